This design comes from an exercise in tuning for a short achievable clock period and few clock cycles on the open sky130 flow, not from production work. The RTL was checked by simulation tests, not by an equivalence proof against the original design. Order is by start time. A run may have started before the one above it ended, and the first run may already hold edits. The series may have gaps, and a smaller design here may also do less where the tests do not look. Power is estimated from default activity; no workload was simulated.

File: flow/config.mk
export PLATFORM = sky130hd
export DESIGN_NAME = simpleRiscCore
export DESIGN_NICKNAME = simpleRiscCore
export VERILOG_FILES = /design/flow/design.v
export SDC_FILE = /design/flow/constraint.sdc
export NUM_CORES = 4
export LEC_CHECK = 0
export CAP_MARGIN = 20
export CORE_MARGIN = 2
export CORE_UTILIZATION = 35
export SLEW_MARGIN = 20
export SYNTH_MEMORY_MAX_BITS = 16384
File: flow/constraint.sdc
create_clock -name core_clock -period 4.5 [get_ports {clk}]
set_input_delay 0.9000 -clock core_clock [delete_from_list [all_inputs] [get_ports {clk}]]
set_output_delay 0.9000 -clock core_clock [all_outputs]
set_load 0.01 [all_outputs]
File: flow/design.v
package coreDefs;
  localparam int XLEN       = 32;   
  localparam int REG_ADDR_W = 4;
  localparam int NUM_REGS   = 16;
  localparam int OPC_W      = 5;
  localparam int IMM_W      = 16;   
  localparam int OPC_LSB   = 27;   
  localparam int IMM_BIT   = 26;   
  localparam int RD_LSB    = 22;
  localparam int RS1_LSB   = 18;
  localparam int RS2_LSB   = 14;
  localparam int MOD_U_BIT = 16;   
  localparam int MOD_H_BIT = 17;   
  localparam int OFFSET_W  = 27;   
  typedef enum logic [OPC_W-1:0] {
    OP_ADD = 5'b00000,
    OP_SUB = 5'b00001,
    OP_CMP = 5'b00101,
    OP_AND = 5'b00110,
    OP_OR  = 5'b00111,
    OP_NOT = 5'b01000,
    OP_MOV = 5'b01001,
    OP_LSL = 5'b01010,
    OP_LSR = 5'b01011,
    OP_ASR = 5'b01100,
    OP_NOP = 5'b01101,
    OP_BEQ = 5'b10000,
    OP_BGT = 5'b10001,
    OP_B   = 5'b10010
  } opcodeT;
  typedef enum logic [3:0] {
    ALU_ADD,
    ALU_SUB,
    ALU_CMP,
    ALU_AND,
    ALU_OR,
    ALU_NOT,
    ALU_MOV,
    ALU_LSL,
    ALU_LSR,
    ALU_ASR,
    ALU_NONE
  } aluOpT;
  typedef enum logic [1:0] {
    BR_NONE,
    BR_EQ,
    BR_GT,
    BR_ALWAYS
  } brKindT;
endpackage
`timescale 1ns/1ps
import coreDefs::*;
module fetchUnit #(
  parameter int IMEM_DEPTH = 256
) (
  input  logic                          clk,
  input  logic                          rst,
  input  logic                          progWr,
  input  logic [$clog2(IMEM_DEPTH)-1:0] progAddr,
  input  logic [XLEN-1:0]               progData,
  input  logic                          taken,
  input  logic [XLEN-1:0]               target,
  output logic [XLEN-1:0]               pc,
  output logic [XLEN-1:0]               instr
);
  localparam int AW = $clog2(IMEM_DEPTH);
  logic [XLEN-1:0] imem [IMEM_DEPTH];
  logic [AW-1:0]   wordAddr;
  always_ff @(posedge clk) begin
    if (progWr) begin
      imem[progAddr] <= progData;
    end
  end
  assign wordAddr = pc[AW+1:2];   
  assign instr    = imem[wordAddr];
  always_ff @(posedge clk or posedge rst) begin
    if (rst) begin
      pc <= '0;
    end else if (taken) begin
      pc <= target;   
    end else begin
      pc <= pc + XLEN'(4);
    end
  end
endmodule
`timescale 1ns/1ps
import coreDefs::*;
module decodeUnit (
  input  logic [XLEN-1:0]       instr,
  input  logic [XLEN-1:0]       pc,
  output logic [REG_ADDR_W-1:0] rdAddr1,
  output logic [REG_ADDR_W-1:0] rdAddr2,
  output logic [REG_ADDR_W-1:0] rd,
  output coreDefs::aluOpT                 aluOp,
  output coreDefs::brKindT                brKind,
  output logic                  immSel,
  output logic                  writeEn,
  output logic [XLEN-1:0]       imm,
  output logic [XLEN-1:0]       branchTarget
);
  logic [OPC_W-1:0]    opcode;
  logic                isAluOp;
  logic [IMM_W-1:0]    imm16;
  logic                modU;
  logic                modH;
  logic [OFFSET_W-1:0] offset;
  logic [XLEN-1:0]     offsetBytes;
  assign opcode  = instr[XLEN-1:OPC_LSB];
  assign rd      = instr[RD_LSB +: REG_ADDR_W];
  assign rdAddr1 = instr[RS1_LSB +: REG_ADDR_W];
  assign rdAddr2 = instr[RS2_LSB +: REG_ADDR_W];
  always_comb begin
    aluOp  = ALU_NONE;
    brKind = BR_NONE;
    case (opcode)
      OP_ADD:  aluOp = ALU_ADD;
      OP_SUB:  aluOp = ALU_SUB;
      OP_CMP:  aluOp = ALU_CMP;
      OP_AND:  aluOp = ALU_AND;
      OP_OR:   aluOp = ALU_OR;
      OP_NOT:  aluOp = ALU_NOT;
      OP_MOV:  aluOp = ALU_MOV;
      OP_LSL:  aluOp = ALU_LSL;
      OP_LSR:  aluOp = ALU_LSR;
      OP_ASR:  aluOp = ALU_ASR;
      OP_BEQ:  brKind = BR_EQ;
      OP_BGT:  brKind = BR_GT;
      OP_B:    brKind = BR_ALWAYS;
      default: aluOp = ALU_NONE;   
    endcase
  end
  assign isAluOp = (aluOp != ALU_NONE);
  assign writeEn = isAluOp && (aluOp != ALU_CMP);   
  assign immSel  = isAluOp && instr[IMM_BIT];
  assign imm16 = instr[IMM_W-1:0];
  assign modU  = instr[MOD_U_BIT];
  assign modH  = instr[MOD_H_BIT];
  always_comb begin
    case ({modH, modU})
      2'b01:   imm = {{(XLEN-IMM_W){1'b0}}, imm16};
      2'b10:   imm = {imm16, {(XLEN-IMM_W){1'b0}}};
      default: imm = {{(XLEN-IMM_W){imm16[IMM_W-1]}}, imm16};   
    endcase
  end
  assign offset       = instr[OFFSET_W-1:0];
  assign offsetBytes  = {{(XLEN-OFFSET_W-2){offset[OFFSET_W-1]}}, offset, 2'b00};
  assign branchTarget = pc + offsetBytes;
endmodule
`timescale 1ns/1ps
import coreDefs::*;
module regFile (
  input  logic                  clk,
  input  logic                  rst,
  input  logic [REG_ADDR_W-1:0] rdAddr1,
  input  logic [REG_ADDR_W-1:0] rdAddr2,
  input  logic                  wrEn,
  input  logic [REG_ADDR_W-1:0] wrAddr,
  input  logic [XLEN-1:0]       wrData,
  output logic [XLEN-1:0]       rdData1,
  output logic [XLEN-1:0]       rdData2
);
  logic [XLEN-1:0] regs [NUM_REGS];
  assign rdData1 = regs[rdAddr1];
  assign rdData2 = regs[rdAddr2];
  always_ff @(posedge clk or posedge rst) begin
    if (rst) begin
      for (int i = 0; i < NUM_REGS; i++) begin
        regs[i] <= '0;
      end
    end else if (wrEn) begin
      regs[wrAddr] <= wrData;
    end
  end
endmodule
`timescale 1ns/1ps
import coreDefs::*;
module aluUnit (
  input  logic [XLEN-1:0] a,
  input  logic [XLEN-1:0] b,
  input  coreDefs::aluOpT           aluOp,
  output logic [XLEN-1:0] result,
  output logic            cmpGt,
  output logic            cmpEq
);
  localparam int SH_W = $clog2(XLEN);
  logic            subMode;
  logic [XLEN-1:0] bOperand;
  logic [XLEN-1:0] sum;
  logic            overflow;
  logic            lessThan;
  logic            equal;
  logic            isCmp;
  logic [SH_W-1:0] shamt;
  logic            shiftSat;
  logic [XLEN-1:0] shlRes;
  logic [XLEN-1:0] shrRes;
  logic [XLEN-1:0] sraRes;
  assign subMode  = (aluOp == ALU_SUB) || (aluOp == ALU_CMP);
  assign bOperand = subMode ? ~b : b;
  assign sum      = a + bOperand + XLEN'(subMode);   
  assign overflow = (a[XLEN-1] ^ b[XLEN-1]) & (sum[XLEN-1] ^ a[XLEN-1]);
  assign lessThan = sum[XLEN-1] ^ overflow;
  assign equal    = (a == b);
  assign isCmp = (aluOp == ALU_CMP);
  assign cmpEq = isCmp && equal;
  assign cmpGt = isCmp && !lessThan && !equal;
  assign shamt    = b[SH_W-1:0];
  assign shiftSat = |b[XLEN-1:SH_W];   
  assign shlRes = shiftSat ? '0 : (a << shamt);
  assign shrRes = shiftSat ? '0 : (a >> shamt);
  always_comb begin
    if (shiftSat) begin
      sraRes = {XLEN{a[XLEN-1]}};   
    end else begin
      sraRes = $signed(a) >>> shamt;
    end
  end
  always_comb begin
    case (aluOp)
      ALU_ADD,
      ALU_SUB,
      ALU_CMP: result = sum;
      ALU_AND: result = a & b;
      ALU_OR:  result = a | b;
      ALU_NOT: result = ~b;   
      ALU_MOV: result = b;
      ALU_LSL: result = shlRes;
      ALU_LSR: result = shrRes;
      ALU_ASR: result = sraRes;
      default: result = '0;
    endcase
  end
endmodule
`timescale 1ns/1ps
import coreDefs::*;
module branchUnit (
  input  logic            clk,
  input  logic            rst,
  input  logic            isCmp,
  input  logic            cmpGt,
  input  logic            cmpEq,
  input  coreDefs::brKindT          brKind,
  input  logic [XLEN-1:0] branchTarget,
  output logic            taken,
  output logic [XLEN-1:0] target,
  output logic            flagGt,
  output logic            flagEq
);
  always_ff @(posedge clk or posedge rst) begin
    if (rst) begin
      flagGt <= 1'b0;
      flagEq <= 1'b0;
    end else if (isCmp) begin
      flagGt <= cmpGt;
      flagEq <= cmpEq;
    end
  end
  always_comb begin
    case (brKind)
      BR_EQ:     taken = flagEq;
      BR_GT:     taken = flagGt;
      BR_ALWAYS: taken = 1'b1;
      default:   taken = 1'b0;
    endcase
  end
  assign target = branchTarget;   
endmodule
`timescale 1ns/1ps
import coreDefs::*;
module simpleRiscCore #(
  parameter int IMEM_DEPTH = 256
) (
  input  logic                          clk,
  input  logic                          rst,
  input  logic                          progWr,
  input  logic [$clog2(IMEM_DEPTH)-1:0] progAddr,
  input  logic [XLEN-1:0]               progData,
  output logic                          wbValid,
  output logic [REG_ADDR_W-1:0]         wbReg,
  output logic [XLEN-1:0]               wbData,
  output logic                          flagGt,
  output logic                          flagEq
);
  localparam logic [XLEN-1:0] NOP_INSTR = {OP_NOP, {OPC_LSB{1'b0}}};
  logic [XLEN-1:0]       ifPc;
  logic [XLEN-1:0]       ifInstr;
  logic                  brTaken;
  logic [XLEN-1:0]       brTarget;
  logic [XLEN-1:0]       ofPc;
  logic [XLEN-1:0]       ofInstr;
  logic [REG_ADDR_W-1:0] ofRdAddr1;
  logic [REG_ADDR_W-1:0] ofRdAddr2;
  logic [REG_ADDR_W-1:0] ofRd;
  coreDefs::aluOpT                 ofAluOp;
  coreDefs::brKindT                ofBrKind;
  logic                  ofImmSel;
  logic                  ofWriteEn;
  logic [XLEN-1:0]       ofImm;
  logic [XLEN-1:0]       ofBranchTarget;
  logic [XLEN-1:0]       ofRs1Val;
  logic [XLEN-1:0]       ofRs2Val;
  logic [XLEN-1:0]       exRs1Val;
  logic [XLEN-1:0]       exRs2Val;
  logic [XLEN-1:0]       exImm;
  logic [XLEN-1:0]       exBranchTarget;
  logic [REG_ADDR_W-1:0] exRd;
  coreDefs::aluOpT                 exAluOp;
  coreDefs::brKindT                exBrKind;
  logic                  exImmSel;
  logic                  exWriteEn;
  logic [XLEN-1:0]       exOpB;
  logic [XLEN-1:0]       exResult;
  logic                  exCmpGt;
  logic                  exCmpEq;
  logic                  rwWriteEn;
  logic [REG_ADDR_W-1:0] rwRd;
  logic [XLEN-1:0]       rwResult;
  fetchUnit #(.IMEM_DEPTH(IMEM_DEPTH)) u_fetch (
    .clk(clk), .rst(rst), .progWr(progWr), .progAddr(progAddr), .progData(progData),
    .taken(brTaken), .target(brTarget), .pc(ifPc), .instr(ifInstr)
  );
  always_ff @(posedge clk or posedge rst) begin
    if (rst) begin
      ofInstr <= NOP_INSTR;
    end else begin
      ofInstr <= ifInstr;
    end
  end
  always_ff @(posedge clk) begin
    ofPc <= ifPc;
  end
  decodeUnit u_decode (
    .instr(ofInstr), .pc(ofPc), .rdAddr1(ofRdAddr1), .rdAddr2(ofRdAddr2), .rd(ofRd),
    .aluOp(ofAluOp), .brKind(ofBrKind), .immSel(ofImmSel), .writeEn(ofWriteEn),
    .imm(ofImm), .branchTarget(ofBranchTarget)
  );
  regFile u_regs (
    .clk(clk), .rst(rst), .rdAddr1(ofRdAddr1), .rdAddr2(ofRdAddr2),
    .wrEn(rwWriteEn), .wrAddr(rwRd), .wrData(rwResult),
    .rdData1(ofRs1Val), .rdData2(ofRs2Val)
  );
  always_ff @(posedge clk or posedge rst) begin
    if (rst) begin
      exAluOp   <= ALU_NONE;
      exBrKind  <= BR_NONE;
      exImmSel  <= 1'b0;
      exWriteEn <= 1'b0;
    end else begin
      exAluOp   <= ofAluOp;
      exBrKind  <= ofBrKind;
      exImmSel  <= ofImmSel;
      exWriteEn <= ofWriteEn;
    end
  end
  always_ff @(posedge clk) begin
    exRs1Val       <= ofRs1Val;
    exRs2Val       <= ofRs2Val;
    exImm          <= ofImm;
    exBranchTarget <= ofBranchTarget;
    exRd           <= ofRd;
  end
  assign exOpB = exImmSel ? exImm : exRs2Val;
  aluUnit u_alu (
    .a(exRs1Val), .b(exOpB), .aluOp(exAluOp),
    .result(exResult), .cmpGt(exCmpGt), .cmpEq(exCmpEq)
  );
  branchUnit u_branch (
    .clk(clk), .rst(rst), .isCmp(exAluOp == ALU_CMP), .cmpGt(exCmpGt), .cmpEq(exCmpEq),
    .brKind(exBrKind), .branchTarget(exBranchTarget),
    .taken(brTaken), .target(brTarget), .flagGt(flagGt), .flagEq(flagEq)
  );
  always_ff @(posedge clk or posedge rst) begin
    if (rst) begin
      rwWriteEn <= 1'b0;
    end else begin
      rwWriteEn <= exWriteEn;
    end
  end
  always_ff @(posedge clk) begin
    rwRd     <= exRd;
    rwResult <= exResult;
  end
  assign wbValid = rwWriteEn;
  assign wbReg   = rwRd;
  assign wbData  = rwResult;
endmodule
File: flow/run.sh
#!/bin/bash
# synth_recipe.tcl (not shown) runs the flow's synth.tcl, then flattens the netlist and writes it again
# the make line also repeats each setting of config.mk as NAME=value (left out here)
make -C /OpenROAD-flow-scripts/flow DESIGN_CONFIG=/design/flow/config.mk WORK_HOME=/design/flow/orfs CLKGATE_MAP_FILE= SYNTH_SCRIPT=/design/flow/synth_recipe.tcl finish
==> key figures, run 1 <==
Timing
  – Setup tns final: 0 ps
  – Clk_skew: 147 ps
  – Highest clock rate: approximately 230 MHz
  – Final hold slack: 132 ps
  – Final Hold Fails: 0
  – Endpoints failing setup: 0
  – Final WS setup: 123 ps
  – Final worst path period share: 0.973
  – Relative max-transition margin: 0.130
  – Min Tclk post-route: 4380 ps
  – Slew Limit Fails: 0
  – RSZ-0062 raised after global routing: false
  – Least-Margin Pin Slew: 1300 ps

Setup path
  – Reg2reg start: u_fetch.pc[3]$_DFF_PP0_
  – CP startpoint kind: register
  – Reg2reg end: ofInstr[6]$_DFF_PP0_
  – CP peak stage delay: between 800 and 900 ps
  – Reg2Reg Depth: 8
  – Crit path buf inv count: 2
  – Crit path cell chain: buf_12 -> buf_4 -> mux4_2 -> mux4_2 -> mux4_2 -> mux2_2 -> nand2_1 -> o21ai_0
  – Crit Path Category: reg2reg
  – Maximum net fanout on the critical path: 22
  – CP endpoint kind: register
  – Slowest CP cell: dfrtp_4
  – CP dominant cell by count: mux4_2
  – Setup slack, reg-to-reg: ~120 ps
  – Worst path top cell family by delay: multiplexers
  – CP Data Required Time: 5420 ps
  – Crit path DAT: between 5000 and 6000 ps

Route
  – Post-DR vias/cell: 5.77
  – Avg WL per Cell: 33.7 um
  – Routed via count: about 180k
  – Pre-antenna DRT Iters: 7
  – Total Wirelength: between 1000 and 1500 mm
  – DRC errors left: 0
  – Antenna viol nets, final: 0
  – Initial drt markers: ~27,000

Clock tree
  – Clk Latency, worst-skew pair: 1200 ps
  – Clock sink total: 8,907
  – CTS tree: done
  – Clock Path Buffers: 5
  – Cts hold-fix bufs: 0
  – CTS buffer count: 907
  – Root buffer cell: clkbuf_16
  – H-tree depth: 6
  – Clk pin slew, worst setup/hold paths: 60 ps

Final layout
  – Area of the multi-input gates: roughly 85,000 um^2
  – Area Growth Syn to Fin: 16.7%
  – Fin cells: around 31,000
  – Nets: approximately 17,000
  – Fillers: slightly below 90,000
  – Ratio of cells with drive above 1 in the final layout: 0.334
  – Register Area: between 200,000 and 300,000 um^2

Die
  – Die area: between 1,000,000 and 1,500,000 um^2
  – Die height: 1.01 mm
  – Num ports: between 80 and 90
  – Die width: between 1 and 1.5 mm
  – Starting Density: 0.351
  – Row cnt: about 370
  – CORE AREA: 999,000 um^2

Global route
  – Vias in the first global route: 178,000
  – Global Route Usage Sum: 0.201
  – GR Overflow Total: 0
  – Antenna violations before repair: 91
  – Largest net degree at the start of global routing: approximately 180
  – First-pass GRT wire length: 1440 mm

Pwr
  – Power per standard cell area: 616 nW/um^2
  – Max VDD drop: 0.000494 V
  – Leak: around 130 nW
  – Total power: about 250 mW

Synth
  – Xor and xnor area share after synthesis: 0.00167
  – Flops & latches, synth: ~8,900
  – Post-synthesis mux area share: 0.192
  – Number of flops mapped to enable cells by yosys: between 8,000 and 9,000
  – Register area share after synthesis: 0.750
  – Mean Syn Cell Area: 22.2 um^2
  – Netlist cell types: between 70 and 80
  – Fraction of registers with async set/reset: 0.0632
  – Synth Warn #: 7
  – Largest family of logic cells by synthesized area: multiplexers
  – Synth Net Count: around 16,000
  – Post-Syn Area: between 300,000 and 400,000 um^2
  – Area share of and/or/nand/nor cells after synthesis: 0.0142
  – Compound-Gate Fraction of Synth Area: 0.0238
  – Prevailing post-synth register cell: edfxtp_1
  – Post-Syn Instances: ~16,000
  – Adder-cell share of the synthesized area: 0.00440

Placed design
  – Pre-CTS setup slack: -261 ps
  – Placed insts: a little under 30,000
  – DP HPWL: between 600 and 700 mm
  – Port Buf Inserts: 81
  – RePlAce Congestion: approximately 0.90

Flow run
  – Max_cap viols: 0

Min path
  – Hold Crit Class: in2reg
  – Worst Hold Depth: 1
  – Hold endpoint: u_fetch.imem[141][1]$_DFFE_PP_
  – Hold_sp: progData[1]

Status
  – Status: no timing/DRC/antenna violations
==> what timing repair did <==
| item | 4_1_cts | 5_1_grt |
|---|---|---|
| gates resized for setup | 2 | 1 |
| endpoints found under the setup margin | 2 | 4 |
| pin swaps | 0 | 1 |
| setup buffers | 0 | 2 |
==> per-stage QoR <==
stage               cell area (um^2)   util
floorplan                     351000      -
global placement              380000  0.381
detailed placement            380000  0.381
CTS                           409000  0.409
global route                  409000  0.410
finish                        409000  0.410
==> cells by family after synthesis <==
family                     Yosys count
adders and majority gates          122
xor gates and xnor gates            67
AOI/OAI and AO/OA                 1154
buffers and inverters             1065
and+or+nand+nor                   1100
muxes                             3407
DFF                               8907
==> state kept, by name, indices dropped and copies added, names as in the netlist, 32 cells and up <==
register and count:
u_regs.regs 512, rwResult 32, exImm 32, exRs1Val 32
exRs2Val 32, u_fetch.imem 8192, ofInstr 32
==> how the worst max path moves through the flow <==
stage	from	end	slack (ps)	cells past startpoint
2_1_floorplan	rst	exAluOp[0]$_DFF_PP0_	-4060	1
6_report	u_fetch.pc[3]$_DFF_PP0_	ofInstr[6]$_DFF_PP0_	120	8
5_1_grt	exImmSel$_DFF_PP0_	rwResult[28]$_DFF_P_	20	14
4_1_cts	u_fetch.pc[2]$_DFF_PP0_	ofInstr[11]$_DFF_PP0_	-70	11
3_3_place_gp	u_fetch.pc[2]$_DFF_PP0_	ofInstr[11]$_DFF_PP0_	-190	11
3_5_place_dp	u_fetch.pc[2]$_DFF_PP0_	ofInstr[11]$_DFF_PP0_	-260	11
==> cells in the mapped netlist, types with 35 or more instances <==
master | number | area share
xnor2_1 | 54 | 0.0013
mux2_2 | 532 | 0.017
o22ai_1 | 36 | 0.00064
edfxtp_1 | 8192 | 0.70
nand3_1 | 87 | 0.0012
dfrtp_1 | 558 | 0.040
a22oi_1 | 282 | 0.0060
buf_1 | 99 | 0.0011
mux4_2 | 2615 | 0.17
and2_1 | 35 | 0.00062
a221oi_1 | 97 | 0.0024
clkbuf_1 | 541 | 0.0058
a22o_1 | 79 | 0.0020
o211ai_1 | 36 | 0.00077
a211oi_1 | 44 | 0.00094
and3_1 | 35 | 0.00062
inv_1 | 89 | 0.00095
nor3_1 | 52 | 0.00074
nor2b_1 | 37 | 0.00066
a21oi_1 | 177 | 0.0025
nand4_1 | 70 | 0.0012
buf_2 | 250 | 0.0036
nand2_1 | 240 | 0.0026
dfxtp_1 | 152 | 0.0087
nor2_1 | 470 | 0.0050
buf_4 | 75 | 0.0016
o21ai_0 | 134 | 0.0019
mux2i_1 | 260 | 0.0074
ha_1 | 120 | 0.0043
==> cell type report <==
type                    instances  share of cell area
diodes                         54            0.000330
clock buffers                1140              0.0587
clock inverters               511              0.0119
flip-flops and latches       8907               0.643
repair buffers               1206              0.0359
inverters                      90            0.000835
multi-input cells            5850               0.209
well taps                   13300              0.0406
==> metal layers <==
metal	vias up	global-route usage	part of all wire
li1	69700	-	-
met1	97900	0.282	0.40
met2	9580	0.315	0.46
met3	1786	0.0415	0.096
met4	20	0.0712	0.039
met5	-	0	0.00012
==> where the power goes <==
| part | switching, mW | leakage, nW | total (mW) | internal (mW) |
|---|---|---|---|---|
| combinational | 46.0 | 34.2 | 81.3 | 35.2 |
| clock | 32.0 | 14.1 | 74.1 | 42.1 |
| sequential | 4.01 | 82.4 | 96.7 | 92.7 |
| total | 82.0 | 131 | 252 | 170 |
==> cells in the final DEF, fill, tap and decap left out, drive strengths merged, types with 52 or more instances in the layout <==
cell / instances
a21oi: 177
a221oi: 97
a22o: 79
a22oi: 282
buf: 1156
bufinv: 77
clkbuf: 1141
clkinv: 392
dfrtp: 558
dfxtp: 152
diode: 54
edfxtp: 8192
ha: 120
inv: 105
mux2: 532
mux2i: 260
mux4: 2615
nand2: 240
nand3: 87
nand4: 70
nor2: 470
nor3: 52
o21ai: 140
xnor2: 54
Testbench counts, summed over its fixed seeds: cycles 46,635.
==> run 2, diff against run 1 <==
==> flow/design.v (replaced) <==
package coreDefs;
  localparam int XLEN       = 32;   
  localparam int REG_ADDR_W = 4;
  localparam int NUM_REGS   = 16;
  localparam int OPC_W      = 5;
  localparam int IMM_W      = 16;   
  localparam int OPC_LSB   = 27;   
  localparam int IMM_BIT   = 26;   
  localparam int RD_LSB    = 22;
  localparam int RS1_LSB   = 18;
  localparam int RS2_LSB   = 14;
  localparam int MOD_U_BIT = 16;   
  localparam int MOD_H_BIT = 17;   
  localparam int OFFSET_W  = 27;   
  typedef enum logic [OPC_W-1:0] {
    OP_ADD = 5'b00000,
    OP_SUB = 5'b00001,
    OP_CMP = 5'b00101,
    OP_AND = 5'b00110,
    OP_OR  = 5'b00111,
    OP_NOT = 5'b01000,
    OP_MOV = 5'b01001,
    OP_LSL = 5'b01010,
    OP_LSR = 5'b01011,
    OP_ASR = 5'b01100,
    OP_NOP = 5'b01101,
    OP_BEQ = 5'b10000,
    OP_BGT = 5'b10001,
    OP_B   = 5'b10010
  } opcodeT;
  typedef enum logic [3:0] {
    ALU_ADD,
    ALU_SUB,
    ALU_CMP,
    ALU_AND,
    ALU_OR,
    ALU_NOT,
    ALU_MOV,
    ALU_LSL,
    ALU_LSR,
    ALU_ASR,
    ALU_NONE
  } aluOpT;
  typedef enum logic [1:0] {
    BR_NONE,
    BR_EQ,
    BR_GT,
    BR_ALWAYS
  } brKindT;
endpackage
`timescale 1ns/1ps
module simpleRiscCore #(
  parameter int IMEM_DEPTH = 256
) (
  input  logic                          clk,
  input  logic                          rst,
  input  logic                          progWr,
  input  logic [$clog2(IMEM_DEPTH)-1:0] progAddr,
  input  logic [31:0]                   progData,
  output logic                          wbValid,
  output logic [3:0]                    wbReg,
  output logic [31:0]                   wbData,
  output logic                          flagGt,
  output logic                          flagEq
);
  localparam int SW = 36;
  localparam logic [3:0] OPI_ADD = 4'd0;
  localparam logic [3:0] OPI_SUB = 4'd1;
  localparam logic [3:0] OPI_AND = 4'd2;
  localparam logic [3:0] OPI_OR  = 4'd3;
  localparam logic [3:0] OPI_NOT = 4'd4;
  localparam logic [3:0] OPI_MOV = 4'd5;
  localparam logic [3:0] OPI_LSL = 4'd6;
  localparam logic [3:0] OPI_LSR = 4'd7;
  localparam logic [3:0] OPI_ASR = 4'd8;
  logic        wV;
  logic [7:0]  wA;
  logic [31:0] wD;
  always_ff @(posedge clk) begin
    wV <= progWr;
    wA <= progAddr;
    wD <= progData;
  end
  logic [SW-1:0] wWord;
  logic          pdWr, pdCmp, pdBeq, pdBgt, pdBalw, pdBr;
  logic [3:0]    pdOp;
  always_comb begin
    pdWr   = 1'b1;
    pdCmp  = 1'b0;
    pdBeq  = 1'b0;
    pdBgt  = 1'b0;
    pdBalw = 1'b0;
    pdOp   = OPI_ADD;
    case (wD[31:27])
      5'b00000: pdOp = OPI_ADD;
      5'b00001: pdOp = OPI_SUB;
      5'b00110: pdOp = OPI_AND;
      5'b00111: pdOp = OPI_OR;
      5'b01000: pdOp = OPI_NOT;
      5'b01001: pdOp = OPI_MOV;
      5'b01010: pdOp = OPI_LSL;
      5'b01011: pdOp = OPI_LSR;
      5'b01100: pdOp = OPI_ASR;
      5'b00101: begin pdWr = 1'b0; pdCmp = 1'b1; end
      5'b10000: begin pdWr = 1'b0; pdBeq = 1'b1; end
      5'b10001: begin pdWr = 1'b0; pdBgt = 1'b1; end
      5'b10010: begin pdWr = 1'b0; pdBalw = 1'b1; end
      default:  pdWr = 1'b0;
    endcase
    pdBr  = pdBeq | pdBgt | pdBalw;
    wWord = {pdWr, pdCmp, pdBeq, pdBgt, pdBalw, pdOp,
             wD[26:8], pdBr ? (wA + wD[7:0]) : wD[7:0]};
  end
  logic [SW-1:0] imem [256];
  always_ff @(posedge clk) begin
    if (wV) begin
      imem[wA] <= wWord;
    end
  end
  logic [7:0]    pc;
  logic [SW-1:0] l1 [16];
  logic [3:0]    l1Hi;
  logic          l1V;
  logic [SW-1:0] ir;
  logic          irV;
  always_ff @(posedge clk) begin
    for (int g = 0; g < 16; g++) begin
      l1[g] <= imem[{4'(g), pc[3:0]}];
    end
    l1Hi <= pc[7:4];
    ir   <= l1[l1Hi];
  end
  always_ff @(posedge clk or posedge rst) begin
    if (rst) begin
      l1V <= 1'b0;
      irV <= 1'b0;
    end else begin
      l1V <= 1'b1;
      irV <= l1V;
    end
  end
  logic        opWr, opCmp, opBeq, opBgt, opBalw;
  logic [3:0]  opOp;
  logic [3:0]  opRd, opRs1, opRs2;
  logic [31:0] opImm;
  logic [31:0] rf [16];
  logic [31:0] opA, opBr, opB;
  logic        a1Cmp;
  logic        cmpGt, cmpEq;
  logic        flGt, flEq;
  logic        rsWr;
  logic [3:0]  rsRd;
  logic [31:0] rsData;
  logic        rsGt, rsEq;
  assign opWr   = irV & ir[35];
  assign opCmp  = irV & ir[34];
  assign opBeq  = irV & ir[33];
  assign opBgt  = irV & ir[32];
  assign opBalw = irV & ir[31];
  assign opOp   = ir[30:27];
  assign opRd   = ir[25:22];
  assign opRs1  = ir[21:18];
  assign opRs2  = ir[17:14];
  always_comb begin
    case (ir[17:16])
      2'b01:   opImm = {16'd0, ir[15:0]};
      2'b10:   opImm = {ir[15:0], 16'd0};
      default: opImm = {{16{ir[15]}}, ir[15:0]};
    endcase
  end
  assign opA  = (rsWr && rsRd == opRs1) ? rsData : rf[opRs1];
  assign opBr = (rsWr && rsRd == opRs2) ? rsData : rf[opRs2];
  assign opB  = ir[26] ? opImm : opBr;
  logic curGt, curEq, taken;
  assign curGt = a1Cmp ? cmpGt : flGt;
  assign curEq = a1Cmp ? cmpEq : flEq;
  assign taken = opBalw | (opBeq & curEq) | (opBgt & curGt);
  always_ff @(posedge clk or posedge rst) begin
    if (rst) begin
      pc <= '0;
    end else begin
      pc <= taken ? ir[7:0] : pc + 8'd1;
    end
  end
  logic        a1Wr;
  logic        a1Sub, a1Add, a1Logic, a1Lsl, a1Lsr, a1Asr;
  logic [1:0]  a1LogSel;
  logic [3:0]  a1Rd;
  logic [31:0] a1A, a1B;
  always_ff @(posedge clk or posedge rst) begin
    if (rst) begin
      a1Wr  <= 1'b0;
      a1Cmp <= 1'b0;
    end else begin
      a1Wr  <= opWr;
      a1Cmp <= opCmp;
    end
  end
  always_ff @(posedge clk) begin
    a1A      <= opA;
    a1B      <= opB;
    a1Rd     <= opRd;
    a1Sub    <= (opOp == OPI_SUB);
    a1Add    <= (opOp == OPI_ADD) || (opOp == OPI_SUB);
    a1Logic  <= (opOp == OPI_AND) || (opOp == OPI_OR) || (opOp == OPI_NOT) || (opOp == OPI_MOV);
    a1LogSel <= opOp[1:0];
    a1Lsl    <= (opOp == OPI_LSL);
    a1Lsr    <= (opOp == OPI_LSR);
    a1Asr    <= (opOp == OPI_ASR);
  end
  assign cmpEq = (a1A == a1B);
  assign cmpGt = ($signed(a1A) > $signed(a1B));
  always_ff @(posedge clk or posedge rst) begin
    if (rst) begin
      flGt <= 1'b0;
      flEq <= 1'b0;
    end else if (a1Cmp) begin
      flGt <= cmpGt;
      flEq <= cmpEq;
    end
  end
  logic [31:0] a1Bx;
  logic [16:0] a1Lo;
  logic [15:0] a1Hi0, a1Hi1;
  logic [31:0] a1Log;
  logic [31:0] a1Shl, a1Shr;
  logic        a1Sat;
  assign a1Bx  = a1Sub ? ~a1B : a1B;
  assign a1Lo  = {1'b0, a1A[15:0]} + {1'b0, a1Bx[15:0]} + {16'd0, a1Sub};
  assign a1Hi0 = a1A[31:16] + a1Bx[31:16];
  assign a1Hi1 = a1A[31:16] + a1Bx[31:16] + 16'd1;
  always_comb begin
    case (a1LogSel)
      2'b10:   a1Log = a1A & a1B;    
      2'b11:   a1Log = a1A | a1B;    
      2'b00:   a1Log = ~a1B;         
      default: a1Log = a1B;          
    endcase
  end
  logic a1Fill;
  assign a1Fill = a1Asr & a1A[31];
  assign a1Sat  = |a1B[31:5];
  assign a1Shl  = a1A << {a1B[4:2], 2'b00};
  assign a1Shr  = 32'($signed({a1Fill, a1A}) >>> {a1B[4:2], 2'b00});
  logic        a2Wr;
  logic [3:0]  a2Rd;
  logic        a2Gt, a2Eq;
  logic        a2Add, a2Logic, a2Lsl, a2Rsh, a2Sat, a2Fill;
  logic [16:0] a2Lo;
  logic [15:0] a2Hi0, a2Hi1;
  logic [31:0] a2Log, a2Shl, a2Shr;
  logic [1:0]  a2Sh;
  always_ff @(posedge clk or posedge rst) begin
    if (rst) begin
      a2Wr <= 1'b0;
    end else begin
      a2Wr <= a1Wr;
    end
  end
  always_ff @(posedge clk) begin
    a2Rd    <= a1Rd;
    a2Gt    <= flGt;
    a2Eq    <= flEq;
    a2Add   <= a1Add;
    a2Logic <= a1Logic;
    a2Lsl   <= a1Lsl;
    a2Rsh   <= a1Lsr | a1Asr;
    a2Sat   <= a1Sat;
    a2Fill  <= a1Fill;
    a2Lo    <= a1Lo;
    a2Hi0   <= a1Hi0;
    a2Hi1   <= a1Hi1;
    a2Log   <= a1Log;
    a2Shl   <= a1Shl;
    a2Shr   <= a1Shr;
    a2Sh    <= a1B[1:0];
  end
  logic [31:0] a2Sum, a2ShlF, a2ShrF, a2Res;
  assign a2Sum  = {a2Lo[16] ? a2Hi1 : a2Hi0, a2Lo[15:0]};
  assign a2ShlF = a2Sat ? 32'd0 : (a2Shl << a2Sh);
  assign a2ShrF = a2Sat ? {32{a2Fill}} : 32'($signed({a2Fill, a2Shr}) >>> a2Sh);
  always_comb begin
    a2Res = '0;
    if (a2Add)   a2Res = a2Res | a2Sum;
    if (a2Logic) a2Res = a2Res | a2Log;
    if (a2Lsl)   a2Res = a2Res | a2ShlF;
    if (a2Rsh)   a2Res = a2Res | a2ShrF;
  end
  always_ff @(posedge clk or posedge rst) begin
    if (rst) begin
      rsWr <= 1'b0;
    end else begin
      rsWr <= a2Wr;
    end
  end
  always_ff @(posedge clk) begin
    rsRd   <= a2Rd;
    rsData <= a2Res;
    rsGt   <= a2Gt;
    rsEq   <= a2Eq;
  end
  always_ff @(posedge clk or posedge rst) begin
    if (rst) begin
      for (int i = 0; i < 16; i++) begin
        rf[i] <= '0;
      end
    end else if (rsWr) begin
      rf[rsRd] <= rsData;
    end
  end
  assign wbValid = rsWr;
  assign wbReg   = rsRd;
  assign wbData  = rsData;
  assign flagGt  = rsGt;
  assign flagEq  = rsEq;
endmodule
--- a/flow/config.mk
+++ b/flow/config.mk
@@ -10,2 +10,3 @@
 export CORE_UTILIZATION = 35
+export SETUP_SLACK_MARGIN = 2.0
 export SLEW_MARGIN = 20
==> key figures, run 2 <==
Status
  – Status: finished with violations
  – Fail Reasons: max-slew violations

Timing
  – Highest clock rate: 316 MHz
  – Min Tclk post-route: about 3200 ps
  – Slew Limit Fails: between 60 and 70
  – Least-Margin Pin Slew: 1640 ps
  – Final Hold Fails: 0
  – RSZ-0062 raised after global routing: true
  – Endpoints failing setup: 0
  – Clk_skew: 159 ps
  – Final worst path period share: 0.703
  – Relative max-transition margin: -0.0912

Clock tree
  – Clock Path Buffers: 6
  – CTS tree: done
  – CTS buffer count: around 1,200
  – H-tree depth: 7
  – Clk pin slew, worst setup/hold paths: around 60 ps
  – Clk Latency, worst-skew pair: around 1300 ps
  – Root buffer cell: clkbuf_16
  – Clock sink total: 10,700

Synth
  – Compound-Gate Fraction of Synth Area: 0.0240
  – Xor and xnor area share after synthesis: 0.00261
  – Post-Syn Instances: 18,100
  – Synth Net Count: about 18,000
  – Synth top area cells: edfxtp_1, mux4_2, dfxtp_1
  – Top-count cell post-synth: edfxtp_1
  – Register area share after synthesis: 0.765
  – Netlist cell types: 76
  – Prevailing post-synth register cell: edfxtp_1
  – Mean Syn Cell Area: about 22 um^2
  – Number of flops mapped to enable cells by yosys: 9,216
  – Adder-cell share of the synthesized area: 0.00455
  – Fraction of registers with async set/reset: 0.0494
  – Post-synthesis mux area share: 0.180
  – Flops & latches, synth: 10,700
  – Largest family of logic cells by synthesized area: multiplexers
  – Synth top area share: 0.686
  – Post-Syn Area: 403,000 um^2
  – Synth cell count leaders: edfxtp_1, mux4_2, dfxtp_1
  – Synth Warn #: 3
  – Area share of and/or/nand/nor cells after synthesis: 0.0124
  – Cell accounting for the most synthesized area: edfxtp_1

Global route
  – Antenna violations before repair: 143
  – First-pass GRT wire length: ~1800 mm
  – Largest net degree at the start of global routing: roughly 180
  – Global Route Usage Sum: 0.225
  – Vias in the first global route: ~210k
  – GR Overflow Total: 0

Route
  – Avg WL per Cell: approximately 37 um
  – Initial drt markers: between 30,000 and 40,000
  – Total Wirelength: around 1400 mm
  – Post-DR vias/cell: a little under 6
  – DRC errors left: 0
  – Antenna viol nets, final: 0
  – Pre-antenna DRT Iters: 17
  – Routed via count: 215,000

Die
  – Die width: roughly 1.1 mm
  – Row cnt: 394
  – Num ports: 82
  – Starting Density: 0.351
  – Die area: 1,160,000 um^2
  – CORE AREA: between 1,000,000 and 1,500,000 um^2
  – Die height: 1.08 mm

Setup path
  – Worst path top cell family by delay: compound AO/OA/AOI/OAI gates
  – Crit path DAT: between 4000 and 5000 ps
  – Crit Path Category: reg2reg
  – CP peak stage delay: ~360 ps
  – CP startpoint kind: register
  – CP endpoint kind: register
  – Maximum net fanout on the critical path: 5
  – Slowest CP cell: dfxtp_4
  – CP Data Required Time: ~5400 ps
  – Crit path cell chain: ha_4 -> a21o_1 -> a21oi_2 -> o21bai_1 -> a21oi_2 -> o21bai_1 -> a21oi_1 -> xor2_1 -> nor2_2 -> xor2_4 -> buf_12 -> buf_4 -> buf_16 -> buf_12 -> buf_16
  – Crit path buf inv count: 5

Pwr
  – Power per standard cell area: around 630 nW/um^2
  – Leak: around 160 nW
  – Total power: between 300 and 400 mW
  – Max VDD drop: 0.000403 V

Final layout
  – Most frequent cells in the layout: edfxtp_1, mux4_2, clkbuf_16
  – Fillers: slightly below 100k
  – Ratio of cells with drive above 1 in the final layout: 0.390
  – Area of the multi-input gates: 95,000 um^2
  – Nets: 20,900
  – Top Registers: imem (9216), l1 (576), rf (512)
  – Register Area: between 300,000 and 400,000 um^2
  – Reg with most FFs: imem
  – Area Growth Syn to Fin: 23.6%
  – Most common cell after layout, fill and taps aside: edfxtp_1
  – Final instance area: roughly 500,000 um^2
  – Number of flip-flops in the largest register: just over 9,000
  – Fin cells: ~37,000

Placed design
  – Placed inst area: between 400,000 and 500,000 um^2
  – Placed insts: between 30,000 and 40,000
  – DP HPWL: 749 mm
  – Port Buf Inserts: 81
  – RePlAce Congestion: about 0.9

Flow run
  – Max_cap viols: 0

Min path
  – Hold Crit Class: in2reg
==> run 2: final cells by class <==
class / instances / area share
flip-flops and latches: 10700 / 0.620
well taps: 15200 / 0.0383
repair buffers: 2432 / 0.0744
repair inverters: 1 / 0.0000100
clock buffers: 1585 / 0.0653
clock inverters: 463 / 0.00947
multi-input cells: 6248 / 0.191
diodes: 134 / 0.000673
inverters: 125 / 0.00101
==> run 2: worst paths after layout <==
path / startpoint / endpoint / slack (ps) / depth (start not counted)
setup / recovery: wD[1]$_DFF_P_ / imem[11][7]$_DFFE_PP_ / 1340 / 15
hold / removal: progData[13] / wD[13]$_DFF_P_ / 110 / 1
setup reg to reg: wD[1]$_DFF_P_ / imem[11][7]$_DFFE_PP_ / 1340 / 15
hold reg to reg: a1Rd[2]$_DFF_P_ / a2Rd[2]$_DFF_P_ / 240 / 0
max in group asynchronous: rst / rf[2][20]$_DFFE_PP0P_ / 3140 / 4
min in group asynchronous: rst / rf[11][13]$_DFFE_PP0P_ / 120 / 2
==> run 2: what timing repair did <==
action | 4_1_cts | 5_1_grt
setup buffers | 771 | 195
endpoints found under the hold margin | 1 | 0
setup endpoints to repair | 12200 | 3665
gates cloned | 305 | 71
hold buffers | 1 | 0
pin swaps | 233 | 142
resized for setup | 1925 | 498
==> run 2: layer usage <==
metal,vias up,part of all wire,track usage
met4,46,0.061,0.110
met2,14100,0.45,0.341
met1,116000,0.37,0.299
met5,-,0.00081,0
li1,82000,-,-
met3,2853,0.12,0.0636
==> run 2: worst register-to-register path: cells and delay by family (launching register included) <==
kind            cells  cell delay [ps]
xor+xnor            2              370
compound gates      6              950
buf+inv             5              850
simple gates        1               90
fa+ha+maj           1              230
flops               1              360
==> run 2: stage by stage <==
step / utilization / TNS [ps] / hold slack (ps) / setup WS [ps]
2_1_floorplan: - / -2097420 / 310 / -3580
3_3_place_gp: 0.376 / -2320 / 311 / -493
3_5_place_dp: 0.376 / 0 / 312 / 440
4_1_cts: 0.429 / 0 / 17.3 / 1470
5_1_grt: 0.433 / 0 / 70.1 / 1280
6_report: 0.433 / 0 / 107 / 1340
==> run 2: cell families after synthesis <==
kind of cell             after synthesis
AO/OA/AOI/OAI                       1375
XOR/XNOR                             120
adder cells (fa/ha/maj)              145
buffers and inverters               1186
flip-flops                         10700
multiplexers                        3531
other                                  1
AND/OR/NAND/NOR                     1073
==> run 2: where the power goes <==
group	switching, mW	leakage (nW)	total (mW)	internal (mW)
sequential	11.1	93.8	125	114
combinational	47.7	46.2	95.2	47.5
clock	39.1	18.3	94.6	55.6
Testbench counts for the RTL of run 2, summed over its fixed seeds: cycles 46,699.
==> run 3, diff against run 2 <==
--- a/flow/design.v
+++ b/flow/design.v
@@ -65,3 +65,2 @@
 );
-  localparam int SW = 36;
   localparam logic [3:0] OPI_ADD = 4'd0;
@@ -83,47 +82,55 @@
   end
-  logic [SW-1:0] wWord;
-  logic          pdWr, pdCmp, pdBeq, pdBgt, pdBalw, pdBr;
-  logic [3:0]    pdOp;
+  logic [4:0]  pdCtl;
+  logic        pdBr;
+  logic [31:0] pdWord;
   always_comb begin
-    pdWr   = 1'b1;
-    pdCmp  = 1'b0;
-    pdBeq  = 1'b0;
-    pdBgt  = 1'b0;
-    pdBalw = 1'b0;
-    pdOp   = OPI_ADD;
+    pdCtl = 5'b00000;
     case (wD[31:27])
-      5'b00000: pdOp = OPI_ADD;
-      5'b00001: pdOp = OPI_SUB;
-      5'b00110: pdOp = OPI_AND;
-      5'b00111: pdOp = OPI_OR;
-      5'b01000: pdOp = OPI_NOT;
-      5'b01001: pdOp = OPI_MOV;
-      5'b01010: pdOp = OPI_LSL;
-      5'b01011: pdOp = OPI_LSR;
-      5'b01100: pdOp = OPI_ASR;
-      5'b00101: begin pdWr = 1'b0; pdCmp = 1'b1; end
-      5'b10000: begin pdWr = 1'b0; pdBeq = 1'b1; end
-      5'b10001: begin pdWr = 1'b0; pdBgt = 1'b1; end
-      5'b10010: begin pdWr = 1'b0; pdBalw = 1'b1; end
-      default:  pdWr = 1'b0;
+      5'b00000: pdCtl = {1'b1, OPI_ADD};
+      5'b00001: pdCtl = {1'b1, OPI_SUB};
+      5'b00110: pdCtl = {1'b1, OPI_AND};
+      5'b00111: pdCtl = {1'b1, OPI_OR};
+      5'b01000: pdCtl = {1'b1, OPI_NOT};
+      5'b01001: pdCtl = {1'b1, OPI_MOV};
+      5'b01010: pdCtl = {1'b1, OPI_LSL};
+      5'b01011: pdCtl = {1'b1, OPI_LSR};
+      5'b01100: pdCtl = {1'b1, OPI_ASR};
+      5'b00101: pdCtl = 5'b01000;
+      5'b10000: pdCtl = 5'b00100;
+      5'b10001: pdCtl = 5'b00010;
+      5'b10010: pdCtl = 5'b00001;
+      default:  pdCtl = 5'b00000;
     endcase
-    pdBr  = pdBeq | pdBgt | pdBalw;
-    wWord = {pdWr, pdCmp, pdBeq, pdBgt, pdBalw, pdOp,
-             wD[26:8], pdBr ? (wA + wD[7:0]) : wD[7:0]};
-  end
-  logic [SW-1:0] imem [256];
-  always_ff @(posedge clk) begin
-    if (wV) begin
-      imem[wA] <= wWord;
-    end
-  end
-  logic [7:0]    pc;
-  logic [SW-1:0] l1 [16];
-  logic [3:0]    l1Hi;
-  logic          l1V;
-  logic [SW-1:0] ir;
-  logic          irV;
+    pdBr   = (wD[31:29] == 3'b100) && (wD[28:27] != 2'b11);
+    pdWord = {pdCtl, wD[26:8], pdBr ? (wA + wD[7:0]) : wD[7:0]};
+  end
+  logic [15:0] wRow, wCol;
+  logic [31:0] wWord;
+  always_ff @(posedge clk) begin
+    for (int i = 0; i < 16; i++) begin
+      wRow[i] <= wV && (wA[7:4] == 4'(i));
+      wCol[i] <= (wA[3:0] == 4'(i));
+    end
+    wWord <= pdWord;
+  end
+  logic [15:0][15:0][31:0] imem;
+  for (genvar r = 0; r < 16; r++) begin : g_row
+    for (genvar c = 0; c < 16; c++) begin : g_col
+      always_ff @(posedge clk) begin
+        if (wRow[r] && wCol[c]) begin
+          imem[r][c] <= wWord;
+        end
+      end
+    end
+  end
+  logic                go;
+  logic [7:0]          pc;
+  logic [15:0][31:0]   l1;
+  logic [3:0]          l1Hi;
+  logic                l1V;
+  logic [31:0]         ir;
+  logic                irV;
   always_ff @(posedge clk) begin
     for (int g = 0; g < 16; g++) begin
-      l1[g] <= imem[{4'(g), pc[3:0]}];
+      l1[g] <= imem[g][pc[3:0]];
     end
@@ -134,2 +141,3 @@
     if (rst) begin
+      go  <= 1'b0;
       l1V <= 1'b0;
@@ -137,3 +145,4 @@
     end else begin
-      l1V <= 1'b1;
+      go  <= 1'b1;
+      l1V <= go;
       irV <= l1V;
@@ -141,8 +150,8 @@
   end
-  logic        opWr, opCmp, opBeq, opBgt, opBalw;
-  logic [3:0]  opOp;
-  logic [3:0]  opRd, opRs1, opRs2;
-  logic [31:0] opImm;
-  logic [31:0] rf [16];
-  logic [31:0] opA, opBr, opB;
+  logic              opWr, opCmp, opBeq, opBgt, opBalw;
+  logic [3:0]        opOp;
+  logic [3:0]        opRd, opRs1, opRs2;
+  logic [31:0]       opImm;
+  logic [15:0][31:0] rf;
+  logic [31:0]       opA, opBr, opB;
   logic        a1Cmp;
@@ -154,7 +163,7 @@
   logic        rsGt, rsEq;
-  assign opWr   = irV & ir[35];
-  assign opCmp  = irV & ir[34];
-  assign opBeq  = irV & ir[33];
-  assign opBgt  = irV & ir[32];
-  assign opBalw = irV & ir[31];
+  assign opWr   = irV & ir[31];
+  assign opCmp  = irV & ~ir[31] & ir[30];
+  assign opBeq  = irV & ~ir[31] & ir[29];
+  assign opBgt  = irV & ~ir[31] & ir[28];
+  assign opBalw = irV & ~ir[31] & ir[27];
   assign opOp   = ir[30:27];
@@ -180,3 +189,3 @@
       pc <= '0;
-    end else begin
+    end else if (go) begin
       pc <= taken ? ir[7:0] : pc + 8'd1;
@@ -188,3 +197,4 @@
   logic [3:0]  a1Rd;
-  logic [31:0] a1A, a1B;
+  logic [31:0] a1A, a1B, a1Bx;
+  logic [31:0] cA, cB;
   always_ff @(posedge clk or posedge rst) begin
@@ -198,2 +208,11 @@
   end
+  always_ff @(posedge clk or posedge rst) begin
+    if (rst) begin
+      cA <= '0;
+      cB <= '0;
+    end else begin
+      cA <= opA;
+      cB <= opB;
+    end
+  end
   always_ff @(posedge clk) begin
@@ -201,2 +220,3 @@
     a1B      <= opB;
+    a1Bx     <= (opOp == OPI_SUB) ? ~opB : opB;
     a1Rd     <= opRd;
@@ -210,4 +230,4 @@
   end
-  assign cmpEq = (a1A == a1B);
-  assign cmpGt = ($signed(a1A) > $signed(a1B));
+  assign cmpEq = (cA == cB);
+  assign cmpGt = ($signed(cA) > $signed(cB));
   always_ff @(posedge clk or posedge rst) begin
@@ -221,3 +241,2 @@
   end
-  logic [31:0] a1Bx;
   logic [16:0] a1Lo;
@@ -227,3 +246,2 @@
   logic        a1Sat;
-  assign a1Bx  = a1Sub ? ~a1B : a1B;
   assign a1Lo  = {1'b0, a1A[15:0]} + {1'b0, a1Bx[15:0]} + {16'd0, a1Sub};
@@ -301,9 +319,9 @@
   end
-  always_ff @(posedge clk or posedge rst) begin
-    if (rst) begin
-      for (int i = 0; i < 16; i++) begin
+  for (genvar i = 0; i < 16; i++) begin : g_rf
+    always_ff @(posedge clk or posedge rst) begin
+      if (rst) begin
         rf[i] <= '0;
+      end else if (rsWr && rsRd == 4'(i)) begin
+        rf[i] <= rsData;
       end
-    end else if (rsWr) begin
-      rf[rsRd] <= rsData;
     end
--- a/flow/config.mk
+++ b/flow/config.mk
@@ -9,5 +9,6 @@
 export CORE_MARGIN = 2
-export CORE_UTILIZATION = 35
+export CORE_UTILIZATION = 45
+export CTS_CLUSTER_SIZE = 30
+export PLACE_DENSITY = 0.65
 export SETUP_SLACK_MARGIN = 2.0
 export SLEW_MARGIN = 20
-export SYNTH_MEMORY_MAX_BITS = 16384
==> key figures, run 3 <==
Status
  – Status: no timing/DRC/antenna violations

Setup path
  – CP startpoint kind: register
  – Maximum net fanout on the critical path: 7
  – CP endpoint kind: register
  – CP Capture Point: pc[1]$_DFFE_PP0P_
  – Reg2reg start: cB[31]$_DFF_PP0_
  – CP peak stage delay: 570 ps
  – Reg2reg end: pc[1]$_DFFE_PP0P_
  – Crit path from: cB[31]$_DFF_PP0_
  – Crit path cell chain: inv_1 -> ha_4 -> nand4_1 -> or4_4 -> nor3_4 -> nor2_2 -> a22oi_2 -> o311ai_4 -> a41oi_4 -> buf_12 -> buf_16 -> mux2i_1 -> a21oi_1
  – Worst path top cell family by delay: simple AND/OR/NAND/NOR gates
  – CP Data Required Time: 5530 ps
  – Slowest CP cell: or4_4
  – Levels on crit path: 13
  – Crit path DAT: 4180 ps
  – Crit Path Category: reg2reg
  – Setup slack, reg-to-reg: between 1000 and 1500 ps
  – Reg2Reg Depth: 13
  – Crit path buf inv count: 3

Die
  – Die height: around 900 um
  – Die area: 827,000 um^2
  – Die width: 910 um
  – Row cnt: between 300 and 400
  – CORE AREA: just over 800,000 um^2
  – Starting Density: 0.452
  – Num ports: 82

Timing
  – Least-Margin Pin Slew: 1240 ps
  – Clk_skew: between 100 and 150 ps
  – Setup tns final: 0 ps
  – Highest clock rate: ~320 MHz
  – Slew Limit Fails: 0
  – Final worst path period share: 0.700
  – Final Hold Fails: 0
  – Min Tclk post-route: roughly 3200 ps
  – Relative max-transition margin: 0.175
  – Endpoints failing setup: 0
  – RSZ-0062 raised after global routing: true

Pwr
  – Sequential Power Share: 0.412
  – Total power: 266 mW
  – Pint: ~190 mW
  – Power per standard cell area: between 600 and 700 nW/um^2
  – Net Sw Power: between 70 and 80 mW
  – Clock share of power: 0.304
  – Switching share of total power: 0.291
  – Logic pwr share: 0.284
  – Leak: between 100 and 150 nW
  – Max VDD drop: around 0.00057 V

Synth
  – Synth top area cells: edfxtp_1, mux4_2, dfxtp_1
  – Flops & latches, synth: 9,743
  – Register area share after synthesis: 0.759
  – Number of flops mapped to enable cells by yosys: between 8,000 and 9,000
  – Prevailing post-synth register cell: edfxtp_1
  – Post-Syn Instances: between 15,000 and 20,000
  – Fraction of registers with async set/reset: 0.0609
  – Post-Syn Area: about 370,000 um^2
  – Netlist cell types: 74
  – Top-count cell post-synth: edfxtp_1
  – Synth Net Count: approximately 16,000
  – Synth top area share: 0.667
  – Cell accounting for the most synthesized area: edfxtp_1
  – Mean Syn Cell Area: roughly 23 um^2
  – Synth Warn #: 1
  – Synth cell count leaders: edfxtp_1, mux4_2, dfxtp_1

Final layout
  – Area Growth Syn to Fin: 18.3%
  – Final Util: 0.534
  – Reg with most FFs: imem
  – Top Registers: imem (8192), l1 (512), rf (512)
  – Number of flip-flops in the largest register: slightly above 8,000
  – Most common cell after layout, fill and taps aside: edfxtp_1
  – Nets: between 15,000 and 20,000
  – Ratio of cells with drive above 1 in the final layout: 0.395
  – Fin cells: about 29,000
  – Most frequent cells in the layout: edfxtp_1, mux4_2, clkbuf_16

Clock tree
  – Cts hold-fix bufs: 0
  – Clk Latency, worst-skew pair: roughly 1200 ps
  – Root buffer cell: clkbuf_16
  – Clock Path Buffers: 4
  – CTS tree: done
  – Clock sink total: between 9,000 and 10,000
  – Clk pin slew, worst setup/hold paths: around 70 ps
  – H-tree depth: 6
  – CTS buffer count: 945

Route
  – Post-DR vias/cell: between 6 and 7
  – Antenna viol nets, final: 0
  – Total Wirelength: roughly 1000 mm
  – Initial drt markers: approximately 27,000
  – Routed via count: 182,000
  – Avg WL per Cell: 35.8 um
  – DRC errors left: 0
  – Pre-antenna DRT Iters: 8

Flow run
  – Max_cap viols: 0

Global route
  – Largest net degree at the start of global routing: approximately 160
  – Antenna violations before repair: between 100 and 150
  – Global Route Usage Sum: 0.247
  – Vias in the first global route: 178,000
  – GR Overflow Total: 0
  – First-pass GRT wire length: between 1000 and 1500 mm

Min path
  – Hold Crit Class: in2async

Placed design
  – RePlAce Congestion: a little under 0.9
  – Placed insts: between 20,000 and 30,000
  – DP HPWL: around 600 mm
  – Port Buf Inserts: 81
==> run 3: per-layer routing <==
| layer | part of all wire | vias to the layer above | track usage |
|---|---|---|---|
| li1 | - | 70500 | - |
| met1 | 0.38 | 99100 | 0.347 |
| met2 | 0.47 | 10700 | 0.388 |
| met3 | 0.11 | 1608 | 0.0550 |
| met4 | 0.039 | 18 | 0.0863 |
| met5 | 0.00012 | - | 0 |
==> run 3: worst min-delay path by stage <==
stage,from,end,slack (ps),cells after the start
final,rst,rf[81]$_DFFE_PP0P_,140,2
after global routing,progData[29],wD[29]$_DFF_P_,100,1
after CTS,rst,rf[81]$_DFFE_PP0P_,40,2
after detailed placement,a1Logic$_DFF_P_,a2Logic$_DFF_P_,310,0
after global placement,a1Add$_DFF_P_,a2Add$_DFF_P_,310,0
after floorplan,wD[10]$_DFF_P_,wWord[10]$_DFF_P_,310,0
==> run 3: cells by family (layout without fill, tap and decap cells) <==
family,after synthesis,count (layout),share of synthesized area
adder cells (fa/ha/maj),79,79,0.00276
AND/OR/NAND/NOR,707,710,0.0103
XOR/XNOR,88,88,0.00209
AO/OA/AOI/OAI,438,438,0.00780
multiplexers,3748,3748,0.208
other,1,136,0.0000102
buffers and inverters,988,3458,0.0104
flip-flops,9743,9743,0.759
==> run 3: timing repair <==
item / CTS / global route
endpoints found under the setup margin: 4162 / 892
resized for setup: 1120 / 293
pin swaps: 79 / 60
cloned: 154 / 52
setup buffers: 361 / 110
==> run 3: final cells by class <==
cell class | count | area (um^2)
clock buffers | 1318 | 26300
inverters | 86 | 334
multi-input cells | 5064 | 86900
repair buffers | 1574 | 22800
fillers | 60400 | 381000
diodes | 135 | 338
clock inverters | 480 | 5700
well taps | 10900 | 13600
flip-flops and latches | 9743 | 280000
==> run 3: power by group through the flow <==
stage	clock network, mW	logic, mW	registers [mW]
2_1_floorplan	0	40.4	106
3_3_place_gp	0	58.4	112
3_5_place_dp	0	58.8	112
4_1_cts	81.5	72.2	110
5_1_grt	85.2	78.1	110
6_report	80.8	75.5	110
==> run 3: metrics by stage <==
step	area, um^2	worst slack, ps	hold WS [ps]
2_1_floorplan	369000	-4490	310
5_1_grt	436000	1300	104
6_report	436000	1350	135
3_3_place_gp	389000	1010	312
3_5_place_dp	389000	986	312
4_1_cts	433000	1540	37.9
Testbench counts for the RTL of run 3, summed over its fixed seeds: cycles 46,731.
==> run 4, diff against run 3 <==
--- a/flow/design.v
+++ b/flow/design.v
@@ -74,10 +74,2 @@
   localparam logic [3:0] OPI_ASR = 4'd8;
-  logic        wV;
-  logic [7:0]  wA;
-  logic [31:0] wD;
-  always_ff @(posedge clk) begin
-    wV <= progWr;
-    wA <= progAddr;
-    wD <= progData;
-  end
   logic [4:0]  pdCtl;
@@ -87,3 +79,3 @@
     pdCtl = 5'b00000;
-    case (wD[31:27])
+    case (progData[31:27])
       5'b00000: pdCtl = {1'b1, OPI_ADD};
@@ -103,13 +95,15 @@
     endcase
-    pdBr   = (wD[31:29] == 3'b100) && (wD[28:27] != 2'b11);
-    pdWord = {pdCtl, wD[26:8], pdBr ? (wA + wD[7:0]) : wD[7:0]};
+    pdBr   = (progData[31:29] == 3'b100) && (progData[28:27] != 2'b11);
+    pdWord = {pdCtl, progData[26:8], pdBr ? (progAddr + progData[7:0]) : progData[7:0]};
   end
-  logic [15:0] wRow, wCol;
-  logic [31:0] wWord;
+  logic [15:0]       wRow, wCol;
+  logic [15:0][31:0] wWord;
   always_ff @(posedge clk) begin
     for (int i = 0; i < 16; i++) begin
-      wRow[i] <= wV && (wA[7:4] == 4'(i));
-      wCol[i] <= (wA[3:0] == 4'(i));
+      wRow[i] <= progWr && (progAddr[7:4] == 4'(i));
+      wCol[i] <= (progAddr[3:0] == 4'(i));
+      if (progWr && (progAddr[7:4] == 4'(i))) begin
+        wWord[i] <= pdWord;
+      end
     end
-    wWord <= pdWord;
   end
@@ -120,3 +114,3 @@
         if (wRow[r] && wCol[c]) begin
-          imem[r][c] <= wWord;
+          imem[r][c] <= wWord[r];
         end
@@ -125,3 +119,2 @@
   end
-  logic                go;
   logic [7:0]          pc;
@@ -141,3 +134,2 @@
     if (rst) begin
-      go  <= 1'b0;
       l1V <= 1'b0;
@@ -145,4 +137,3 @@
     end else begin
-      go  <= 1'b1;
-      l1V <= go;
+      l1V <= 1'b1;
       irV <= l1V;
@@ -189,3 +180,3 @@
       pc <= '0;
-    end else if (go) begin
+    end else begin
       pc <= taken ? ir[7:0] : pc + 8'd1;
@@ -230,4 +221,27 @@
   end
-  assign cmpEq = (cA == cB);
-  assign cmpGt = ($signed(cA) > $signed(cB));
+  logic [31:0] cmpG0, cmpE0;
+  logic [15:0] cmpG1, cmpE1;
+  logic [7:0]  cmpG2, cmpE2;
+  logic [3:0]  cmpG3, cmpE3;
+  logic [1:0]  cmpG4, cmpE4;
+  assign cmpG0 = {~cA[31] & cB[31], cA[30:0] & ~cB[30:0]};   
+  assign cmpE0 = ~(cA ^ cB);
+  for (genvar i = 0; i < 16; i++) begin : g_cmp1
+    assign cmpG1[i] = cmpG0[2*i+1] | (cmpE0[2*i+1] & cmpG0[2*i]);
+    assign cmpE1[i] = cmpE0[2*i+1] & cmpE0[2*i];
+  end
+  for (genvar i = 0; i < 8; i++) begin : g_cmp2
+    assign cmpG2[i] = cmpG1[2*i+1] | (cmpE1[2*i+1] & cmpG1[2*i]);
+    assign cmpE2[i] = cmpE1[2*i+1] & cmpE1[2*i];
+  end
+  for (genvar i = 0; i < 4; i++) begin : g_cmp3
+    assign cmpG3[i] = cmpG2[2*i+1] | (cmpE2[2*i+1] & cmpG2[2*i]);
+    assign cmpE3[i] = cmpE2[2*i+1] & cmpE2[2*i];
+  end
+  for (genvar i = 0; i < 2; i++) begin : g_cmp4
+    assign cmpG4[i] = cmpG3[2*i+1] | (cmpE3[2*i+1] & cmpG3[2*i]);
+    assign cmpE4[i] = cmpE3[2*i+1] & cmpE3[2*i];
+  end
+  assign cmpGt = cmpG4[1] | (cmpE4[1] & cmpG4[0]);
+  assign cmpEq = cmpE4[1] & cmpE4[0];
   always_ff @(posedge clk or posedge rst) begin
@@ -241,4 +255,3 @@
   end
-  logic [16:0] a1Lo;
-  logic [15:0] a1Hi0, a1Hi1;
+  logic [3:0][8:0] a1S0, a1S1;
   logic [31:0] a1Log;
@@ -246,5 +259,11 @@
   logic        a1Sat;
-  assign a1Lo  = {1'b0, a1A[15:0]} + {1'b0, a1Bx[15:0]} + {16'd0, a1Sub};
-  assign a1Hi0 = a1A[31:16] + a1Bx[31:16];
-  assign a1Hi1 = a1A[31:16] + a1Bx[31:16] + 16'd1;
+  for (genvar i = 0; i < 4; i++) begin : g_add
+    if (i == 0) begin : g_lo
+      assign a1S0[i] = {1'b0, a1A[7:0]} + {1'b0, a1Bx[7:0]} + {8'd0, a1Sub};
+      assign a1S1[i] = a1S0[i];
+    end else begin : g_hi
+      assign a1S0[i] = {1'b0, a1A[8*i +: 8]} + {1'b0, a1Bx[8*i +: 8]};
+      assign a1S1[i] = {1'b0, a1A[8*i +: 8]} + {1'b0, a1Bx[8*i +: 8]} + 9'd1;
+    end
+  end
   always_comb begin
@@ -266,4 +285,3 @@
   logic        a2Add, a2Logic, a2Lsl, a2Rsh, a2Sat, a2Fill;
-  logic [16:0] a2Lo;
-  logic [15:0] a2Hi0, a2Hi1;
+  logic [3:0][8:0] a2S0, a2S1;
   logic [31:0] a2Log, a2Shl, a2Shr;
@@ -287,5 +305,4 @@
     a2Fill  <= a1Fill;
-    a2Lo    <= a1Lo;
-    a2Hi0   <= a1Hi0;
-    a2Hi1   <= a1Hi1;
+    a2S0    <= a1S0;
+    a2S1    <= a1S1;
     a2Log   <= a1Log;
@@ -296,3 +313,10 @@
   logic [31:0] a2Sum, a2ShlF, a2ShrF, a2Res;
-  assign a2Sum  = {a2Lo[16] ? a2Hi1 : a2Hi0, a2Lo[15:0]};
+  logic [3:0] a2C;   
+  assign a2C[0] = 1'b0;
+  assign a2C[1] = a2S0[0][8];
+  assign a2C[2] = a2S0[1][8] | (a2S1[1][8] & a2C[1]);
+  assign a2C[3] = a2S0[2][8] | (a2S1[2][8] & a2C[2]);
+  for (genvar i = 0; i < 4; i++) begin : g_sum
+    assign a2Sum[8*i +: 8] = a2C[i] ? a2S1[i][7:0] : a2S0[i][7:0];
+  end
   assign a2ShlF = a2Sat ? 32'd0 : (a2Shl << a2Sh);
--- a/flow/config.mk
+++ b/flow/config.mk
@@ -9,6 +9,6 @@
 export CORE_MARGIN = 2
-export CORE_UTILIZATION = 45
+export CORE_UTILIZATION = 55
 export CTS_CLUSTER_SIZE = 30
-export PLACE_DENSITY = 0.65
+export PLACE_DENSITY = 0.7
 export SETUP_SLACK_MARGIN = 2.0
-export SLEW_MARGIN = 20
+export SLEW_MARGIN = 30
==> key figures, run 4 <==
Die
  – Starting Density: 0.552
  – Row cnt: about 310
  – Die area: approximately 700,000 um^2
  – Num ports: 82
  – Die height: around 840 um
  – Die width: 839 um
  – CORE AREA: ~690,000 um^2

Setup path
  – Crit Path Category: reg2reg
  – CP startpoint kind: register
  – Maximum net fanout on the critical path: 8
  – CP endpoint kind: register
  – Crit path DAT: approximately 3800 ps
  – CP Data Required Time: 5560 ps

Global route
  – Vias in the first global route: 182,000
  – First-pass GRT wire length: 1460 mm
  – Antenna violations before repair: about 130
  – GR Overflow Total: 0
  – Largest net degree at the start of global routing: roughly 110
  – Global Route Usage Sum: 0.300

Synth
  – Synth top area cells: edfxtp_1, mux4_2, dfxtp_1
  – Netlist cell types: a little over 70
  – Synth Warn #: 1
  – Post-Syn Instances: 16,200
  – Flops & latches, synth: about 10,000
  – Number of flops mapped to enable cells by yosys: 8,704
  – Fraction of registers with async set/reset: 0.0581
  – Mean Syn Cell Area: around 24 um^2
  – Register area share after synthesis: 0.768
  – Synth top area share: 0.682
  – Cell accounting for the most synthesized area: edfxtp_1
  – Post-Syn Area: approximately 380,000 um^2
  – Top-count cell post-synth: edfxtp_1
  – Synth Net Count: around 16,000
  – Synth cell count leaders: edfxtp_1, mux4_2, dfxtp_1
  – Prevailing post-synth register cell: edfxtp_1

Clock tree
  – Clock sink total: around 10,000
  – H-tree depth: 6
  – Cts hold-fix bufs: 0
  – Clk pin slew, worst setup/hold paths: 80 ps
  – Clock Path Buffers: 4
  – Clk Latency, worst-skew pair: approximately 1200 ps
  – CTS tree: done
  – CTS buffer count: approximately 940
  – Root buffer cell: clkbuf_16

Route
  – Total Wirelength: around 1100 mm
  – Post-DR vias/cell: 6.77
  – Routed via count: 189,000
  – Antenna viol nets, final: 0
  – Pre-antenna DRT Iters: 8
  – Avg WL per Cell: 38.7 um
  – DRC errors left: 0
  – Initial drt markers: 32,500

Timing
  – Relative max-transition margin: 0.203
  – Final Hold Fails: 0
  – Min Tclk post-route: between 2000 and 3000 ps
  – Final worst path period share: 0.603
  – RSZ-0062 raised after global routing: true
  – Clk_skew: 92.3 ps
  – Highest clock rate: ~370 MHz
  – Slew Limit Fails: 0
  – Least-Margin Pin Slew: approximately 1200 ps
  – Endpoints failing setup: 0

Flow run
  – Max_cap viols: 0

Final layout
  – Area Growth Syn to Fin: 15.7%
  – Ratio of cells with drive above 1 in the final layout: 0.367
  – Final instance area: 443,000 um^2
  – Number of flip-flops in the largest register: 8,192
  – Reg with most FFs: imem
  – Most common cell after layout, fill and taps aside: edfxtp_1
  – Final Util: 0.639
  – Nets: around 18,000
  – Most frequent cells in the layout: edfxtp_1, mux4_2, clkbuf_16

Placed design
  – RePlAce Congestion: roughly 0.9
  – Port Buf Inserts: roughly 80
  – Placed inst area: around 400,000 um^2
  – DP HPWL: between 500 and 600 mm

Pwr
  – Leak: between 100 and 150 nW
  – Power per standard cell area: 630 nW/um^2
  – Max VDD drop: between 0.0006 and 0.0007 V

Status
  – Status: no timing/DRC/antenna violations

Min path
  – Hold Crit Class: in2reg
==> run 4: layout make-up <==
cell class | count | area [um^2]
Sequential cell | 10200 | 294000
Fill cell | 43900 | 251000
Multi-Input combinational cell | 5056 | 86600
Clock buffer | 1360 | 26800
Timing Repair Buffer | 1271 | 18000
Tap cell | 9240 | 11600
Clock inverter | 434 | 4950
Antenna cell | 322 | 806
Inverter | 71 | 275
==> run 4: path summary, 6_finish.rpt <==
| check | slack (ps) | cells past startpoint | startpoint | end |
|---|---|---|---|---|
| min in group asynchronous | 150 | 2 | rst | rf[23]$_DFFE_PP0P_ |
| worst min-delay path | 140 | 2 | progAddr[1] | wCol[0]$_DFF_P_ |
| worst min register to register | 330 | 0 | a2Rd[1]$_DFF_P_ | rsRd[1]$_DFF_P_ |
| max in group asynchronous | 3350 | 4 | rst | rf[275]$_DFFE_PP0P_ |
| worst max-delay path | 1790 | 9 | pc[0]$_DFF_PP0_ | l1[349]$_DFF_P_ |
| worst max register to register | 1790 | 9 | pc[0]$_DFF_PP0_ | l1[349]$_DFF_P_ |
==> run 4: cell families (layout without fill, tap and decap cells) <==
kind of cell	Yosys count	after routing	synth area share
compound gates	452	452	0.00742
xor+xnor	86	86	0.00197
fa+ha+maj	83	83	0.00283
buf+inv	971	3136	0.0103
flops	10200	10200	0.768
mux	3746	3746	0.200
other cells	1	323	0.00000979
simple gates	687	688	0.00946
==> run 4: critical path: stages (launching register included) <==
cell and delay, ps:
dfrtp_4 500, buf_16 170, buf_16 160, buf_16 150, buf_8 130, buf_16 150, buf_12 150, buf_16 150
mux4_2 470, mux4_2 510
==> run 4: layer usage <==
layer | global-route usage | up-vias | share of wire
li1 | - | 71900 | -
met1 | 0.416 | 101000 | 0.35
met2 | 0.460 | 14400 | 0.47
met3 | 0.0792 | 2248 | 0.13
met4 | 0.127 | 34 | 0.044
met5 | 0 | - | 0.00021
==> run 4: where the power goes <==
group	total [mW]	switching (mW)	leakage (nW)	internal, mW
logic	80.8	38.4	36.8	42.4
registers	117	9.00	96.0	108
clock network	81.6	35.3	15.5	46.3
total	279	82.7	148	197
==> run 4: what timing repair did <==
| item | 4_1_cts | 5_1_grt |
|---|---|---|
| resized for setup | 881 | 183 |
| endpoints found under the hold margin | 0 | 0 |
| gates cloned | 108 | 66 |
| pin swaps | 8 | 28 |
| setup endpoints to repair | 3905 | 581 |
| setup buffers | 272 | 73 |
==> run 4: through the flow <==
stage | worst slack (ps) | TNS (ps) | power, mW | hold slack [ps] | std cells
2_1_floorplan | -4470 | -2647030 | 159 | 310 | 16200
3_3_place_gp | 371 | 0 | 186 | 312 | 25300
3_5_place_dp | 458 | 0 | 186 | 312 | 25300
4_1_cts | 1740 | 0 | 275 | 76.8 | 27500
5_1_grt | 1770 | 0 | 286 | 147 | 27700
6_report | 1790 | 0 | 279 | 142 | 27900
Testbench counts for the RTL of run 4, summed over its fixed seeds: cycles 46,699.
==> run 5, diff against run 4 <==
--- a/flow/design.v
+++ b/flow/design.v
@@ -119,3 +119,7 @@
   end
-  logic [7:0]          pc;
+  logic [7:0]          pc, pcNext;
+  logic [3:0]          selBn, selC, selDn;
+  logic [3:0]          selB, selD;
+  assign selB = ~selBn;
+  assign selD = ~selDn;
   logic [15:0][31:0]   l1;
@@ -127,3 +131,8 @@
     for (int g = 0; g < 16; g++) begin
-      l1[g] <= imem[g][pc[3:0]];
+      case (g / 4)
+        0:       l1[g] <= imem[g][pc[3:0]];
+        1:       l1[g] <= imem[g][selB];
+        2:       l1[g] <= imem[g][selC];
+        default: l1[g] <= imem[g][selD];
+      endcase
     end
@@ -177,2 +186,3 @@
   assign taken = opBalw | (opBeq & curEq) | (opBgt & curGt);
+  assign pcNext = taken ? ir[7:0] : pc + 8'd1;
   always_ff @(posedge clk or posedge rst) begin
@@ -181,3 +191,19 @@
     end else begin
-      pc <= taken ? ir[7:0] : pc + 8'd1;
+      pc <= pcNext;
+    end
+  end
+  always_ff @(posedge clk or posedge rst) begin
+    if (rst) begin
+      selBn <= 4'hf;
+    end else begin
+      selBn <= ~pcNext[3:0];
+    end
+  end
+  always_ff @(posedge clk) begin
+    if (rst) begin
+      selC  <= 4'h0;
+      selDn <= 4'hf;
+    end else begin
+      selC  <= pcNext[3:0];
+      selDn <= ~pcNext[3:0];
     end
@@ -330,7 +356,18 @@
   end
+  logic        rsWrN;
+  logic        woV;
+  logic [3:0]  woRd;
+  logic [31:0] woData;
+  assign rsWr = ~rsWrN;
   always_ff @(posedge clk or posedge rst) begin
     if (rst) begin
-      rsWr <= 1'b0;
+      rsWrN  <= 1'b1;
+      rsRd   <= '0;
+      rsData <= '0;
+      woV    <= 1'b0;
     end else begin
-      rsWr <= a2Wr;
+      rsWrN  <= ~a2Wr;
+      rsRd   <= a2Rd;
+      rsData <= a2Res;
+      woV    <= a2Wr;
     end
@@ -338,4 +375,4 @@
   always_ff @(posedge clk) begin
-    rsRd   <= a2Rd;
-    rsData <= a2Res;
+    woRd   <= a2Rd;
+    woData <= a2Res;
     rsGt   <= a2Gt;
@@ -352,5 +389,5 @@
   end
-  assign wbValid = rsWr;
-  assign wbReg   = rsRd;
-  assign wbData  = rsData;
+  assign wbValid = woV;
+  assign wbReg   = woRd;
+  assign wbData  = woData;
   assign flagGt  = rsGt;
==> key figures, run 5 <==
Min path
  – Hold Crit Class: in2reg

Clock tree
  – Root buffer cell: clkbuf_16
  – CTS buffer count: roughly 950
  – CTS tree: done
  – Clock sink total: about 10,000
  – Clock Path Buffers: 4
  – Cts hold-fix bufs: 0
  – Clk Latency, worst-skew pair: about 1200 ps
  – Clk pin slew, worst setup/hold paths: ~70 ps
  – H-tree depth: 6

Placed design
  – RePlAce Congestion: about 0.86
  – Port Buf Inserts: about 80
  – DP HPWL: around 600 mm

Synth
  – Synth Warn #: 1
  – Post-Syn Area: just under 400,000 um^2
  – Cell accounting for the most synthesized area: edfxtp_1
  – Synth cell count leaders: edfxtp_1, mux4_2, dfxtp_1
  – Prevailing post-synth register cell: edfxtp_1
  – Fraction of registers with async set/reset: 0.0618
  – Largest family of logic cells by synthesized area: multiplexers
  – Compound-Gate Fraction of Synth Area: 0.0191
  – Synth top area share: 0.677
  – Flops & latches, synth: ~10,000
  – Number of flops mapped to enable cells by yosys: between 8,000 and 9,000
  – Netlist cell types: just under 70
  – Post-Syn Instances: about 17,000
  – Xor and xnor area share after synthesis: 0.00213
  – Mean Syn Cell Area: ~22 um^2
  – Area share of and/or/nand/nor cells after synthesis: 0.0106
  – Post-synthesis mux area share: 0.189
  – Synth top area cells: edfxtp_1, mux4_2, dfxtp_1
  – Synth Net Count: roughly 17,000
  – Adder-cell share of the synthesized area: 0.00281
  – Top-count cell post-synth: edfxtp_1
  – Register area share after synthesis: 0.765

Final layout
  – Area Growth Syn to Fin: 14.0%
  – Most frequent cells in the layout: edfxtp_1, mux4_2, clkbuf_16
  – Number of flip-flops in the largest register: 8,192
  – Reg with most FFs: imem
  – Ratio of cells with drive above 1 in the final layout: 0.325
  – Most common cell after layout, fill and taps aside: edfxtp_1
  – Fillers: between 40,000 and 50,000
  – Nets: between 15,000 and 20,000

Setup path
  – Crit path cell chain: ha_1 -> nand4_1 -> nor4_4 -> a32o_2 -> a22o_1 -> a211oi_4 -> buf_8 -> buf_12 -> mux2i_4 -> or2_2
  – CP Data Required Time: around 5600 ps
  – Crit Path Category: reg2reg
  – Worst path top cell family by delay: simple AND/OR/NAND/NOR gates
  – CP peak stage delay: slightly above 400 ps
  – Maximum net fanout on the critical path: 4
  – Slowest CP cell: nor4_4
  – CP startpoint kind: register
  – Crit path DAT: between 3000 and 4000 ps
  – Crit path buf inv count: 2
  – CP endpoint kind: register

Die
  – Die area: roughly 710,000 um^2
  – Num ports: between 80 and 90
  – Starting Density: 0.552
  – Die height: around 840 um
  – CORE AREA: 699,000 um^2
  – Die width: 842 um
  – Row cnt: 307

Route
  – Routed via count: about 190k
  – Total Wirelength: 1070 mm
  – Post-DR vias/cell: 6.69
  – Antenna viol nets, final: 1
  – Pre-antenna DRT Iters: 8
  – Avg WL per Cell: around 37 um
  – DRC errors left: 0
  – Initial drt markers: between 30,000 and 40,000

Timing
  – Endpoints failing setup: 0
  – Clk_skew: approximately 140 ps
  – RSZ-0062 raised after global routing: true
  – Least-Margin Pin Slew: approximately 1100 ps
  – Setup tns final: 0 ps
  – Min Tclk post-route: about 2800 ps
  – Final Hold Fails: 0
  – Highest clock rate: 354 MHz
  – Slew Limit Fails: 0
  – Final hold slack: between 100 and 150 ps
  – Final worst path period share: 0.628
  – Relative max-transition margin: 0.268

Global route
  – Vias in the first global route: approximately 180k
  – GR Overflow Total: 0
  – Antenna violations before repair: about 130
  – Largest net degree at the start of global routing: roughly 120
  – Global Route Usage Sum: 0.297
  – First-pass GRT wire length: 1460 mm

Pwr
  – Leak: approximately 150 nW
  – Total power: about 270 mW
  – Power per standard cell area: around 610 nW/um^2
  – Max VDD drop: 0.000514 V

Flow run
  – Max_cap viols: 0

Status
  – Fail Reasons: antenna violations
  – Status: finished with violations
run 5: cell types whose count changed after synthesis, sizes merged, moves of 68 or more:
cell,before,now
a22oi,19,130
a21oi,167,349
clkbuf,545,613
mux4,3076,2651
a221oi,9,136
mux2i,91,544
mux2,579,701
o21ai,85,350
nand2,105,208
run 5: layout make-up:
| class | count | area [um^2] | area share |
|---|---|---|---|
| diodes | 273 | 683 | 0.00155 |
| inverters | 76 | 289 | 0.000657 |
| well taps | 9270 | 11600 | 0.0264 |
| flip-flops and latches | 10200 | 296000 | 0.672 |
| clock inverters | 455 | 5060 | 0.0115 |
| clock buffers | 1360 | 26700 | 0.0607 |
| repair buffers | 961 | 11800 | 0.0268 |
| multi-input cells | 6051 | 88200 | 0.200 |
run 5: metrics by stage:
step | utilization | std cells | instance area (um^2) | setup slack, ps
floorplan | - | 17400 | 386000 | -5470
global placement | 0.575 | 26300 | 402000 | -202
detailed placement | 0.575 | 26400 | 402000 | 9.26
CTS | 0.626 | 28400 | 438000 | 1720
global route | 0.628 | 28400 | 439000 | 1590
finish | 0.629 | 28700 | 440000 | 1670
run 5: worst paths after layout:
path | startpoint | endpoint | slack [ps] | cells after the start
hold reg to reg | ir[23]$_DFF_P_ | a1Rd[1]$_DFF_P_ | 330 | 0
hold / removal | progData[10] | wWord[490]$_DFFE_PP_ | 140 | 1
setup / recovery | cA[27]$_DFF_PP0_ | selDn[3]$_SDFF_PP1_ | 1670 | 10
min in group asynchronous | rst | pc[3]$_DFF_PP0_ | 690 | 2
setup reg to reg | cA[27]$_DFF_PP0_ | selDn[3]$_SDFF_PP1_ | 1670 | 10
max in group asynchronous | rst | rf[226]$_DFFE_PP0P_ | 2680 | 3
run 5: logic make-up (layout without fill, tap and decap cells):
logic type                 Yosys count  in the layout
xor gates and xnor gates            94             94
muxes                             3896           3896
DFF                              10200          10200
AOI/OAI and AO/OA                 1183           1183
adders and majority gates           83             83
other                                1            274
buffers and inverters             1065           2852
and+or+nand+nor                    793            794
run 5: where the power goes:
| part | switching [mW] | total [mW] | internal (mW) |
|---|---|---|---|
| combinational | 35.5 | 68.5 | 33.1 |
| sequential | 9.67 | 118 | 109 |
| clock | 35.5 | 81.3 | 45.8 |
run 5: layer usage:
metal,wire (um),global-route usage,vias to the layer above
met5,297,0,-
met4,47300,0.124,44
met3,130000,0.0731,2067
met2,506000,0.460,13100
met1,383000,0.412,102000
li1,-,-,74800
run 5: repair_timing:
| item | in CTS | in global routing |
|---|---|---|
| gates cloned | 35 | 12 |
| gates resized for setup | 533 | 122 |
| pin swaps | 12 | 12 |
| endpoints found under the setup margin | 3682 | 318 |
| setup buffers | 158 | 38 |
Testbench counts for the RTL of run 5, summed over its fixed seeds: cycles 46,699.
==> run 6, diff against run 5 <==
--- a/flow/design.v
+++ b/flow/design.v
@@ -74,2 +74,10 @@
   localparam logic [3:0] OPI_ASR = 4'd8;
+  logic        wV;
+  logic [7:0]  wA;
+  logic [31:0] wD;
+  always_ff @(posedge clk) begin
+    wV <= progWr;
+    wA <= progAddr;
+    wD <= progData;
+  end
   logic [4:0]  pdCtl;
@@ -79,3 +87,3 @@
     pdCtl = 5'b00000;
-    case (progData[31:27])
+    case (wD[31:27])
       5'b00000: pdCtl = {1'b1, OPI_ADD};
@@ -95,13 +103,14 @@
     endcase
-    pdBr   = (progData[31:29] == 3'b100) && (progData[28:27] != 2'b11);
-    pdWord = {pdCtl, progData[26:8], pdBr ? (progAddr + progData[7:0]) : progData[7:0]};
+    pdBr   = (wD[31:29] == 3'b100) && (wD[28:27] != 2'b11);
+    pdWord = {pdCtl, wD[26:8], pdBr ? (wA + wD[7:0]) : wD[7:0]};
   end
-  logic [15:0]       wRow, wCol;
   logic [15:0][31:0] wWord;
+  logic [15:0][15:0] wEn;
   always_ff @(posedge clk) begin
-    for (int i = 0; i < 16; i++) begin
-      wRow[i] <= progWr && (progAddr[7:4] == 4'(i));
-      wCol[i] <= (progAddr[3:0] == 4'(i));
-      if (progWr && (progAddr[7:4] == 4'(i))) begin
-        wWord[i] <= pdWord;
+    for (int r = 0; r < 16; r++) begin
+      if (wV && (wA[7:4] == 4'(r))) begin
+        wWord[r] <= pdWord;
+      end
+      for (int c = 0; c < 16; c++) begin
+        wEn[r][c] <= wV && (wA == 8'(16 * r + c));
       end
@@ -113,3 +122,3 @@
       always_ff @(posedge clk) begin
-        if (wRow[r] && wCol[c]) begin
+        if (wEn[r][c]) begin
           imem[r][c] <= wWord[r];
@@ -119,12 +128,14 @@
   end
-  logic [7:0]          pc, pcNext;
-  logic [3:0]          selBn, selC, selDn;
-  logic [3:0]          selB, selD;
+  logic              go;
+  logic [7:0]        pc, pcNext;
+  logic [3:0]        selBn, selC, selDn;
+  logic [3:0]        selB, selD;
+  logic [15:0][31:0] l1;
+  logic [15:0]       l1HiOh;
+  logic              l1V;
+  logic [31:0]       l2;
+  logic [31:0]       ir;
+  logic              irV;
   assign selB = ~selBn;
   assign selD = ~selDn;
-  logic [15:0][31:0]   l1;
-  logic [3:0]          l1Hi;
-  logic                l1V;
-  logic [31:0]         ir;
-  logic                irV;
   always_ff @(posedge clk) begin
@@ -137,5 +148,10 @@
       endcase
+      l1HiOh[g] <= (pc[7:4] == 4'(g));
+    end
+  end
+  always_comb begin
+    l2 = '0;
+    for (int g = 0; g < 16; g++) begin
+      l2 = l2 | (l1[g] & {32{l1HiOh[g]}});
     end
-    l1Hi <= pc[7:4];
-    ir   <= l1[l1Hi];
   end
@@ -143,2 +159,3 @@
     if (rst) begin
+      go  <= 1'b0;
       l1V <= 1'b0;
@@ -146,3 +163,4 @@
     end else begin
-      l1V <= 1'b1;
+      go  <= 1'b1;
+      l1V <= go;
       irV <= l1V;
@@ -150,15 +168,33 @@
   end
+  logic        a2Wr;
+  logic [3:0]  a2Rd;
+  logic        l2FwdA, l2FwdB;
+  logic [15:0] ohA, ohB;
+  logic        fwdA, fwdB;
+  logic [31:0] l2Imm, immV;
+  always_comb begin
+    case (l2[17:16])
+      2'b01:   l2Imm = {16'd0, l2[15:0]};
+      2'b10:   l2Imm = {l2[15:0], 16'd0};
+      default: l2Imm = {{16{l2[15]}}, l2[15:0]};
+    endcase
+  end
+  assign l2FwdA = a2Wr && (a2Rd == l2[21:18]);
+  assign l2FwdB = a2Wr && (a2Rd == l2[17:14]) && !l2[26];
+  always_ff @(posedge clk) begin
+    ir     <= l2;
+    fwdA   <= l2FwdA;
+    fwdB   <= l2FwdB;
+    immV   <= l2Imm & {32{l2[26]}};
+    for (int i = 0; i < 16; i++) begin
+      ohA[i] <= (l2[21:18] == 4'(i)) && !l2FwdA;
+      ohB[i] <= (l2[17:14] == 4'(i)) && !l2FwdB && !l2[26];
+    end
+  end
   logic              opWr, opCmp, opBeq, opBgt, opBalw;
   logic [3:0]        opOp;
-  logic [3:0]        opRd, opRs1, opRs2;
-  logic [31:0]       opImm;
+  logic [3:0]        opRd;
   logic [15:0][31:0] rf;
-  logic [31:0]       opA, opBr, opB;
-  logic        a1Cmp;
-  logic        cmpGt, cmpEq;
-  logic        flGt, flEq;
-  logic        rsWr;
-  logic [3:0]  rsRd;
-  logic [31:0] rsData;
-  logic        rsGt, rsEq;
+  logic [31:0]       opA, opB;
+  logic [31:0]       rsData;
   assign opWr   = irV & ir[31];
@@ -170,14 +206,39 @@
   assign opRd   = ir[25:22];
-  assign opRs1  = ir[21:18];
-  assign opRs2  = ir[17:14];
   always_comb begin
-    case (ir[17:16])
-      2'b01:   opImm = {16'd0, ir[15:0]};
-      2'b10:   opImm = {ir[15:0], 16'd0};
-      default: opImm = {{16{ir[15]}}, ir[15:0]};
-    endcase
+    opA = rsData & {32{fwdA}};
+    opB = (rsData & {32{fwdB}}) | immV;
+    for (int i = 0; i < 16; i++) begin
+      opA = opA | (rf[i] & {32{ohA[i]}});
+      opB = opB | (rf[i] & {32{ohB[i]}});
+    end
+  end
+  logic [31:0] cmpG0, cmpE0;
+  logic [15:0] cmpG1, cmpE1;
+  logic [7:0]  cmpG2, cmpE2;
+  logic [3:0]  cmpG3, cmpE3;
+  logic [1:0]  cmpG4, cmpE4;
+  logic        cmpGt, cmpEq;
+  assign cmpG0 = {~opA[31] & opB[31], opA[30:0] & ~opB[30:0]};   
+  assign cmpE0 = ~(opA ^ opB);
+  for (genvar i = 0; i < 16; i++) begin : g_cmp1
+    assign cmpG1[i] = cmpG0[2*i+1] | (cmpE0[2*i+1] & cmpG0[2*i]);
+    assign cmpE1[i] = cmpE0[2*i+1] & cmpE0[2*i];
+  end
+  for (genvar i = 0; i < 8; i++) begin : g_cmp2
+    assign cmpG2[i] = cmpG1[2*i+1] | (cmpE1[2*i+1] & cmpG1[2*i]);
+    assign cmpE2[i] = cmpE1[2*i+1] & cmpE1[2*i];
+  end
+  logic [7:0] a1G2, a1E2;
+  for (genvar i = 0; i < 4; i++) begin : g_cmp3
+    assign cmpG3[i] = a1G2[2*i+1] | (a1E2[2*i+1] & a1G2[2*i]);
+    assign cmpE3[i] = a1E2[2*i+1] & a1E2[2*i];
+  end
+  for (genvar i = 0; i < 2; i++) begin : g_cmp4
+    assign cmpG4[i] = cmpG3[2*i+1] | (cmpE3[2*i+1] & cmpG3[2*i]);
+    assign cmpE4[i] = cmpE3[2*i+1] & cmpE3[2*i];
   end
-  assign opA  = (rsWr && rsRd == opRs1) ? rsData : rf[opRs1];
-  assign opBr = (rsWr && rsRd == opRs2) ? rsData : rf[opRs2];
-  assign opB  = ir[26] ? opImm : opBr;
+  assign cmpGt = cmpG4[1] | (cmpE4[1] & cmpG4[0]);
+  assign cmpEq = cmpE4[1] & cmpE4[0];
+  logic a1Cmp;
+  logic flGt, flEq;
   logic curGt, curEq, taken;
@@ -186,3 +247,3 @@
   assign taken = opBalw | (opBeq & curEq) | (opBgt & curGt);
-  assign pcNext = taken ? ir[7:0] : pc + 8'd1;
+  assign pcNext = !go ? 8'd0 : taken ? ir[7:0] : pc + 8'd1;
   always_ff @(posedge clk or posedge rst) begin
@@ -215,3 +276,2 @@
   logic [31:0] a1A, a1B, a1Bx;
-  logic [31:0] cA, cB;
   always_ff @(posedge clk or posedge rst) begin
@@ -225,12 +285,5 @@
   end
-  always_ff @(posedge clk or posedge rst) begin
-    if (rst) begin
-      cA <= '0;
-      cB <= '0;
-    end else begin
-      cA <= opA;
-      cB <= opB;
-    end
-  end
   always_ff @(posedge clk) begin
+    a1G2     <= cmpG2;
+    a1E2     <= cmpE2;
     a1A      <= opA;
@@ -247,27 +300,2 @@
   end
-  logic [31:0] cmpG0, cmpE0;
-  logic [15:0] cmpG1, cmpE1;
-  logic [7:0]  cmpG2, cmpE2;
-  logic [3:0]  cmpG3, cmpE3;
-  logic [1:0]  cmpG4, cmpE4;
-  assign cmpG0 = {~cA[31] & cB[31], cA[30:0] & ~cB[30:0]};   
-  assign cmpE0 = ~(cA ^ cB);
-  for (genvar i = 0; i < 16; i++) begin : g_cmp1
-    assign cmpG1[i] = cmpG0[2*i+1] | (cmpE0[2*i+1] & cmpG0[2*i]);
-    assign cmpE1[i] = cmpE0[2*i+1] & cmpE0[2*i];
-  end
-  for (genvar i = 0; i < 8; i++) begin : g_cmp2
-    assign cmpG2[i] = cmpG1[2*i+1] | (cmpE1[2*i+1] & cmpG1[2*i]);
-    assign cmpE2[i] = cmpE1[2*i+1] & cmpE1[2*i];
-  end
-  for (genvar i = 0; i < 4; i++) begin : g_cmp3
-    assign cmpG3[i] = cmpG2[2*i+1] | (cmpE2[2*i+1] & cmpG2[2*i]);
-    assign cmpE3[i] = cmpE2[2*i+1] & cmpE2[2*i];
-  end
-  for (genvar i = 0; i < 2; i++) begin : g_cmp4
-    assign cmpG4[i] = cmpG3[2*i+1] | (cmpE3[2*i+1] & cmpG3[2*i]);
-    assign cmpE4[i] = cmpE3[2*i+1] & cmpE3[2*i];
-  end
-  assign cmpGt = cmpG4[1] | (cmpE4[1] & cmpG4[0]);
-  assign cmpEq = cmpE4[1] & cmpE4[0];
   always_ff @(posedge clk or posedge rst) begin
@@ -307,4 +335,2 @@
   assign a1Shr  = 32'($signed({a1Fill, a1A}) >>> {a1B[4:2], 2'b00});
-  logic        a2Wr;
-  logic [3:0]  a2Rd;
   logic        a2Gt, a2Eq;
@@ -356,3 +382,3 @@
   end
-  logic        rsWrN;
+  logic [15:0] rsWen;
   logic        woV;
@@ -360,7 +386,6 @@
   logic [31:0] woData;
-  assign rsWr = ~rsWrN;
+  logic        woGt, woEq;
   always_ff @(posedge clk or posedge rst) begin
     if (rst) begin
-      rsWrN  <= 1'b1;
-      rsRd   <= '0;
+      rsWen  <= '0;
       rsData <= '0;
@@ -368,4 +393,5 @@
     end else begin
-      rsWrN  <= ~a2Wr;
-      rsRd   <= a2Rd;
+      for (int i = 0; i < 16; i++) begin
+        rsWen[i] <= a2Wr && (a2Rd == 4'(i));
+      end
       rsData <= a2Res;
@@ -377,4 +403,4 @@
     woData <= a2Res;
-    rsGt   <= a2Gt;
-    rsEq   <= a2Eq;
+    woGt   <= a2Gt;
+    woEq   <= a2Eq;
   end
@@ -384,3 +410,3 @@
         rf[i] <= '0;
-      end else if (rsWr && rsRd == 4'(i)) begin
+      end else if (rsWen[i]) begin
         rf[i] <= rsData;
@@ -392,4 +418,4 @@
   assign wbData  = woData;
-  assign flagGt  = rsGt;
-  assign flagEq  = rsEq;
+  assign flagGt  = woGt;
+  assign flagEq  = woEq;
 endmodule
==> key figures, run 6 <==
Synth
  – Register area share after synthesis: 0.775
  – Compound-Gate Fraction of Synth Area: 0.0369
  – Xor and xnor area share after synthesis: 0.00223
  – Number of flops mapped to enable cells by yosys: 8,704
  – Post-Syn Area: roughly 390,000 um^2
  – Post-synthesis mux area share: 0.157
  – Synth top area share: 0.673
  – Area share of and/or/nand/nor cells after synthesis: 0.0134
  – Cell accounting for the most synthesized area: edfxtp_1
  – Post-Syn Instances: ~18,000
  – Adder-cell share of the synthesized area: 0.00281
  – Synth cell count leaders: edfxtp_1, mux4_2, dfxtp_1
  – Fraction of registers with async set/reset: 0.0551
  – Synth Net Count: roughly 18,000
  – Top-count cell post-synth: edfxtp_1
  – Netlist cell types: 69
  – Flops & latches, synth: 10,500
  – Synth Warn #: 1
  – Largest family of logic cells by synthesized area: multiplexers
  – Synth top area cells: edfxtp_1, mux4_2, dfxtp_1
  – Mean Syn Cell Area: about 21 um^2
  – Prevailing post-synth register cell: edfxtp_1

Final layout
  – Most common cell after layout, fill and taps aside: edfxtp_1
  – Reg with most FFs: imem
  – Fin cells: between 20,000 and 30,000
  – Area Growth Syn to Fin: 15.0%
  – Fillers: between 40,000 and 50,000
  – Most frequent cells in the layout: edfxtp_1, mux4_2, clkbuf_16
  – Nets: between 15,000 and 20,000
  – Number of flip-flops in the largest register: 8,192
  – Ratio of cells with drive above 1 in the final layout: 0.298
  – Final instance area: about 450,000 um^2

Clock tree
  – Clock sink total: ~11,000
  – Cts hold-fix bufs: 0
  – CTS buffer count: between 1,000 and 1,500
  – CTS tree: done
  – H-tree depth: 7
  – Clk Latency, worst-skew pair: 1240 ps
  – Clock Path Buffers: 5
  – Root buffer cell: clkbuf_16
  – Clk pin slew, worst setup/hold paths: ~60 ps

Setup path
  – Crit path cell chain: buf_6
  – Worst path top cell family by delay: flip-flops
  – CP peak stage delay: about 520 ps
  – Slowest CP cell: dfrtp_2
  – Crit path DAT: ~1900 ps
  – CP startpoint kind: register
  – Reg2Reg Depth: 6
  – Crit path buf inv count: 1
  – CP endpoint kind: primary output
  – Reg2reg end: immV[25]$_DFF_P_
  – Crit Path Category: reg2out
  – CP Data Required Time: ~3600 ps
  – Setup slack, reg-to-reg: ~1800 ps
  – Reg2reg start: l1HiOh[0]$_DFF_P_
  – Maximum net fanout on the critical path: 1

Timing
  – Final Hold Fails: 0
  – Min Tclk post-route: ~2800 ps
  – RSZ-0062 raised after global routing: true
  – Final hold slack: approximately 90 ps
  – Slew Limit Fails: 0
  – Endpoints failing setup: 0
  – Clk_skew: approximately 93 ps
  – Relative max-transition margin: 0.238
  – Least-Margin Pin Slew: approximately 1100 ps
  – Final worst path period share: 0.628
  – Highest clock rate: 354 MHz

Min path
  – Hold Crit Class: in2reg
  – Hold endpoint: wD[10]$_DFF_P_
  – Worst Hold Depth: 1
  – Hold_sp: progData[10]

Placed design
  – Port Buf Inserts: roughly 80
  – Placed inst area: approximately 400,000 um^2
  – RePlAce Congestion: between 0.9 and 1
  – Placed insts: 27,400
  – DP HPWL: between 600 and 700 mm

Die
  – Num ports: slightly above 80
  – Starting Density: 0.552
  – Row cnt: approximately 300
  – CORE AREA: about 700,000 um^2
  – Die height: 844 um
  – Die width: between 800 and 900 um
  – Die area: approximately 710,000 um^2

Pwr
  – Leak: about 150 nW
  – Max VDD drop: 0.000574 V
  – Power per standard cell area: about 560 nW/um^2

Route
  – Total Wirelength: approximately 1200 mm
  – Pre-antenna DRT Iters: 10
  – Avg WL per Cell: between 30 and 40 um
  – DRC errors left: 0
  – Post-DR vias/cell: just under 7
  – Routed via count: approximately 200k
  – Antenna viol nets, final: 0
  – Initial drt markers: roughly 36,000

Global route
  – Global Route Usage Sum: 0.324
  – GR Overflow Total: 0
  – Vias in the first global route: 195,000
  – Largest net degree at the start of global routing: roughly 180
  – First-pass GRT wire length: 1580 mm
  – Antenna violations before repair: 146

Flow run
  – Max_cap viols: 0

Status
  – Status: no timing/DRC/antenna violations
## run 6: worst max path at each step
stage,start,endpoint,slack (ps),cells after the start
detailed placement,pc[0]$_DFF_PP0_,l1[47]$_DFF_P_,1050,7
global placement,l1HiOh[12]$_DFF_P_,immV[14]$_DFF_P_,690,7
floorplan,rst,selC[0]$_SDFF_PP0_,-5460,3
CTS,woV$_DFF_PP0_,wbValid,1580,1
global route,woV$_DFF_PP0_,wbValid,1660,1
finish,woV$_DFF_PP0_,wbValid,1680,1
## run 6: cell families (layout without fill, tap and decap cells)
group,after synthesis,after routing
AOI/OAI and AO/OA,2027,2027
DFF,10500,10500
and+or+nand+nor,1129,1132
other,1,330
adders and majority gates,85,85
muxes,3333,3333
buffers and inverters,1154,3138
xor gates and xnor gates,99,99
## run 6: layer usage
layer | routed length [um] | global-route usage | up-vias | share of wire
met1 | 404000 | 0.437 | 106000 | 0.34
met5 | 363 | 0 | - | 0.00031
met4 | 68000 | 0.171 | 46 | 0.058
met3 | 174000 | 0.114 | 2867 | 0.15
li1 | - | - | 78900 | -
met2 | 526000 | 0.470 | 16000 | 0.45
## run 6: power breakdown
group	internal, mW	switching [mW]
clock network	51.4	36.6
registers	110	11.0
logic	18.9	23.7
## run 6: final cells by class
class | instances | area, um^2 | share of cell area
clock inverters | 371 | 3500 | 0.00783
repair buffers | 1146 | 13500 | 0.0302
clock buffers | 1520 | 30900 | 0.0692
multi-input cells | 6677 | 84100 | 0.188
diodes | 329 | 823 | 0.00184
well taps | 9300 | 11600 | 0.0261
inverters | 101 | 412 | 0.000922
flip-flops and latches | 10500 | 302000 | 0.676
## run 6: stage by stage
stage,util,power [mW],setup TNS (ps),setup slack (ps)
after floorplan,-,139,-2519280,-5460
after global placement,0.574,159,0,689
after detailed placement,0.574,159,0,1050
after CTS,0.630,249,0,1580
after global routing,0.634,257,0,1660
final,0.635,252,0,1680
## run 6: what timing repair did
| action | 4_1_cts | 5_1_grt |
|---|---|---|
| gates cloned | 49 | 31 |
| gates resized for setup | 570 | 186 |
| endpoints found under the setup margin | 1072 | 497 |
| pin swaps | 34 | 51 |
| endpoints found under the hold margin | 0 | 0 |
| setup buffers | 162 | 101 |
Testbench counts for the RTL of run 6, summed over its fixed seeds: cycles 46,731.
==> run 7, diff against run 6 <==
--- a/flow/design.v
+++ b/flow/design.v
@@ -74,9 +74,12 @@
   localparam logic [3:0] OPI_ASR = 4'd8;
-  logic        wV;
   logic [7:0]  wA;
   logic [31:0] wD;
+  logic [15:0] wRowV, wColOh;
   always_ff @(posedge clk) begin
-    wV <= progWr;
     wA <= progAddr;
     wD <= progData;
+    for (int i = 0; i < 16; i++) begin
+      wRowV[i]  <= progWr && (progAddr[7:4] == 4'(i));
+      wColOh[i] <= (progAddr[3:0] == 4'(i));
+    end
   end
@@ -110,3 +113,3 @@
     for (int r = 0; r < 16; r++) begin
-      if (wV && (wA[7:4] == 4'(r))) begin
+      if (wRowV[r]) begin
         wWord[r] <= pdWord;
@@ -114,3 +117,3 @@
       for (int c = 0; c < 16; c++) begin
-        wEn[r][c] <= wV && (wA == 8'(16 * r + c));
+        wEn[r][c] <= wRowV[r] && wColOh[c];
       end
@@ -130,4 +133,3 @@
   logic [7:0]        pc, pcNext;
-  logic [3:0]        selBn, selC, selDn;
-  logic [3:0]        selB, selD;
+  logic [15:0]       selLo, selHiN;
   logic [15:0][31:0] l1;
@@ -138,12 +140,18 @@
   logic              irV;
-  assign selB = ~selBn;
-  assign selD = ~selDn;
+  logic [15:0][31:0] l1Next;
+  always_comb begin
+    for (int g = 0; g < 16; g++) begin
+      l1Next[g] = '0;
+      for (int c = 0; c < 16; c++) begin
+        if (g < 8) begin
+          l1Next[g] = l1Next[g] | (imem[g][c] & {32{selLo[c]}});
+        end else begin
+          l1Next[g] = l1Next[g] | (imem[g][c] & {32{~selHiN[c]}});
+        end
+      end
+    end
+  end
   always_ff @(posedge clk) begin
+    l1 <= l1Next;
     for (int g = 0; g < 16; g++) begin
-      case (g / 4)
-        0:       l1[g] <= imem[g][pc[3:0]];
-        1:       l1[g] <= imem[g][selB];
-        2:       l1[g] <= imem[g][selC];
-        default: l1[g] <= imem[g][selD];
-      endcase
       l1HiOh[g] <= (pc[7:4] == 4'(g));
@@ -226,10 +234,10 @@
   end
+  logic [15:0] a1G1, a1E1;
   for (genvar i = 0; i < 8; i++) begin : g_cmp2
-    assign cmpG2[i] = cmpG1[2*i+1] | (cmpE1[2*i+1] & cmpG1[2*i]);
-    assign cmpE2[i] = cmpE1[2*i+1] & cmpE1[2*i];
+    assign cmpG2[i] = a1G1[2*i+1] | (a1E1[2*i+1] & a1G1[2*i]);
+    assign cmpE2[i] = a1E1[2*i+1] & a1E1[2*i];
   end
-  logic [7:0] a1G2, a1E2;
   for (genvar i = 0; i < 4; i++) begin : g_cmp3
-    assign cmpG3[i] = a1G2[2*i+1] | (a1E2[2*i+1] & a1G2[2*i]);
-    assign cmpE3[i] = a1E2[2*i+1] & a1E2[2*i];
+    assign cmpG3[i] = cmpG2[2*i+1] | (cmpE2[2*i+1] & cmpG2[2*i]);
+    assign cmpE3[i] = cmpE2[2*i+1] & cmpE2[2*i];
   end
@@ -255,16 +263,6 @@
   end
-  always_ff @(posedge clk or posedge rst) begin
-    if (rst) begin
-      selBn <= 4'hf;
-    end else begin
-      selBn <= ~pcNext[3:0];
-    end
-  end
   always_ff @(posedge clk) begin
-    if (rst) begin
-      selC  <= 4'h0;
-      selDn <= 4'hf;
-    end else begin
-      selC  <= pcNext[3:0];
-      selDn <= ~pcNext[3:0];
+    for (int c = 0; c < 16; c++) begin
+      selLo[c]  <= (pcNext[3:0] == 4'(c));
+      selHiN[c] <= (pcNext[3:0] != 4'(c));
     end
@@ -286,4 +284,4 @@
   always_ff @(posedge clk) begin
-    a1G2     <= cmpG2;
-    a1E2     <= cmpE2;
+    a1G1     <= cmpG1;
+    a1E1     <= cmpE1;
     a1A      <= opA;
@@ -313,10 +311,13 @@
   logic        a1Sat;
+  logic [3:0][9:0] a1T0, a1T1;
   for (genvar i = 0; i < 4; i++) begin : g_add
     if (i == 0) begin : g_lo
-      assign a1S0[i] = {1'b0, a1A[7:0]} + {1'b0, a1Bx[7:0]} + {8'd0, a1Sub};
-      assign a1S1[i] = a1S0[i];
+      assign a1T0[i] = {1'b0, a1A[7:0], a1Sub} + {1'b0, a1Bx[7:0], a1Sub};
+      assign a1T1[i] = a1T0[i];
     end else begin : g_hi
-      assign a1S0[i] = {1'b0, a1A[8*i +: 8]} + {1'b0, a1Bx[8*i +: 8]};
-      assign a1S1[i] = {1'b0, a1A[8*i +: 8]} + {1'b0, a1Bx[8*i +: 8]} + 9'd1;
+      assign a1T0[i] = {1'b0, a1A[8*i +: 8], 1'b0} + {1'b0, a1Bx[8*i +: 8], 1'b0};
+      assign a1T1[i] = {1'b0, a1A[8*i +: 8], 1'b1} + {1'b0, a1Bx[8*i +: 8], 1'b1};
     end
+    assign a1S0[i] = a1T0[i][9:1];
+    assign a1S1[i] = a1T1[i][9:1];
   end
@@ -391,3 +392,2 @@
       rsData <= '0;
-      woV    <= 1'b0;
     end else begin
@@ -397,3 +397,2 @@
       rsData <= a2Res;
-      woV    <= a2Wr;
     end
@@ -401,2 +400,3 @@
   always_ff @(posedge clk) begin
+    woV    <= a2Wr;
     woRd   <= a2Rd;
==> key figures, run 7 <==
Placed design
  – Port Buf Inserts: 81
  – Pre-CTS setup slack: between 1000 and 1500 ps
  – RePlAce Congestion: 0.973
  – DP HPWL: about 700 mm

Synth
  – Flops & latches, synth: 10,600
  – Register area share after synthesis: 0.813
  – Adder-cell share of the synthesized area: 0.00312
  – Synth Warn #: 1
  – Top-count cell post-synth: edfxtp_1
  – Post-Syn Instances: between 15,000 and 20,000
  – Prevailing post-synth register cell: edfxtp_1
  – Area share of and/or/nand/nor cells after synthesis: 0.0226
  – Synth top area cells: edfxtp_1, dfxtp_1, a221oi_1
  – Netlist cell types: 68
  – Compound-Gate Fraction of Synth Area: 0.122
  – Cell accounting for the most synthesized area: edfxtp_1
  – Largest family of logic cells by synthesized area: compound AO/OA/AOI/OAI gates
  – Number of flops mapped to enable cells by yosys: 8,704
  – Synth top area share: 0.703
  – Post-synthesis mux area share: 0.0218
  – Synth Net Count: 19,900
  – Xor and xnor area share after synthesis: 0.00229
  – Fraction of registers with async set/reset: 0.0543
  – Synth cell count leaders: edfxtp_1, a221oi_1, a22o_1
  – Mean Syn Cell Area: between 15 and 20 um^2
  – Post-Syn Area: between 300,000 and 400,000 um^2

Setup path
  – Reg2reg start: selLo[5]$_DFF_P_
  – Crit path DAT: 3550 ps
  – Setup slack, reg-to-reg: ~1700 ps
  – Maximum net fanout on the critical path: 20
  – Crit path cell chain: buf_4 -> a221oi_1 -> nand4_1
  – CP endpoint kind: register
  – Reg2Reg Depth: 3
  – Reg2reg end: l1[48]$_DFF_P_
  – Crit path buf inv count: 1
  – Crit path from: selLo[5]$_DFF_P_
  – Slowest CP cell: nand4_1
  – CP Data Required Time: approximately 5200 ps
  – CP startpoint kind: register
  – Worst path top cell family by delay: simple AND/OR/NAND/NOR gates
  – CP peak stage delay: about 960 ps
  – Crit Path Category: reg2reg

Timing
  – Min Tclk post-route: 2820 ps
  – Final worst path period share: 0.627
  – Slew Limit Fails: 0
  – RSZ-0062 raised after global routing: true
  – Highest clock rate: between 300 and 400 MHz
  – Final hold slack: approximately 110 ps
  – Clk_skew: approximately 91 ps
  – Least-Margin Pin Slew: between 1000 and 1500 ps
  – Endpoints failing setup: 0
  – Setup tns final: 0 ps
  – Final WS setup: between 1500 and 2000 ps
  – Final Hold Fails: 0
  – Relative max-transition margin: 0.164

Die
  – Die height: 826 um
  – Starting Density: 0.553
  – CORE AREA: 673,000 um^2
  – Die area: 682,000 um^2
  – Die width: 826 um
  – Row cnt: around 300
  – Num ports: 82

Final layout
  – Final Util: 0.633
  – Most frequent cells in the layout: edfxtp_1, a22o_1, a221oi_1
  – Number of flip-flops in the largest register: around 8,200
  – Most common cell after layout, fill and taps aside: edfxtp_1
  – Ratio of cells with drive above 1 in the final layout: 0.171
  – Area Growth Syn to Fin: 14.5%
  – Reg with most FFs: imem
  – Nets: slightly above 20,000

Global route
  – Antenna violations before repair: around 170
  – Vias in the first global route: slightly above 200k
  – GR Util met3: 0.133
  – Largest net degree at the start of global routing: 132
  – First-pass GRT wire length: 1710 mm
  – Met1 Resource Use GR: 0.469
  – Global Route Usage Sum: 0.366
  – GRT busiest layer: met2
  – GRT met2 Usage: 0.521
  – GR Overflow Total: 0

Route
  – DRC errors left: 0
  – Initial drt markers: about 42,000
  – Total Wirelength: 1280 mm
  – Pre-antenna DRT Iters: 7
  – Antenna viol nets, final: 0
  – Routed via count: around 220k
  – Post-DR vias/cell: slightly above 7
  – Avg WL per Cell: about 42 um

Flow run
  – Max_cap viols: 0

Clock tree
  – CTS buffer count: around 1,100
  – CTS tree: done
  – Clk pin slew, worst setup/hold paths: 70 ps
  – Cts hold-fix bufs: 0
  – Root buffer cell: clkbuf_16
  – Clk Latency, worst-skew pair: between 1000 and 1500 ps
  – Clock Path Buffers: 5
  – H-tree depth: 7
  – Clock sink total: ~11,000

Pwr
  – Leak: around 140 nW
  – Max VDD drop: 0.000486 V
  – Power per standard cell area: slightly below 600 nW/um^2

Min path
  – Hold_sp: progData[5]
  – Worst Hold Depth: 1
  – Hold endpoint: wD[5]$_DFF_P_
  – Hold Crit Class: in2reg

Status
  – Status: no timing/DRC/antenna violations
-- run 7: cell count changes after synthesis, sizes merged, moves of 270 or more --
cell	delta
mux4	-2122
nand4	+530
and2	+270
buf	-280
a22o	+2041
mux2i	-392
a221oi	+1905
clkbuf	+521
-- run 7: layer usage --
metal  share of wire  routed length (um)  up-vias
met4           0.075               96800       58
li1                -                   -    85500
met2            0.43              556000    21400
met5         0.00042                 537        -
met3            0.16              211000     3913
met1            0.33              420000   113000
-- run 7: cells by family after synthesis --
| group | Yosys count |
|---|---|
| adders and majority gates | 88 |
| other | 1 |
| buffers and inverters | 1415 |
| xor gates and xnor gates | 97 |
| and+or+nand+nor | 1499 |
| muxes | 701 |
| AOI/OAI and AO/OA | 5354 |
| DFF | 10600 |
-- run 7: repair_timing --
item                       CTS  global route
setup buffers               72            82
setup endpoints to repair  271           225
gates resized for setup    276           145
pin swaps                   17            20
cloned                       9            21
-- run 7: cell type report --
cell class                 count  area [um^2]
sequential                 10600       303000
clock inverter               348         3140
fill                       45000       247000
timing repair inverter         7         73.8
clock buffer                1541        30800
antenna                      470         1180
inverter                     121          714
tap                         8938        11200
timing repair buffer        1063        10800
multi-input combinational   7743        64600
-- run 7: worst max-delay path by stage --
stage                             end  slack, ps  cells past startpoint
floorplan             a1Cmp$_DFF_PP0_      -4250                      1
global placement    selHiN[4]$_DFF_P_       1170                      6
detailed placement   immV[30]$_DFF_P_       1240                      8
CTS                   immV[3]$_DFF_P_       1780                     10
global route                 wbReg[1]       1850                      1
finish                 l1[48]$_DFF_P_       1680                      3
-- run 7: worst reg2reg max path, stage by stage, from the launching register on --
cell and delay (ps):
dfxtp_4 510, buf_4 490, a221oi_1 370, nand4_1 960
-- run 7: metrics by stage --
step | instance area (um^2) | power, mW | cells
3_3_place_gp | 387000 | 157 | 28300
4_1_cts | 423000 | 244 | 30300
6_report | 426000 | 248 | 30800
2_1_floorplan | 372000 | 134 | 19800
5_1_grt | 425000 | 251 | 30500
3_5_place_dp | 387000 | 157 | 28300
-- run 7: where the power goes --
group | internal (mW) | switching, mW | total [mW]
clock | 50.6 | 36.7 | 87.3
sequential | 111 | 13.6 | 125
combinational | 12.9 | 22.7 | 35.6
Testbench counts for the RTL of run 7, summed over its fixed seeds: cycles 46,731.
==> run 8, diff against run 7 <==
--- a/flow/design.v
+++ b/flow/design.v
@@ -133,3 +133,3 @@
   logic [7:0]        pc, pcNext;
-  logic [15:0]       selLo, selHiN;
+  logic [3:0]        selP, selN, selNi;
   logic [15:0][31:0] l1;
@@ -141,11 +141,11 @@
   logic [15:0][31:0] l1Next;
+  assign selNi = ~selN;
   always_comb begin
     for (int g = 0; g < 16; g++) begin
-      l1Next[g] = '0;
-      for (int c = 0; c < 16; c++) begin
-        if (g < 8) begin
-          l1Next[g] = l1Next[g] | (imem[g][c] & {32{selLo[c]}});
-        end else begin
-          l1Next[g] = l1Next[g] | (imem[g][c] & {32{~selHiN[c]}});
-        end
+      if (g < 4) begin
+        l1Next[g] = imem[g][pc[3:0]];
+      end else if (g < 10) begin
+        l1Next[g] = imem[g][selP];
+      end else begin
+        l1Next[g] = imem[g][selNi];
       end
@@ -264,6 +264,4 @@
   always_ff @(posedge clk) begin
-    for (int c = 0; c < 16; c++) begin
-      selLo[c]  <= (pcNext[3:0] == 4'(c));
-      selHiN[c] <= (pcNext[3:0] != 4'(c));
-    end
+    selP <= pcNext[3:0];
+    selN <= ~pcNext[3:0];
   end
==> key figures, run 8 <==
Synth
  – Netlist cell types: 73
  – Prevailing post-synth register cell: edfxtp_1
  – Synth Net Count: between 15,000 and 20,000
  – Synth Warn #: 1
  – Synth cell count leaders: edfxtp_1, mux4_2, dfxtp_1
  – Post-Syn Area: about 400,000 um^2
  – Top-count cell post-synth: edfxtp_1
  – Number of flops mapped to enable cells by yosys: ~8,700
  – Post-Syn Instances: around 18,000
  – Synth top area share: 0.670
  – Synth top area cells: edfxtp_1, mux4_2, dfxtp_1
  – Mean Syn Cell Area: 21.2 um^2
  – Flops & latches, synth: 10,600
  – Fraction of registers with async set/reset: 0.0544
  – Register area share after synthesis: 0.774
  – Cell accounting for the most synthesized area: edfxtp_1

Placed design
  – RePlAce Congestion: approximately 0.94
  – Port Buf Inserts: between 80 and 90
  – Placed insts: between 20,000 and 30,000
  – DP HPWL: between 600 and 700 mm

Global route
  – First-pass GRT wire length: between 1500 and 2000 mm
  – Global Route Usage Sum: 0.320
  – Largest net degree at the start of global routing: 109
  – Antenna violations before repair: ~160
  – Vias in the first global route: approximately 190k
  – GR Overflow Total: 0

Timing
  – Endpoints failing setup: 0
  – Final hold slack: around 82 ps
  – Min Tclk post-route: between 2000 and 3000 ps
  – RSZ-0062 raised after global routing: true
  – Final worst path period share: 0.613
  – Final Hold Fails: 0
  – Slew Limit Fails: 0
  – Clk_skew: approximately 100 ps
  – Relative max-transition margin: 0.238
  – Least-Margin Pin Slew: 1140 ps
  – Highest clock rate: 363 MHz

Route
  – Post-DR vias/cell: just under 7
  – Antenna viol nets, final: 2
  – Initial drt markers: 35,800
  – Routed via count: roughly 200k
  – Pre-antenna DRT Iters: 10
  – DRC errors left: 0
  – Total Wirelength: 1160 mm
  – Avg WL per Cell: between 30 and 40 um

Setup path
  – CP Data Required Time: approximately 5400 ps
  – Crit path buf inv count: 3
  – CP endpoint kind: register
  – CP dominant cell by count: buf_12
  – Crit path DAT: approximately 3700 ps
  – Maximum net fanout on the critical path: 7
  – Crit Path Category: reg2reg
  – CP peak stage delay: around 700 ps
  – Worst path top cell family by delay: compound AO/OA/AOI/OAI gates
  – Slowest CP cell: a221oi_1
  – Crit path cell chain: buf_12 -> buf_12 -> buf_4 -> a22o_1 -> a221oi_1 -> nand4_1
  – CP startpoint kind: register

Final layout
  – Ratio of cells with drive above 1 in the final layout: 0.290
  – Area Growth Syn to Fin: 14.3%
  – Fin cells: about 30,000
  – Most frequent cells in the layout: edfxtp_1, mux4_2, clkbuf_16
  – Final Util: 0.630
  – Reg with most FFs: imem
  – Number of flip-flops in the largest register: just over 8,000
  – Most common cell after layout, fill and taps aside: edfxtp_1
  – Fillers: 46,600
  – Nets: a little under 20,000

Clock tree
  – CTS tree: done
  – CTS buffer count: about 1,100
  – Clk Latency, worst-skew pair: 1300 ps
  – Clock sink total: about 11,000
  – Clock Path Buffers: 5
  – Clk pin slew, worst setup/hold paths: roughly 70 ps
  – Root buffer cell: clkbuf_16
  – H-tree depth: 7

Min path
  – Hold Crit Class: in2reg

Die
  – Num ports: just over 80
  – CORE AREA: ~710,000 um^2
  – Row cnt: between 300 and 400
  – Die width: ~850 um
  – Die area: 716,000 um^2
  – Die height: between 800 and 900 um
  – Starting Density: 0.551

Flow run
  – Max_cap viols: 0

Status
  – Fail Reasons: antenna violations
  – Status: finished with violations

Pwr
  – Power per standard cell area: 588 nW/um^2
  – Leak: between 100 and 150 nW
  – Max VDD drop: 0.000467 V
## run 8: cell types whose count changed in the layout (fill, tap and decap cells not counted), moves of 45 or more
cell	change
a21oi_1	+179
a22o_1	-2045
nand4_1	-515
mux2i_1	+417
o21ai_0	+255
mux4_2	+2126
mux2_2	+113
nor2b_1	+45
a22oi_1	+118
a221oi_1	-1916
diode_2	-94
buf_4	-92
nand2_1	+93
## run 8: final cells by class
class                   count  area, um^2  area share
multi-input cells        6655       84400       0.189
well taps                9330       11700      0.0262
diodes                    376         941     0.00211
repair buffers           1009       10900      0.0245
inverters                 109         414    0.000929
clock inverters           368        3590     0.00807
clock buffers            1552       31200      0.0699
flip-flops and latches  10600      303000       0.679
## run 8: cell families after synthesis
logic type      Yosys count  share of synthesized area
flops                 10600                      0.774
mux                    3361                      0.158
compound gates         1996                     0.0362
buf+inv                1163                     0.0122
simple gates           1110                     0.0147
xor+xnor                 95                    0.00213
fa+ha+maj                88                    0.00298
other cells               1                 0.00000962
## run 8: worst paths after layout
path | to | startpoint | slack (ps) | depth (start not counted)
setup / recovery | ir[28]$_DFF_P_ | l1HiOh[12]$_DFF_P_ | 1740 | 6
setup reg to reg | ir[28]$_DFF_P_ | l1HiOh[12]$_DFF_P_ | 1740 | 6
max in group asynchronous | rsData[24]$_DFF_PP0_ | rst | 2580 | 5
min in group asynchronous | rf[128]$_DFFE_PP0P_ | rst | 600 | 3
hold reg to reg | a2Add$_DFF_P_ | a1Add$_DFF_P_ | 320 | 0
hold / removal | wD[15]$_DFF_P_ | progData[15] | 80 | 1
## run 8: power breakdown
part           leakage, nW  total [mW]  internal, mW  switching, mW
clock network         17.0        88.8          52.2           36.6
registers             99.2         124           111           12.8
logic                 33.5        49.1          22.8           26.4
total                  150         262           186           75.8
## run 8: repair_timing
item,4_1_cts,5_1_grt
pin swaps,12,34
setup endpoints to repair,738,245
setup buffers,94,45
resized for setup,401,134
cloned,17,13
hold buffers,2,0
hold endpoints to repair,5,0
## run 8: per-layer routing
metal	track usage	vias up	share of wire
met5	0	-	0.00031
met4	0.160	52	0.054
met3	0.0987	2807	0.14
met2	0.484	15600	0.46
met1	0.425	106000	0.34
li1	-	78800	-
## run 8: worst reg2reg max path: cells and delay by family, from the launching register on
family / cells / cell delay [ps]
compound gates: 2 / 890
flops: 1 / 360
buf+inv: 3 / 420
simple gates: 1 / 700
## run 8: metrics by stage
step	setup slack, ps	area [um^2]	power [mW]	setup TNS, ps
6_report	1740	446000	262	0
5_1_grt	1800	445000	268	0
4_1_cts	1760	443000	260	0
3_5_place_dp	934	406000	170	0
3_3_place_gp	909	406000	170	0
2_1_floorplan	-4250	390000	147	-2446580
Testbench counts for the RTL of run 8, summed over its fixed seeds: cycles 46,731.

[re-timing with driven ports]
No port has a modelled driver above. Below, the same layouts with a new extraction and two added sets of constraints. Step 1 assumes that a clkbuf_16 drives the clock port and a buf_2 every other input. Step 2, shift: input delay + t, output delay - t, t = (earliest + latest rising clock arrival at the registers) / 2. This alone moves slack from input paths to output paths. Three values: no drivers, after step 1, after step 2; two values: the first two.
run | t (ns) | setup slack, ns | hold slack, ns | slew at the worst register clock pin (ns)
run 1 | 1.275 | 0.123 / 0.123 / 0.123 | 0.132 / 0.047 / 0.327 | 0.08 / 0.08
run 2 | 1.372 | 1.336 / 1.336 / 1.336 | 0.107 / -0.024 / 0.243 | 0.09 / 0.09
run 3 | 1.308 | 1.348 / 1.348 / 1.348 | 0.135 / 0.003 / 0.324 | 0.07 / 0.07
run 4 | 1.301 | 1.788 / 1.685 / 0.718 | 0.142 / 0.039 / 0.326 | 0.08 / 0.08
run 5 | 1.300 | 1.674 / 1.674 / 0.628 | 0.144 / 0.041 / 0.326 | 0.07 / 0.07
run 6 | 1.329 | 1.675 / 1.543 / 1.499 | 0.092 / -0.018 / 0.327 | 0.07 / 0.07
run 7 | 1.356 | 1.677 / 1.677 / 1.677 | 0.105 / -0.008 / 0.330 | 0.07 / 0.07
run 8 | 1.377 | 1.741 / 1.694 / 1.314 | 0.082 / -0.031 / 0.319 | 0.07 / 0.07
For run 4, which loses most, drivers alone change the setup slack by -0.103 ns; drivers and shift together by -1.070 ns. The worst setup slack also covers recovery checks on asynchronous resets.
